This design comes from an exercise in tuning for small area on the open sky130 flow, not from production work. Where RTL was checked, it was by simulation tests only, not by an equivalence proof against the original. The runs stand in the order in which they began. Some may have run side by side, so a run need not build on the results above it, and the first need not be the original design. Some runs may be left out. An edit can pass the tests and still lose a function that they never use. Only the layout flow was run in run 3; the RTL was not checked for function there. No activity file was given, so power comes from the tool's default toggle rates. The clock port is modelled as an ideal driver; clocking choices that lean on that would not hold on a real chip.

`design.v`:
```
`timescale 1ns/1ps
`default_nettype none
module desc_arbiter (
    input  logic          switch_clk,
    input  logic          arst_n_i,
    input  logic [3:0]    frame_eof_i,
    input  logic [191:0]  src_mac_i,
    input  logic [191:0]  dst_mac_i,
    input  logic [31:0]   start_ptr_i,
    output logic          desc_valid_o,
    output logic [1:0]    desc_port_o,
    output logic [47:0]   desc_src_mac_o,
    output logic [47:0]   desc_dst_mac_o,
    output logic [7:0]    desc_start_ptr_o
);
    localparam int unsigned NUM_PORTS = 4;
    localparam int unsigned PORT_W    = 2;
    logic [3:0]  pending_q;
    logic [47:0] src_q [NUM_PORTS-1:0];
    logic [47:0] dst_q [NUM_PORTS-1:0];
    logic [7:0]  ptr_q [NUM_PORTS-1:0];
    logic [1:0]  rr_ptr_q;
    logic [3:0]  grant;
    logic [1:0]  grant_port;
    logic [1:0]  scan_port;
    logic       found;
    always_ff @(posedge switch_clk) begin
        for (int unsigned p = 0; p < NUM_PORTS; p++) begin
            if (frame_eof_i[p]) begin
                src_q[p] <= src_mac_i[p*48 +: 48];
                dst_q[p] <= dst_mac_i[p*48 +: 48];
                ptr_q[p] <= start_ptr_i[p*8 +: 8];
            end
        end
    end
    always_comb begin
        grant      = '0;
        grant_port = rr_ptr_q;
        scan_port  = rr_ptr_q;
        found      = 1'b0;
        for (int unsigned i = 0; i < NUM_PORTS; i++) begin
            scan_port = PORT_W'((32'(rr_ptr_q) + i) % NUM_PORTS);
            if (!found && pending_q[scan_port]) begin
                found             = 1'b1;
                grant[scan_port]  = 1'b1;
                grant_port        = scan_port;
            end
        end
    end
    always_ff @(posedge switch_clk or negedge arst_n_i) begin
        if (!arst_n_i) begin
            pending_q    <= '0;
            rr_ptr_q     <= '0;
            desc_valid_o <= 1'b0;
        end else begin
            pending_q    <= frame_eof_i | (pending_q & ~grant);
            desc_valid_o <= found;
            if (found) begin
                rr_ptr_q <= PORT_W'((32'(grant_port) + 1) % NUM_PORTS);
            end
        end
    end
    always_ff @(posedge switch_clk) begin
        if (found) begin
            desc_port_o      <= grant_port;
            desc_src_mac_o   <= src_q[grant_port];
            desc_dst_mac_o   <= dst_q[grant_port];
            desc_start_ptr_o <= ptr_q[grant_port];
        end
    end
endmodule
`default_nettype wire
`timescale 1ns/1ps
`default_nettype none
module address_table (
    input  logic          switch_clk,
    input  logic          arst_n_i,
    input  logic          read_req_i,
    input  logic [47:0]   read_mac_i,
    output logic          hit_o,
    output logic [1:0]    read_port_o,
    input  logic          learn_req_i,
    input  logic [47:0]   learn_mac_i,
    input  logic [1:0]    learn_port_i
);
    localparam int unsigned TABLE_IDX_W = 4;
    localparam int unsigned TABLE_DEPTH = 1 << TABLE_IDX_W;
    logic [47:0] entry_mac  [TABLE_DEPTH-1:0];
    logic [1:0]  entry_port [TABLE_DEPTH-1:0];
    logic [TABLE_DEPTH-1:0]entry_valid_q;
    logic [TABLE_IDX_W-1:0]rd_idx;
    logic [TABLE_IDX_W-1:0]wr_idx;
    logic                   bypass;
    logic                   rd_hit;
    logic [1:0]  rd_port;
    assign rd_idx = read_mac_i[TABLE_IDX_W-1:0];
    assign wr_idx = learn_mac_i[TABLE_IDX_W-1:0];
    assign bypass = learn_req_i && (wr_idx == rd_idx);
    always_comb begin
        if (bypass) begin
            rd_hit  = (learn_mac_i == read_mac_i);
            rd_port = learn_port_i;
        end else begin
            rd_hit  = entry_valid_q[rd_idx] && (entry_mac[rd_idx] == read_mac_i);
            rd_port = entry_port[rd_idx];
        end
    end
    always_ff @(posedge switch_clk) begin
        if (learn_req_i) begin
            entry_mac[wr_idx]  <= learn_mac_i;
            entry_port[wr_idx] <= learn_port_i;
        end
    end
    always_ff @(posedge switch_clk or negedge arst_n_i) begin
        if (!arst_n_i) begin
            entry_valid_q <= '0;
            hit_o         <= 1'b0;
        end else begin
            if (learn_req_i) begin
                entry_valid_q[wr_idx] <= 1'b1;
            end
            hit_o <= read_req_i && rd_hit;
        end
    end
    always_ff @(posedge switch_clk) begin
        if (read_req_i) begin
            read_port_o <= rd_port;
        end
    end
endmodule
`default_nettype wire
`timescale 1ns/1ps
`default_nettype none
module forward_ctrl (
    input  logic          switch_clk,
    input  logic          arst_n_i,
    input  logic          desc_valid_i,
    input  logic [1:0]    desc_port_i,
    input  logic [47:0]   desc_src_mac_i,
    input  logic [47:0]   desc_dst_mac_i,
    input  logic [7:0]    desc_start_ptr_i,
    output logic          read_req_o,
    output logic [47:0]   read_mac_o,
    input  logic          hit_i,
    input  logic [1:0]    read_port_i,
    output logic          learn_req_o,
    output logic [47:0]   learn_mac_o,
    output logic [1:0]    learn_port_o,
    output logic [3:0]    push_o,
    output logic [7:0]    push_ptr_o
);
    localparam int unsigned NUM_PORTS = 4;
    localparam logic [47:0] BCAST_MAC = 48'hffff_ffff_ffff;
    localparam logic [1:0] FWD_UNICAST = 2'd0;
    localparam logic [1:0] FWD_FLOOD   = 2'd1;
    localparam logic [1:0] FWD_FILTER  = 2'd2;
    logic        s1_valid_q;
    logic [1:0]  s1_port_q;
    logic [47:0] s1_src_q;
    logic [47:0] s1_dst_q;
    logic [7:0]  s1_ptr_q;
    logic       s2_valid_q;
    logic [3:0]  s2_mask_q;
    logic [7:0]  s2_ptr_q;
    logic [1:0]  fwd;
    logic [3:0]  mask;
    logic [3:0]  ingress_bit;
    assign read_req_o = desc_valid_i;
    assign read_mac_o = desc_dst_mac_i;
    assign learn_req_o  = s1_valid_q;
    assign learn_mac_o  = s1_src_q;
    assign learn_port_o = s1_port_q;
    always_ff @(posedge switch_clk) begin
        if (desc_valid_i) begin
            s1_port_q <= desc_port_i;
            s1_src_q  <= desc_src_mac_i;
            s1_dst_q  <= desc_dst_mac_i;
            s1_ptr_q  <= desc_start_ptr_i;
        end
    end
    assign ingress_bit = NUM_PORTS'(1) << s1_port_q;
    always_comb begin
        if ((s1_dst_q == BCAST_MAC) || !hit_i) begin
            fwd = FWD_FLOOD;
        end else if (read_port_i == s1_port_q) begin
            fwd = FWD_FILTER;
        end else begin
            fwd = FWD_UNICAST;
        end
    end
    always_comb begin
        case (fwd)
            FWD_UNICAST: mask = NUM_PORTS'(1) << read_port_i;
            FWD_FLOOD:   mask = ~ingress_bit;
            default:     mask = '0;
        endcase
    end
    always_ff @(posedge switch_clk or negedge arst_n_i) begin
        if (!arst_n_i) begin
            s1_valid_q <= 1'b0;
            s2_valid_q <= 1'b0;
        end else begin
            s1_valid_q <= desc_valid_i;
            s2_valid_q <= s1_valid_q;
        end
    end
    always_ff @(posedge switch_clk) begin
        if (s1_valid_q) begin
            s2_mask_q <= mask;
            s2_ptr_q  <= s1_ptr_q;
        end
    end
    assign push_o     = s2_valid_q ? s2_mask_q : '0;
    assign push_ptr_o = s2_ptr_q;
endmodule
`default_nettype wire
`timescale 1ns/1ps
`default_nettype none
module voq (
    input  logic          switch_clk,
    input  logic          arst_n_i,
    input  logic          push_i,
    input  logic [7:0]    ptr_i,
    input  logic          pop_i,
    output logic [7:0]    ptr_o,
    output logic          ptr_valid_o,
    output logic          drop_o
);
    localparam int unsigned VOQ_DEPTH = 4;
    localparam int unsigned VOQ_IDX_W = $clog2(VOQ_DEPTH);
    localparam int unsigned VOQ_CNT_W = $clog2(VOQ_DEPTH + 1);
    logic [7:0]  mem [VOQ_DEPTH-1:0];
    logic [VOQ_IDX_W-1:0]wr_idx_q;
    logic [VOQ_IDX_W-1:0]rd_idx_q;
    logic [VOQ_CNT_W-1:0]count_q;
    logic                 do_push;
    logic                 do_pop;
    assign do_pop  = pop_i && (count_q != '0);
    assign do_push = push_i && ((32'(count_q) < VOQ_DEPTH) || do_pop);
    always_ff @(posedge switch_clk) begin
        if (do_push) begin
            mem[wr_idx_q] <= ptr_i;
        end
    end
    always_ff @(posedge switch_clk or negedge arst_n_i) begin
        if (!arst_n_i) begin
            wr_idx_q <= '0;
            rd_idx_q <= '0;
            count_q  <= '0;
            drop_o   <= 1'b0;
        end else begin
            if (do_push) begin
                wr_idx_q <= (32'(wr_idx_q) == VOQ_DEPTH - 1) ? '0 : wr_idx_q + 1'b1;
            end
            if (do_pop) begin
                rd_idx_q <= (32'(rd_idx_q) == VOQ_DEPTH - 1) ? '0 : rd_idx_q + 1'b1;
            end
            if (do_push && !do_pop) begin
                count_q <= count_q + 1'b1;
            end else if (do_pop && !do_push) begin
                count_q <= count_q - 1'b1;
            end
            drop_o <= push_i && !do_push;
        end
    end
    assign ptr_o       = mem[rd_idx_q];
    assign ptr_valid_o = (count_q != '0);
endmodule
`default_nettype wire
`timescale 1ns/1ps
`default_nettype none
module switch_core (
    input  wire         switch_clk,
    input  wire         arst_n_i,
    input  wire  [3:0]   frame_eof_i,
    input  wire  [191:0] src_mac_i,
    input  wire  [191:0] dst_mac_i,
    input  wire  [31:0]  start_ptr_i,
    input  wire  [3:0]   voq_pop_i,
    output wire  [31:0]  voq_ptr_o,
    output wire  [3:0]   voq_valid_o,
    output wire  [3:0]   voq_drop_o
);
    localparam int unsigned NUM_PORTS = 4;
    logic        desc_valid;
    logic [1:0]  desc_port;
    logic [47:0] desc_src_mac;
    logic [47:0] desc_dst_mac;
    logic [7:0]  desc_start_ptr;
    logic        read_req;
    logic [47:0] read_mac;
    logic        hit;
    logic [1:0]  read_port;
    logic        learn_req;
    logic [47:0] learn_mac;
    logic [1:0]  learn_port;
    logic [3:0]  voq_push;
    logic [7:0]  voq_push_ptr;
    desc_arbiter arb_inst (
        .switch_clk       (switch_clk),
        .arst_n_i         (arst_n_i),
        .frame_eof_i      (frame_eof_i),
        .src_mac_i        (src_mac_i),
        .dst_mac_i        (dst_mac_i),
        .start_ptr_i      (start_ptr_i),
        .desc_valid_o     (desc_valid),
        .desc_port_o      (desc_port),
        .desc_src_mac_o   (desc_src_mac),
        .desc_dst_mac_o   (desc_dst_mac),
        .desc_start_ptr_o (desc_start_ptr)
    );
    address_table addr_table (
        .switch_clk   (switch_clk),
        .arst_n_i     (arst_n_i),
        .read_req_i   (read_req),
        .read_mac_i   (read_mac),
        .hit_o        (hit),
        .read_port_o  (read_port),
        .learn_req_i  (learn_req),
        .learn_mac_i  (learn_mac),
        .learn_port_i (learn_port)
    );
    forward_ctrl translator_inst (
        .switch_clk       (switch_clk),
        .arst_n_i         (arst_n_i),
        .desc_valid_i     (desc_valid),
        .desc_port_i      (desc_port),
        .desc_src_mac_i   (desc_src_mac),
        .desc_dst_mac_i   (desc_dst_mac),
        .desc_start_ptr_i (desc_start_ptr),
        .read_req_o       (read_req),
        .read_mac_o       (read_mac),
        .hit_i            (hit),
        .read_port_i      (read_port),
        .learn_req_o      (learn_req),
        .learn_mac_o      (learn_mac),
        .learn_port_o     (learn_port),
        .push_o           (voq_push),
        .push_ptr_o       (voq_push_ptr)
    );
    for (genvar g = 0; g < NUM_PORTS; g++) begin : g_voq
        voq voq_inst (
            .switch_clk  (switch_clk),
            .arst_n_i    (arst_n_i),
            .push_i      (voq_push[g]),
            .ptr_i       (voq_push_ptr),
            .pop_i       (voq_pop_i[g]),
            .ptr_o       (voq_ptr_o[g*8 +: 8]),
            .ptr_valid_o (voq_valid_o[g]),
            .drop_o      (voq_drop_o[g])
        );
    end
endmodule
`default_nettype wire
```
`run.sh`:
```
#!/bin/bash
# synth_recipe.tcl (not shown) runs the flow's synth.tcl, then flattens the netlist and writes it again
# the make line also repeats each setting of config.mk as NAME=value (left out here)
make -C /OpenROAD-flow-scripts/flow DESIGN_CONFIG=/design/flow/config.mk WORK_HOME=/design/flow/orfs CLKGATE_MAP_FILE= SYNTH_SCRIPT=/design/flow/synth_recipe.tcl finish
```
`config.mk`:
```
export PLATFORM = sky130hd
export DESIGN_NAME = switch_core
export DESIGN_NICKNAME = switch_core
export VERILOG_FILES = /design/flow/design.v
export SDC_FILE = /design/flow/constraint.sdc
export NUM_CORES = 4
export LEC_CHECK = 0
export CAP_MARGIN = 20
export CORE_MARGIN = 2
export CORE_UTILIZATION = 40
export SLEW_MARGIN = 20
```
`constraint.sdc`:
```
create_clock -name core_clock -period 5.0 [get_ports {switch_clk}]
set_input_delay 1.0000 -clock core_clock [delete_from_list [all_inputs] [get_ports {switch_clk}]]
set_output_delay 1.0000 -clock core_clock [all_outputs]
set_load 0.01 [all_outputs]
```
==> run summary, run 1 <==
status=no timing/DRC/antenna violations; Post-DP HPWL=between 100 and 150 mm; Cells after DPL=between 5000 and 6000; Clock Root Buffer=clkbuf_16; die height=399 um; Seq/Total Area, Yosys=78.2%; max_cap viols=0; clock slew at reported path FFs=approximately 0.06 ns; area of the core=roughly 150000 um^2; PD cells=approximately 680 nW/um^2; number of global-route vias before repair=roughly 33000; top area cells in the synthesized netlist=edfxtp_1 (76%), mux4_2 (8.2%), mux2i_1 (3.0%); DIE AREA=159000 um^2; slowest stage delay, CP=0.65 ns; synthesized area=62300 um^2; Initial DRC Count=between 3000 and 4000; final clock skew=between 0.03 and 0.04 ns; Sinks on Clock Net=between 1500 and 2000; via count=between 30000 and 40000; Design Area, Final=around 75000 um^2; Rows=about 140; Setup WS post-layout=slightly above 0.7 ns; Syn Area/Cell=20.5 um^2; final wirelength=165 mm; Tot GR Track Use=20.7%; Hold-fix buffers, CTS=0; Area after DPL=70000 um^2; P&R area growth vs syn=21.1%; Arr. time, crit path=between 4 and 5 ns; Worst Path Required=about 5.6 ns; initial core utilization=between 40 and 50%; max-slew violations=0; DR pass1 iterations=7; CTS Buf Count=166; hold slack=between 0.15 and 0.2 ns; Hold Vio Cnt, Final=0; fin cells=5826; Placer Congestion=roughly 0.91; Die Wd=399 um; CTS HTree Levels=4; Total Power=about 51 mW; setup TNS=0 ns; DR WL/cell=28.3 um; Post-Syn Instances=just over 3000; top-count cell post-synth=edfxtp_1; unrepaired setup endpoints after global routing=no; vias per cell=roughly 5.5; I/O pin total=between 400 and 500; achievable frequency=233 MHz; Worst Hold Class=input pin to async pin; slowest CP cell=dfrtp_1; worst vdd ir=~0.46 mV; crit-path cells=inv_1 > ha_1 > nor2_1 > a21oi_1 > or3_1 > nor2_1 > nor2_1 > xnor2_1 > buf_4 > inv_1 > ha_4 > buf_4 > a222oi_1 > mux2i_1; post-route clock period utilization=between 80% and 90%; CTS max path bufs=3; CP most frequent cell=nor2_1; initial antenna violation count=7; # setup viols final=0; # DRC=0; Primary FF master, synth=edfxtp_1; LEAKAGE=between 20 and 30 nW; Resized Gates After CTS=0; worst slew pin tran=roughly 1.1 ns; Crit path max-delay family=adder cells; first-pass GRT wire length=about 230 mm; Post-DRT Antenna Nets=0; Critical Path Source Type=flop; pre-CTS setup slack=a little over 0.7 ns; top cell type's share of synthesized area=between 70% and 80%; Post CTS Setup Buffer Count=0; share of cells above drive strength 1=16.8%; Critical Path Sink Type=flop; Total Nets Final=4108; Post-synth ARST share=3.55%; Post-synth EDFFs=between 1500 and 2000; Setup Crit Path Kind=flop to flop; # port buffers=around 470; CP max FO=43; total gr overflow=0; Final min period=4.29 ns; Post-synth top cells=edfxtp_1 (1570), mux4_2 (226), mux2i_1 (184); clock latency (worst-skew pair)=roughly 0.8 ns; yosys warns=7; flip-flop and latch count after synthesis=1632; post-synth top area cell=edfxtp_1; CP Buf/Inv Count=4; count of cell types in the netlist=64; Max-slew headroom=between 20% and 30%; largest net degree at the start of global routing=106; CTS tree=built; Post-Route Utilization=approximately half
## registers in the layout (all words and copies together) (netlist names), 32 cells and up, named ones only
register	cells
arb_inst.desc_dst_mac_o	48
arb_inst.desc_src_mac_o	48
arb_inst.dst_q	192
addr_table.entry_mac	768
arb_inst.ptr_q	32
addr_table.entry_port	32
translator_inst.s1_dst_q	48
g_voq.voq_inst.mem	128
translator_inst.s1_src_q	48
arb_inst.src_q	192
## layout make-up
class                           count  area, um^2
Tap cell                         2044        2560
Inverter                          149         564
Clock buffer                      199        4420
Timing Repair Buffer              569        5700
Fill cell                       12500       79000
Antenna cell                        5        12.5
Clock inverter                    109         995
Sequential cell                  1632       48700
Multi-Input combinational cell   1119       12500
## cells by family (layout without fill, tap and decap cells)
group | after synthesis | after routing | synth area share [%]
DFF | 1632 | 1632 | 78.2
muxes | 432 | 432 | 11.5
AOI/OAI and AO/OA | 292 | 292 | 3.79
buffers and inverters | 288 | 1026 | 2.02
and+or+nand+nor | 236 | 236 | 1.95
xor gates and xnor gates | 114 | 114 | 1.60
adders and majority gates | 45 | 45 | 0.952
other | 0 | 5 | 0
## cell usage in the layout (no fill, tap or decap), drive strengths merged, types with 41 or more instances in the layout
master,Yosys,layout
edfxtp,1570,1570
clkbuf,64,199
dfrtp,58,58
mux4,226,226
clkdlybuf4s50,0,460
inv,148,155
clkinv,1,84
nand2,56,56
buf,75,109
xor2,79,79
ha,41,41
mux2i,184,184
a222oi,109,109
## metal layers
metal  track usage, %  routed length (um)  up-vias
met5                0                   0        -
met4             5.93                4170        0
met3             3.74               12900      224
met2             33.9               80700     1554
met1             28.5               67200    16700
li1                 -                   -    13600
## final timing paths
kind,slack [ns],startpoint,cells past startpoint,endpoint
max,0.71,arb_inst.rr_ptr_q[0],14,arb_inst.desc_dst_mac_o[29]
min,0.15,arst_n_i,1,arb_inst.pending_q[1]
max reg2reg,0.71,arb_inst.rr_ptr_q[0],14,arb_inst.desc_dst_mac_o[29]
min reg2reg,0.41,arb_inst.desc_src_mac_o[11],0,translator_inst.s1_src_q[11]
max in group asynchronous,3.94,arst_n_i,2,g_voq[3].voq_inst.rd_idx_q[0]
min in group core_clock,0.41,arb_inst.desc_src_mac_o[11],0,translator_inst.s1_src_q[11]
## power by group
group	total (mW)	internal, mW	leakage [nW]	switching, mW
Combinational	15.7	6.88	7.35	8.86
Sequential	23.2	20.1	15.8	3.14
Clock	12.3	6.98	2.65	5.27
==> run 2, diff against run 1 <==
==> design.v (replaced) <==
`timescale 1ns/1ps
`default_nettype none
module switch_core (
    input  wire         switch_clk,
    input  wire         arst_n_i,
    input  wire  [3:0]   frame_eof_i,
    input  wire  [191:0] src_mac_i,
    input  wire  [191:0] dst_mac_i,
    input  wire  [31:0]  start_ptr_i,
    input  wire  [3:0]   voq_pop_i,
    output wire  [31:0]  voq_ptr_o,
    output wire  [3:0]   voq_valid_o,
    output wire  [3:0]   voq_drop_o
);
    logic [47:0] src_q [3:0];
    logic [47:0] dst_q [3:0];
    logic [7:0]  ptr_q [3:0];
    logic [3:0]  pending_q;
    logic [1:0]  rr_ptr_q;
    always_ff @(posedge switch_clk) begin
        for (int p = 0; p < 4; p++) begin
            if (frame_eof_i[p]) begin
                src_q[p] <= src_mac_i[p*48 +: 48];
                dst_q[p] <= dst_mac_i[p*48 +: 48];
                ptr_q[p] <= start_ptr_i[p*8 +: 8];
            end
        end
    end
    logic [3:0] grant;
    logic [1:0] grant_port;
    logic       found;
    always_comb begin
        grant      = '0;
        grant_port = rr_ptr_q;
        found      = 1'b0;
        for (int i = 0; i < 4; i++) begin
            if (!found && pending_q[2'(rr_ptr_q + 2'(i))]) begin
                found                          = 1'b1;
                grant[2'(rr_ptr_q + 2'(i))]    = 1'b1;
                grant_port                     = 2'(rr_ptr_q + 2'(i));
            end
        end
    end
    logic       g1_valid_q;
    logic [1:0] g1_port_q;
    logic [3:0] g2_mask_q;
    logic [1:0] g2_port_q;
    logic [3:0] g3_mask_q;
    logic [7:0] g3_ptr_q;
    always_ff @(posedge switch_clk or negedge arst_n_i) begin
        if (!arst_n_i) begin
            pending_q  <= '0;
            rr_ptr_q   <= '0;
            g1_valid_q <= 1'b0;
        end else begin
            pending_q  <= frame_eof_i | (pending_q & ~grant);
            g1_valid_q <= found;
            if (found) rr_ptr_q <= grant_port + 2'd1;
        end
    end
    always_ff @(posedge switch_clk) begin
        g1_port_q <= grant_port;
        g2_port_q <= g1_port_q;
        g3_ptr_q  <= ptr_q[g2_port_q];
    end
    logic [43:0] tab_mac  [15:0];
    logic [1:0]  tab_port [15:0];
    logic [15:0] tab_valid_q;
    logic [47:0] lk_dst;
    logic [47:0] lk_src;
    logic        hit;
    logic [1:0]  hit_port;
    logic [3:0]  ingress_bit;
    logic [3:0]  mask;
    assign lk_dst      = dst_q[g1_port_q];
    assign lk_src      = src_q[g1_port_q];
    assign hit         = tab_valid_q[lk_dst[3:0]] && (tab_mac[lk_dst[3:0]] == lk_dst[47:4]);
    assign hit_port    = tab_port[lk_dst[3:0]];
    assign ingress_bit = 4'd1 << g1_port_q;
    always_comb begin
        if (!g1_valid_q)
            mask = '0;
        else if ((&lk_dst) || !hit)
            mask = ~ingress_bit;
        else if (hit_port == g1_port_q)
            mask = '0;
        else
            mask = 4'd1 << hit_port;
    end
    always_ff @(posedge switch_clk) begin
        if (g1_valid_q) begin
            tab_mac[lk_src[3:0]]  <= lk_src[47:4];
            tab_port[lk_src[3:0]] <= g1_port_q;
        end
    end
    always_ff @(posedge switch_clk or negedge arst_n_i) begin
        if (!arst_n_i) begin
            tab_valid_q <= '0;
            g2_mask_q   <= '0;
            g3_mask_q   <= '0;
        end else begin
            if (g1_valid_q) tab_valid_q[lk_src[3:0]] <= 1'b1;
            g2_mask_q <= mask;
            g3_mask_q <= g2_mask_q;
        end
    end
    for (genvar g = 0; g < 4; g++) begin : g_voq
        logic [7:0] mem [3:0];
        logic [1:0] wr_idx_q;
        logic [1:0] rd_idx_q;
        logic [2:0] count_q;
        logic       drop_q;
        logic       do_pop;
        logic       do_push;
        assign do_pop  = voq_pop_i[g] && (count_q != 3'd0);
        assign do_push = g3_mask_q[g] && (!count_q[2] || do_pop);
        always_ff @(posedge switch_clk) begin
            if (do_push) mem[wr_idx_q] <= g3_ptr_q;
        end
        always_ff @(posedge switch_clk or negedge arst_n_i) begin
            if (!arst_n_i) begin
                wr_idx_q <= '0;
                rd_idx_q <= '0;
                count_q  <= '0;
                drop_q   <= 1'b0;
            end else begin
                if (do_push) wr_idx_q <= wr_idx_q + 2'd1;
                if (do_pop)  rd_idx_q <= rd_idx_q + 2'd1;
                if (do_push && !do_pop)      count_q <= count_q + 3'd1;
                else if (do_pop && !do_push) count_q <= count_q - 3'd1;
                drop_q <= g3_mask_q[g] && !do_push;
            end
        end
        assign voq_ptr_o[g*8 +: 8] = mem[rd_idx_q];
        assign voq_valid_o[g]      = (count_q != 3'd0);
        assign voq_drop_o[g]       = drop_q;
    end
endmodule
`default_nettype wire
==> run 2 against run 1 <==
- non-clock buffer count fell by 22
- synthesized cell count shrank 9.8%
- highest routed layer is now met5
- clock power fell by 14%
- die area down 15%
- first-iteration DRC count shrank 30%
- utilization up 0.45 points
- worst setup slack got worse by 0.19 ns
- maximum frequency is 4.3% lower
- wire length down 12%
- critical path type unchanged
- via count shrank 13%
- global-route usage grew 0.54 points
- hold slack improved by 0.17 ns
- critical endpoint is now g2_mask_q[1]
==> run summary, run 2 <==
initial core utilization=40.3%; CP Buf/Inv Count=1; initial antenna violation count=5; max reg flops=704; Initial DRC Count=approximately 2600; crit-path cells=mux4_4 > and2b_1 > a221oi_1 > xor2_1 > nor4_1 > a21oi_1 > or3_1 > nor4_2 > buf_4 > a221oi_1; filler instances=between 10000 and 15000; Final min period=4.48 ns; Rows=between 100 and 150; # setup viols final=0; hold slack=0.326 ns; Max-slew headroom=around 26%; Seq/Total Area, Yosys=75.8%; DR WL/cell=about 28 um; Total Nets Final=between 3000 and 4000; Critical Path Sink Type=flop; worst vdd ir=~0.47 mV; Tot GR Track Use=between 20% and 30%; yosys warns=4; # port buffers=approximately 470; slowest stage delay, CP=between 0.8 and 0.9 ns; worst reg2reg endpoint=g2_mask_q[1]; P&R area growth vs syn=22.2%; top-count cell post-synth=edfxtp_1; # DRC=0; Setup Crit Path Kind=flop to flop; Primary FF master, synth=edfxtp_1; Worst Path Required=5.58 ns; Clock Root Buffer=clkbuf_16; CP most frequent cell=a221oi_1; unrepaired setup endpoints after global routing=no; most frequent cells in the layout=edfxtp_1 (1280), clkdlybuf4s50_1 (460), mux2i_1 (300); Worst R2R Start=g1_port_q[1]; Resized Gates After CTS=0; worst slew pin tran=roughly 1.1 ns; Hold-fix buffers, CTS=0; Placer Congestion=0.867; synthesized area=53100 um^2; Post-synth top cells=edfxtp_1 (1280), mux2i_1 (300), mux4_2 (159); Post-synth ARST share=4.65%; final wirelength=145 mm; area of the core=approximately 130000 um^2; achievable frequency=223 MHz; die height=between 300 and 400 um; CTS max path bufs=3; Arr. time, crit path=~5.1 ns; Critical Path Source Type=flop; slowest CP cell=mux4_4; most common cell after layout, fill and taps aside=edfxtp_1; Post-DP HPWL=between 90 and 100 mm; max_cap viols=0; Crit path max-delay family=simple AND/OR/NAND/NOR gates; Post-DRT Antenna Nets=0; Syn Area/Cell=around 19 um^2; clock slew at reported path FFs=~0.060 ns; Post-synth EDFFs=1280; Post-Syn Instances=between 2000 and 3000; final clock skew=roughly 0.04 ns; status=no timing/DRC/antenna violations; top area cells in the synthesized netlist=edfxtp_1 (72%), mux4_2 (6.7%), mux2i_1 (5.7%); clock latency (worst-skew pair)=just under 0.8 ns; Design Area, Final=about 65000 um^2; flip-flop and latch count after synthesis=~1400; Hold Vio Cnt, Final=0; largest net degree at the start of global routing=roughly 110; top cell type's share of synthesized area=72.4%; post-route clock period utilization=about nine tenths; Area after DPL=60200 um^2; CTS tree=built; CTS Buf Count=between 100 and 150; max-slew violations=0; DR pass1 iterations=6; share of cells above drive strength 1=about 15%; Post-Route Utilization=approximately half; Worst Hold Class=input pin to async pin; pre-CTS setup slack=0.620 ns; PD cells=roughly 670 nW/um^2; Worst R2R Setup Slack=~0.52 ns; number of global-route vias before repair=between 20000 and 30000; CP max FO=18; Setup WS post-layout=roughly 0.52 ns; I/O pin total=between 400 and 500; R2R cell count=10; DIE AREA=about 140000 um^2; Sinks on Clock Net=approximately 1400; total gr overflow=0; via count=approximately 28000; vias per cell=about 5.4; setup TNS=0 ns; count of cell types in the netlist=59; post-synth top area cell=edfxtp_1; Post CTS Setup Buffer Count=0; Die Wd=approximately 370 um; CTS HTree Levels=4; first-pass GRT wire length=207 mm; LEAKAGE=around 22 nW
run 2: cell types whose count changed in the layout (fill, tap and decap cells not counted), sizes merged, moves of 22 or more:
cell    previous run  this run
a222oi           109         4
mux4             226       159
inv              155        31
a221oi             7        32
clkinv            84        55
edfxtp          1570      1280
a211oi             4        34
xnor2             35        64
nand2             56       123
buf              109        87
mux2i            184       300
run 2: worst max path at each step:
stage,from,endpoint,slack [ns],cells past startpoint
finish,g1_port_q[1],g2_mask_q[1],0.52,10
global route,g1_port_q[0],g2_mask_q[1],0.45,13
CTS,g1_port_q[1],g2_mask_q[1],0.60,10
detailed placement,g1_port_q[1],g2_mask_q[1],0.62,10
global placement,g1_port_q[1],g2_mask_q[1],0.61,10
floorplan,g1_port_q[0],tab_mac[0][0],0.26,8
run 2: worst reg2reg max path, cell delays in order, from the launching register on:
cell and delay [ns]:
dfxtp_4 0.43, mux4_4 0.87, and2b_1 0.51, a221oi_1 0.69, xor2_1 0.15, nor4_1 0.54
a21oi_1 0.19, or3_1 0.40, nor4_2 0.21, buf_4 0.23, a221oi_1 0.09
run 2: logic make-up after synthesis:
logic type	synth area share, %
compound gates	3.51
xor+xnor	2.36
fa+ha+maj	0.905
buf+inv	1.44
flops	75.8
mux	13.1
simple gates	2.89
run 2: through the flow:
| step | power [mW] | std cells |
|---|---|---|
| after CTS | 43.9 | 5189 |
| after global routing | 45.3 | 5192 |
| after global placement | 33.1 | 4918 |
| after detailed placement | 33.2 | 4918 |
| final | 43.6 | 5192 |
| after floorplan | 26.7 | 2742 |
run 2: power by group:
group          total, mW  internal [mW]  switching, mW
combinational       15.7           5.75           9.99
clock               10.6           6.07           4.53
sequential          17.2           16.2           1.00
run 2: routing by layer:
metal | track usage, % | up-vias | routed length (um)
met3 | 3.49 | 201 | 8820
met4 | 5.99 | 2 | 3610
met5 | 0 | - | 13
met1 | 28.5 | 14700 | 60200
met2 | 35.8 | 1075 | 72300
li1 | - | 12200 | -
run 2: layout make-up:
cell class | instances | area (um^2) | share of cell area [%]
clock inverters | 77 | 732 | 1.13
flip-flops and latches | 1355 | 40300 | 62.1
inverters | 24 | 90.1 | 0.139
diodes | 3 | 7.51 | 0.0116
clock buffers | 194 | 3980 | 6.14
repair buffers | 547 | 5400 | 8.32
multi-input cells | 1237 | 12200 | 18.8
well taps | 1755 | 2200 | 3.39
==> run 3, diff against run 2 <==
--- a/design.v
+++ b/design.v
@@ -42,4 +42,5 @@
         end
     end
+    logic [3:0] g1_oh_q;
     logic       g1_valid_q;
     logic [1:0] g1_port_q;
@@ -52,13 +53,12 @@
             pending_q  <= '0;
             rr_ptr_q   <= '0;
-            g1_valid_q <= 1'b0;
+            g1_oh_q    <= '0;
         end else begin
             pending_q  <= frame_eof_i | (pending_q & ~grant);
-            g1_valid_q <= found;
-            if (found) rr_ptr_q <= grant_port + 2'd1;
+            g1_oh_q    <= grant;
+            if (found) rr_ptr_q <= {grant_port[1] ^ grant_port[0], ~grant_port[0]};
         end
     end
     always_ff @(posedge switch_clk) begin
-        g1_port_q <= grant_port;
         g2_port_q <= g1_port_q;
         g3_ptr_q  <= ptr_q[g2_port_q];
@@ -73,9 +73,32 @@
     logic [3:0]  ingress_bit;
     logic [3:0]  mask;
-    assign lk_dst      = dst_q[g1_port_q];
-    assign lk_src      = src_q[g1_port_q];
-    assign hit         = tab_valid_q[lk_dst[3:0]] && (tab_mac[lk_dst[3:0]] == lk_dst[47:4]);
-    assign hit_port    = tab_port[lk_dst[3:0]];
-    assign ingress_bit = 4'd1 << g1_port_q;
+    assign g1_valid_q = |g1_oh_q;
+    assign g1_port_q  = {g1_oh_q[3] | g1_oh_q[2], g1_oh_q[3] | g1_oh_q[1]};
+    always_comb begin
+        lk_dst = '0;
+        lk_src = '0;
+        for (int p = 0; p < 4; p++) begin
+            lk_dst = lk_dst | ({48{g1_oh_q[p]}} & dst_q[p]);
+            lk_src = lk_src | ({48{g1_oh_q[p]}} & src_q[p]);
+        end
+    end
+    logic [15:0] rd_sel;
+    logic [43:0] rd_mac;
+    logic [1:0]  rd_port;
+    logic        rd_valid;
+    always_comb begin
+        rd_mac   = '0;
+        rd_port  = '0;
+        rd_valid = 1'b0;
+        for (int i = 0; i < 16; i++) begin
+            rd_sel[i] = (lk_dst[3:0] == 4'(i));
+            rd_mac    = rd_mac   | ({44{rd_sel[i]}} & tab_mac[i]);
+            rd_port   = rd_port  | ({2{rd_sel[i]}} & tab_port[i]);
+            rd_valid  = rd_valid | (rd_sel[i] & tab_valid_q[i]);
+        end
+    end
+    assign hit         = rd_valid && (rd_mac == lk_dst[47:4]);
+    assign hit_port    = rd_port;
+    assign ingress_bit = g1_oh_q;
     always_comb begin
         if (!g1_valid_q)
@@ -109,10 +132,16 @@
         logic [1:0] wr_idx_q;
         logic [1:0] rd_idx_q;
-        logic [2:0] count_q;
+        logic [1:0] rd_next;
+        logic [1:0] wr_next;
+        logic       valid_q;
         logic       drop_q;
+        logic       full;
         logic       do_pop;
         logic       do_push;
-        assign do_pop  = voq_pop_i[g] && (count_q != 3'd0);
-        assign do_push = g3_mask_q[g] && (!count_q[2] || do_pop);
+        assign rd_next = {rd_idx_q[1] ^ rd_idx_q[0], ~rd_idx_q[0]};
+        assign wr_next = {wr_idx_q[1] ^ wr_idx_q[0], ~wr_idx_q[0]};
+        assign full    = valid_q && (wr_idx_q == rd_idx_q);
+        assign do_pop  = voq_pop_i[g] && valid_q;
+        assign do_push = g3_mask_q[g] && (!full || do_pop);
         always_ff @(posedge switch_clk) begin
             if (do_push) mem[wr_idx_q] <= g3_ptr_q;
@@ -122,16 +151,15 @@
                 wr_idx_q <= '0;
                 rd_idx_q <= '0;
-                count_q  <= '0;
+                valid_q  <= 1'b0;
                 drop_q   <= 1'b0;
             end else begin
-                if (do_push) wr_idx_q <= wr_idx_q + 2'd1;
-                if (do_pop)  rd_idx_q <= rd_idx_q + 2'd1;
-                if (do_push && !do_pop)      count_q <= count_q + 3'd1;
-                else if (do_pop && !do_push) count_q <= count_q - 3'd1;
-                drop_q <= g3_mask_q[g] && !do_push;
+                if (do_push) wr_idx_q <= wr_next;
+                if (do_pop)  rd_idx_q <= rd_next;
+                valid_q <= do_push || (valid_q && !(do_pop && rd_next == wr_idx_q));
+                drop_q  <= g3_mask_q[g] && !do_push;
             end
         end
         assign voq_ptr_o[g*8 +: 8] = mem[rd_idx_q];
-        assign voq_valid_o[g]      = (count_q != 3'd0);
+        assign voq_valid_o[g]      = valid_q;
         assign voq_drop_o[g]       = drop_q;
     end
==> flow/run.sh (new file) <==
#!/bin/bash
# Standard ORFS layout with two changes: the port buffers are the smallest
# plain buffer, and CTS builds its tree from clkbuf_8 without dummy loads.
set -euo pipefail
export BUFFER_PORTS_ARGS="-buffer_cell sky130_fd_sc_hd__buf_1"
export CTS_ARGS="-sink_clustering_enable -repair_clock_nets -dont_use_dummy_load -buf_list sky130_fd_sc_hd__clkbuf_8 -sink_clustering_size 16 -sink_clustering_max_diameter 50"
bash standard.sh finish > standard_flow.log 2>&1
==> standard.sh (new file) <==
#!/bin/bash
# synth_recipe.tcl (not shown) runs the flow's synth.tcl, then flattens the netlist and writes it again
# the make line also repeats each setting of config.mk as NAME=value (left out here)
make -C /OpenROAD-flow-scripts/flow DESIGN_CONFIG=/design/flow/config.mk WORK_HOME=/design/flow/orfs CLKGATE_MAP_FILE= SYNTH_SCRIPT=/design/flow/synth_recipe.tcl "${@:-finish}"
--- a/config.mk
+++ b/config.mk
@@ -6,6 +6,6 @@
 export NUM_CORES = 4
 export LEC_CHECK = 0
-export CAP_MARGIN = 20
+export CAP_MARGIN = 0
 export CORE_MARGIN = 2
-export CORE_UTILIZATION = 40
-export SLEW_MARGIN = 20
+export CORE_UTILIZATION = 60
+export SLEW_MARGIN = 0
removed: run.sh
==> run 3 against run 2 <==
- via count is 21% higher
- the layout now fails its checks (setup timing)
- largest cell class unchanged
- critical endpoint is now g2_mask_q[2]
- non-clock buffer count grew 100
- register-to-register slack worse by 0.53 ns
- largest power group unchanged
==> run summary, run 3 <==
CTS Buf Count=around 130; unrepaired setup endpoints after global routing=no; most common cell after layout, fill and taps aside=edfxtp_1; I/O pin total=between 400 and 500; DR WL/cell=about 37 um; initial antenna violation count=13; clock latency (worst-skew pair)=0.83 ns; Max-slew headroom=a little over a fifth; Total Nets Final=around 4100; P&R area growth vs syn=11.8%; via count=around 34000; achievable frequency=between 150 and 200 MHz; Worst Hold Class=input pin to async pin; total gr overflow=0; number of global-route vias before repair=33600; area of the core=between 80000 and 90000 um^2; Tot GR Track Use=39.7%; Clock Root Buffer=clkbuf_8; # DRC=0; Arr. time, crit path=between 5 and 6 ns; worst slew pin tran=1.18 ns; Critical Path Sink Type=flop; CTS HTree Levels=4; Worst R2R Start=g1_oh_q[1]; Hold Vio Cnt, Final=0; top-count cell post-synth=edfxtp_1; Design Area, Final=58500 um^2; largest net degree at the start of global routing=just under 100; count of cell types in the netlist=82; Worst Path Required=roughly 5.7 ns; CTS max path bufs=3; final wirelength=~180 mm; slowest CP cell=a2111oi_0; post-route clock period utilization=100%; Post-DRT Antenna Nets=0; PD cells=662 nW/um^2; die height=299 um; most frequent cells in the layout=edfxtp_1 (1280), buf_1 (460), a22oi_1 (255); top area cells in the synthesized netlist=edfxtp_1 (73%), a22oi_1 (3.7%), dfrtp_1 (2.8%); max reg flops=between 700 and 800; clock slew at reported path FFs=approximately 0.080 ns; CP Buf/Inv Count=0; Blocking Checks=setup timing; worst vdd ir=roughly 0.38 mV; Rows=roughly 110; vias per cell=between 7 and 8; max-slew violations=0; first-pass GRT wire length=around 250 mm; Setup WS post-layout=-0.0120 ns; LEAKAGE=slightly below 20 nW; DR pass1 iterations=8; # port buffers=465; slowest stage delay, CP=0.65 ns; Initial DRC Count=between 5000 and 6000; Primary FF master, synth=edfxtp_1; Final min period=roughly 5.0 ns; Crit path max-delay family=simple AND/OR/NAND/NOR gates; synthesized area=around 52000 um^2; Post-synth top cells=edfxtp_1 (1280), a22oi_1 (256), nand2_1 (234); top cell type's share of synthesized area=~73%; post-synth top area cell=edfxtp_1; worst reg2reg endpoint=g2_mask_q[2]; Hold-fix buffers, CTS=0; # setup viols final=1; Total Power=between 30 and 40 mW; initial core utilization=between 60% and 70%; Critical Path Source Type=flop; Post-synth ARST share=between 4 and 5%; Post-Route Utilization=about two thirds; Post-synth EDFFs=roughly 1300; Post-Syn Instances=a little over 3000; Seq/Total Area, Yosys=approximately 77%; CP max FO=22; status=failed layout checks; CTS tree=built; Sinks on Clock Net=roughly 1300; Die Wd=around 300 um; flip-flop and latch count after synthesis=about 1300; max_cap viols=0; Setup Crit Path Kind=flop to flop; final clock skew=0.0671 ns; crit-path cells=a22o_1 > nor2_4 > nor2_1 > a2111oi_0 > nand4_1 > nand2_1 > o2111ai_1 > or4_4 > nor4_4 > nand3_1 > a221oi_1; Post-DP HPWL=~120 mm; filler instances=a little under 6000; Syn Area/Cell=17.0 um^2; share of cells above drive strength 1=13.1%; yosys warns=4; R2R cell count=11; Worst R2R Setup Slack=-0.01 ns; Area after DPL=roughly 57000 um^2; DIE AREA=89600 um^2; Placer Congestion=0.993
run 3: timing repair:
item	CTS	global route
setup buffers	0	3
gates resized for setup	0	5
endpoints found under the setup margin	0	3
run 3: through the flow:
step	cells	hold WS, ns	TNS, ns	setup slack (ns)
floorplan	3072	0.331	0	0.679
global placement	4695	0.414	0	0.204
detailed placement	4695	0.415	0	0.151
CTS	4828	0.235	0	0.102
global route	4834	0.280	0	0.0207
finish	4841	0.258	-0.0120	-0.0120
run 3: worst reg2reg max path, cell delays in order (launching register included):
cell and delay (ns):
dfrtp_4 0.63, a22o_1 0.54, nor2_4 0.60, nor2_1 0.33, a2111oi_0 0.65, nand4_1 0.38, nand2_1 0.24, o2111ai_1 0.14
or4_4 0.61, nor4_4 0.34, nand3_1 0.11, a221oi_1 0.32
run 3: worst max path at each step:
stage,start,end,slack [ns],depth (start not counted)
floorplan,g1_oh_q[1],tab_mac[0][0],0.68,10
global route,g1_oh_q[1],g2_mask_q[2],0.02,14
global placement,g1_oh_q[3],g2_mask_q[1],0.20,13
detailed placement,g1_oh_q[1],g2_mask_q[2],0.15,12
finish,g1_oh_q[1],g2_mask_q[2],-0.01,11
CTS,g1_oh_q[1],g2_mask_q[2],0.10,12
run 3: logic make-up (layout without fill, tap and decap cells):
| family | count (synthesis) | after routing | synth area share (%) |
|---|---|---|---|
| flip-flops | 1348 | 1348 | 76.6 |
| AO/OA/AOI/OAI | 751 | 751 | 11.0 |
| AND/OR/NAND/NOR | 532 | 532 | 4.79 |
| buffers and inverters | 209 | 813 | 1.84 |
| multiplexers | 148 | 148 | 4.16 |
| XOR/XNOR | 56 | 56 | 0.937 |
| adder cells (fa/ha/maj) | 28 | 28 | 0.670 |
| other | 0 | 10 | 0 |
run 3: per-layer routing:
metal  part of all wire (%)  vias to the layer above  GRT usage, %
li1                       -                    13600             -
met1                     36                    16900          53.6
met2                     45                     2800          60.1
met3                     12                      549          9.69
met4                    6.7                        4          22.3
met5                  0.011                        -             0
run 3: where the power goes:
group,leakage [nW],switching (mW),internal [mW]
clock,0.956,3.45,2.37
sequential,12.7,1.10,15.7
combinational,5.67,11.5,4.61
total,19.3,16.0,22.7
run 3: cell type report:
type                    instances  area [um^2]  area share [%]
flip-flops and latches       1348        40100            68.6
multi-input cells            1515        11500            19.7
inverters                      33          124           0.212
diodes                         10         25.0          0.0428
clock buffers                 133         1830            3.13
repair buffers                647         3430            5.86
well taps                    1155         1450            2.47
==> run 4, diff against run 3 <==
--- a/design.v
+++ b/design.v
@@ -60,5 +60,13 @@
         end
     end
+    logic [3:0] lk_idx_q;
+    logic [3:0] grant_idx;
+    always_comb begin
+        grant_idx = '0;
+        for (int p = 0; p < 4; p++)
+            grant_idx = grant_idx | ({4{grant[p]}} & dst_q[p][3:0]);
+    end
     always_ff @(posedge switch_clk) begin
+        lk_idx_q  <= grant_idx;
         g2_port_q <= g1_port_q;
         g3_ptr_q  <= ptr_q[g2_port_q];
@@ -92,5 +100,5 @@
         rd_valid = 1'b0;
         for (int i = 0; i < 16; i++) begin
-            rd_sel[i] = (lk_dst[3:0] == 4'(i));
+            rd_sel[i] = (lk_idx_q == 4'(i));
             rd_mac    = rd_mac   | ({44{rd_sel[i]}} & tab_mac[i]);
             rd_port   = rd_port  | ({2{rd_sel[i]}} & tab_port[i]);
@@ -104,5 +112,5 @@
         if (!g1_valid_q)
             mask = '0;
-        else if ((&lk_dst) || !hit)
+        else if (((&lk_idx_q) && (&lk_dst[47:4])) || !hit)
             mask = ~ingress_bit;
         else if (hit_port == g1_port_q)
==> flow/run.sh (replaced) <==
#!/bin/bash
# ORFS layout of the design, as standard.sh runs it, with three changes:
#  - synthesis maps the logic with an area-oriented ABC script (flow/synth.tcl)
#  - the port buffers are the smallest plain buffer
#  - CTS builds the tree from clkbuf_16 without dummy loads
set -euo pipefail
W=$PWD
export MY_ABC_SCRIPT=$W/flow/abc_area.script
export BUFFER_PORTS_ARGS="-buffer_cell sky130_fd_sc_hd__buf_1"
export CTS_ARGS="-sink_clustering_enable -repair_clock_nets -dont_use_dummy_load -buf_list sky130_fd_sc_hd__clkbuf_16 -sink_clustering_size 24 -sink_clustering_max_diameter 80"
make -C "$FLOW_HOME" DESIGN_CONFIG="$FLOW_CONFIG" WORK_HOME="$W/orfs" CLKGATE_MAP_FILE= \
  SYNTH_SCRIPT="$W/flow/synth.tcl" finish > "$W/make_finish.log" 2>&1
R=$W/orfs/results/$FLOW_PLATFORM/switch_core/base
: # left out here: write the final layout as DEF
==> flow/abc_area.script (new file) <==
&get -n
&st
&dch -f
&nf -a
&put
==> flow/synth.tcl (new file) <==
# The standard flow's synthesis script (synth_recipe.tcl) with one change: ABC maps the
# combinational logic with an area-oriented script (flow/abc_area.script)
# instead of ORFS's speed script. Flip-flop mapping, flattening and renaming
# are unchanged.
proc synth {args} { yosys synth -nofsm -noshare {*}$args }
proc abc {args} {
  set i [lsearch -exact $args -script]
  if {$i >= 0} { lset args [expr {$i + 1}] $::env(MY_ABC_SCRIPT) }
  yosys abc {*}$args
}
source $::env(SCRIPTS_DIR)/synth.tcl
# left out here: clear keep_hierarchy, flatten, clean up, hide names made inside functions, write 1_2_yosys.v
--- a/config.mk
+++ b/config.mk
@@ -8,4 +8,5 @@
 export CAP_MARGIN = 0
 export CORE_MARGIN = 2
-export CORE_UTILIZATION = 60
+export CORE_UTILIZATION = 70
+export SETUP_SLACK_MARGIN = 0.15
 export SLEW_MARGIN = 0
==> run 4 against run 3 <==
- the run now finishes clean
- sequential power about the same
- utilization up 12 points
- critical path depth up 2
- count of clock-buffer cells in the layout down 67
==> run summary, run 4 <==
status=no timing/DRC/antenna violations; P&R area growth vs syn=12.0%; # setup viols final=0; Post-Syn Instances=approximately 2600; Worst R2R Start=lk_idx_q[1]; Total Nets Final=3680; worst slew pin tran=about 0.99 ns; LEAKAGE=around 18 nW; Total Power=between 30 and 40 mW; number of global-route vias before repair=about 29000; crit-path cells=buf_4 > nand2_1 > nor3b_4 > buf_4 > buf_4 > a22oi_1 > nand4_1 > nor2_1 > a211oi_1 > nand3_1 > or4_1 > or2_0 > a211oi_1; max-slew violations=0; final wirelength=around 120 mm; Clk pwr share=17.2%; Post-DRT Antenna Nets=0; unrepaired setup endpoints after global routing=no; Worst R2R Setup Slack=between 0.2 and 0.25 ns; max_cap viols=0; die height=between 200 and 300 um; share of cells above drive strength 1=7.50%; sequential power share=around 52%; Seq/Total Area, Yosys=approximately 82%; Primary FF master, synth=edfxtp_1; achievable frequency=roughly 210 MHz; CTS HTree Levels=3; Post-synth EDFFs=approximately 1300; multi-input logic area=8770 um^2; via count=28800; Post-DP HPWL=between 70 and 80 mm; Syn Area/Cell=about 19 um^2; first-pass GRT wire length=roughly 180 mm; DR WL/cell=~30 um; filler instances=between 3000 and 4000; Sw Pwr=~11 mW; Area after DPL=52900 um^2; Max-slew headroom=about 34%; CP max FO=15; area of the core=between 60000 and 70000 um^2; synthesized area=between 40000 and 50000 um^2; Arr. time, crit path=approximately 5.3 ns; Sinks on Clock Net=about 1400; initial antenna violation count=3; Rows=96; worst vdd ir=around 0.41 mV; initial core utilization=between 70% and 80%; count of cell types in the netlist=between 50 and 60; Critical Path Sink Type=flop; Post-synth ARST share=4.29%; clock slew at reported path FFs=~0.10 ns; final clock skew=around 0.034 ns; hold slack=around 0.26 ns; Worst Path Required=5.52 ns; clock latency (worst-skew pair)=0.64 ns; DR pass1 iterations=9; PD cells=around 590 nW/um^2; Hold Vio Cnt, Final=0; I/O pin total=roughly 470; # DRC=0; Hold-fix buffers, CTS=0; slowest stage delay, CP=0.70 ns; Design Area, Final=between 50000 and 60000 um^2; max reg flops=between 700 and 800; CP most frequent cell=buf_4; most frequent cells in the layout=edfxtp_1 (1280), buf_1 (460), nand2_1 (353); register area=approximately 40000 um^2; vias per cell=between 6 and 7; CTS max path bufs=3; flip-flop and latch count after synthesis=~1400; Post-synth top cells=edfxtp_1 (1280), nand2_1 (353), a22oi_1 (181); Internal Pwr Total=approximately 21 mW; Tot GR Track Use=between 30% and 40%; largest net degree at the start of global routing=62; slowest CP cell=a211oi_1; DIE AREA=roughly 70000 um^2; Crit path max-delay family=simple AND/OR/NAND/NOR gates; setup TNS=0 ns; Placer Congestion=approximately 0.86; Worst Hold Class=input pin to async pin; post-synth top area cell=edfxtp_1; Initial DRC Count=4279; Die Wd=approximately 270 um; top-count cell post-synth=edfxtp_1; top area cells in the synthesized netlist=edfxtp_1 (79%), a222oi_1 (3.3%), dfrtp_1 (3.0%); Gate power share=a little under a third; total gr overflow=0; CP startpoint=lk_idx_q[1]; Clock Root Buffer=clkbuf_16; yosys warns=4; # port buffers=about 470; top cell type's share of synthesized area=between 70 and 80%; post-route clock period utilization=95.6%; CTS Buf Count=between 60 and 70; CP Buf/Inv Count=3; Critical Path Source Type=flop; Setup Crit Path Kind=flop to flop; most common cell after layout, fill and taps aside=edfxtp_1; sw frac=34.4%; CTS tree=built; Final min period=4.78 ns
## run 4: changes by cell type after synthesis, sizes merged, moves of 60 or more
| cell | change |
|---|---|
| nand4 | +69 |
| clkbuf | -70 |
| buf | -98 |
| mux2i | -60 |
| nand2 | +116 |
| a22oi | -84 |
| a222oi | +152 |
## run 4: logic make-up (layout without fill, tap and decap cells)
group | count (synthesis) | in the layout | synth area share, %
DFF | 1352 | 1352 | 82.4
and+or+nand+nor | 621 | 621 | 5.90
AOI/OAI and AO/OA | 488 | 488 | 8.34
xor gates and xnor gates | 48 | 48 | 0.862
muxes | 36 | 36 | 1.57
buffers and inverters | 34 | 659 | 0.323
adders and majority gates | 24 | 24 | 0.616
other | 0 | 3 | 0
## run 4: final cells by class
| type | count | share of cell area (%) |
|---|---|---|
| Sequential cell | 1352 | 73.6 |
| Multi-Input combinational cell | 1217 | 16.1 |
| Timing Repair Buffer | 567 | 4.97 |
| Clock buffer | 66 | 3.03 |
| Tap cell | 931 | 2.13 |
| Inverter | 26 | 0.179 |
| Antenna cell | 3 | 0.0138 |
## run 4: final timing paths
kind | end | depth (start not counted)
worst min register to register | g3_mask_q[0] | 0
max in group asynchronous | g_voq[1].rd_idx_q[0] | 2
worst min-delay path | g_voq[3].drop_q | 1
worst max register to register | g2_mask_q[3] | 13
min in group core_clock | g3_mask_q[0] | 0
worst max-delay path | g2_mask_q[3] | 13
## run 4: per-layer routing
metal	track usage, %	part of all wire (%)	vias to the layer above
met5	0	0.014	-
met4	12.8	4.1	2
met3	7.74	13	334
met2	55.4	48	2149
met1	48.5	35	14300
li1	-	-	12100
## run 4: per-stage QoR
| step | setup slack (ns) | utilization [%] | instances |
|---|---|---|---|
| 2_1_floorplan | 0.0975 | - | 2603 |
| 3_3_place_gp | 0.281 | 76.8 | 4091 |
| 3_5_place_dp | 0.0323 | 76.8 | 4091 |
| 4_1_cts | 0.277 | 79.3 | 4157 |
| 5_1_grt | 0.189 | 79.3 | 4159 |
| 6_report | 0.221 | 79.3 | 4162 |
## run 4: power by group through the flow
stage          Combinational [mW]  Clock [mW]  Sequential [mW]
6_report                     9.82        5.54             16.9
5_1_grt                      10.4        5.91             17.1
4_1_cts                      9.59        5.56             16.9
3_5_place_dp                 9.53           0             17.1
3_3_place_gp                 9.25           0             17.0
2_1_floorplan                5.35           0             16.9
## run 4: repair_timing
item | 4_1_cts | 5_1_grt
endpoints found under the setup margin | 4 | 4
resized for setup | 1 | 2
pin swaps | 0 | 0
setup buffers | 0 | 2
==> run 5, diff against run 4 <==
--- a/config.mk
+++ b/config.mk
@@ -8,5 +8,5 @@
 export CAP_MARGIN = 0
 export CORE_MARGIN = 2
-export CORE_UTILIZATION = 70
+export CORE_UTILIZATION = 60
 export SETUP_SLACK_MARGIN = 0.15
 export SLEW_MARGIN = 0
==> run 5 against run 4 <==
- utilization down 11 points
- sequential power about the same
- cell count up 2.8%
- die area up 16%
- area after synthesis unchanged
- wire length up 2.3%
- global-route usage down 4.4 points
- clock power up 1%
- combinational power down 1%
- critical endpoint is now g2_mask_q[1]
==> run summary, run 5 <==
# diodes=0; total gr overflow=0; Post-Route Utilization=between 60% and 70%; Total Nets Final=around 3700; filler instances=about 5400; DIE AREA=roughly 84000 um^2; area of the core=between 80000 and 90000 um^2; CTS tree=built; Post-Syn Instances=2603; first-pass GRT wire length=approximately 180 mm; status=no timing/DRC/antenna violations; Post-synth top cells=edfxtp_1 (1280), nand2_1 (353), a22oi_1 (181); Clock Root Buffer=clkbuf_16; Post-synth EDFFs=roughly 1300; # setup viols final=0; Post-synth ARST share=under 10%; most frequent cells in the layout=edfxtp_1 (1280), buf_1 (460), nand2_1 (353); top area cells in the synthesized netlist=edfxtp_1 (79%), a222oi_1 (3.3%), dfrtp_1 (3.0%); most common cell after layout, fill and taps aside=edfxtp_1; clock slew at reported path FFs=approximately 0.10 ns; count of cell types in the netlist=a little over 50; Final min period=around 4.8 ns; worst vdd ir=0.352 mV; achievable frequency=roughly 210 MHz; Syn Area/Cell=~19 um^2; Post CTS Setup Buffer Count=0; final wirelength=roughly 130 mm; setup TNS=0 ns; yosys warns=4; post-route clock period utilization=between 90% and 100%; die height=289 um; multi-input logic area=8760 um^2; Cells after DPL=4213; Initial DRC Count=3819; Arr. time, crit path=around 5.3 ns; Hold-fix buffers, CTS=0; # DRC=0; register area=40200 um^2; top cell type's share of synthesized area=78.8%; max-slew violations=0; PD cells=between 500 and 600 nW/um^2; Tot GR Track Use=roughly 30%; unrepaired setup endpoints after global routing=no; Critical Path Sink Type=flop; max_cap viols=0; initial core utilization=roughly 60%; synthesized area=48800 um^2; flip-flop and latch count after synthesis=~1400; share of cells above drive strength 1=roughly 7.3%; Sinks on Clock Net=~1400; top-count cell post-synth=edfxtp_1; P&R area growth vs syn=12.2%; CTS HTree Levels=3; Setup Crit Path Kind=flop to flop; worst slew pin tran=1.16 ns; DR WL/cell=29.8 um; Rows=approximately 100; Placer Congestion=0.861; WHS Path Cells=0; LEAKAGE=17.5 nW; fin cells=~4300; final clock skew=~0.042 ns; number of global-route vias before repair=28100; vias per cell=between 6 and 7; Max-slew headroom=20.7%; max reg flops=704; CP max FO=15; Total Power=about 32 mW; Resized Gates After CTS=1; Post-DRT Antenna Nets=0; DR pass1 iterations=10; Post-DP HPWL=roughly 80 mm; Worst Path Required=about 5.5 ns; CTS Buf Count=between 60 and 70; Seq/Total Area, Yosys=between 80% and 90%; Die Wd=289 um; CTS max path bufs=3; largest net degree at the start of global routing=62; via count=28100; # port buffers=465; I/O pin total=466; post-synth top area cell=edfxtp_1; Hold Vio Cnt, Final=0; initial antenna violation count=2; R2R cell count=11; Worst Hold Class=flop to flop; clock latency (worst-skew pair)=0.64 ns; Primary FF master, synth=edfxtp_1; Critical Path Source Type=flop
run 5: changes by cell type in the layout (fill, tap and decap cells not counted):
cell / before / now
a21boi_0: 17 / 18
dfxtp_1: 14 / 11
nor4_4: 2 / 1
diode_2: 3 / 0
dfxtp_2: 0 / 3
buf_12: 15 / 18
nor4_1: 6 / 7
buf_4: 87 / 75
a21boi_1: 1 / 0
run 5: final timing paths:
kind	start	end	slack (ns)
setup / recovery	lk_idx_q[3]	g2_mask_q[1]	0.25
hold / removal	g2_mask_q[3]	g3_mask_q[3]	0.37
setup reg to reg	lk_idx_q[3]	g2_mask_q[1]	0.25
hold reg to reg	g2_mask_q[3]	g3_mask_q[3]	0.37
min in group asynchronous	arst_n_i	pending_q[1]	0.51
max in group asynchronous	arst_n_i	g_voq[0].wr_idx_q[1]	3.85
run 5: routing by layer:
layer / track usage, % / wire length (um)
met1: 44.0 / 50000
met2: 48.8 / 61400
met3: 5.77 / 12800
met4: 7.16 / 3050
met5: 0 / 21
run 5: per-stage QoR:
stage	setup slack [ns]	hold slack (ns)	area, um^2
floorplan	0.0975	0.331	48900
global placement	0.453	0.345	53100
detailed placement	0.204	0.354	53100
CTS	0.161	0.370	54700
global route	0.196	0.389	54700
finish	0.246	0.368	54700
run 5: worst max-delay path, cell delays in order, from the launching register on:
cell,delay [ns]
dfxtp_1,0.61
nor4b_4,0.93
buf_4,0.44
a222oi_1,0.11
nand2_1,0.12
nor2_1,0.07
xnor2_1,0.12
or4_1,0.55
nor4_1,0.61
nand4_1,0.33
or2_0,0.39
a211oi_1,0.33
run 5: cells by family after synthesis:
group	Yosys count	synth area share [%]
AND/OR/NAND/NOR	621	5.90
buffers and inverters	34	0.323
AO/OA/AOI/OAI	488	8.34
multiplexers	36	1.57
flip-flops	1352	82.4
adder cells (fa/ha/maj)	24	0.616
XOR/XNOR	48	0.862
run 5: layout make-up:
type | count | area share, %
clock buffers | 66 | 3.02
inverters | 26 | 0.178
multi-input cells | 1217 | 16.0
flip-flops and latches | 1352 | 73.5
well taps | 1060 | 2.42
repair buffers | 558 | 4.91
run 5: power by group:
group          internal, mW  leakage, nW  switching, mW
logic                  3.03         3.93           6.68
registers              15.7         12.7           1.17
clock network          2.37        0.813           3.23
total                  21.1         17.5           11.1
==> run 6, diff against run 5 <==
--- a/flow/run.sh
+++ b/flow/run.sh
@@ -8,5 +8,5 @@
 export MY_ABC_SCRIPT=$W/flow/abc_area.script
 export BUFFER_PORTS_ARGS="-buffer_cell sky130_fd_sc_hd__buf_1"
-export CTS_ARGS="-sink_clustering_enable -repair_clock_nets -dont_use_dummy_load -buf_list sky130_fd_sc_hd__clkbuf_16 -sink_clustering_size 24 -sink_clustering_max_diameter 80"
+export CTS_ARGS="-sink_clustering_enable -repair_clock_nets -dont_use_dummy_load -buf_list sky130_fd_sc_hd__clkbuf_16 -sink_clustering_size 28 -sink_clustering_max_diameter 100"
 make -C "$FLOW_HOME" DESIGN_CONFIG="$FLOW_CONFIG" WORK_HOME="$W/orfs" CLKGATE_MAP_FILE= \
   SYNTH_SCRIPT="$W/flow/synth.tcl" finish > "$W/make_finish.log" 2>&1
==> flow/abc_area.script (replaced) <==
&get -n
&st
&dch -f
&nf -a -R 1000
&st
&dch -f
&nf -a -R 1000
&put
--- a/config.mk
+++ b/config.mk
@@ -9,4 +9,4 @@
 export CORE_MARGIN = 2
 export CORE_UTILIZATION = 60
-export SETUP_SLACK_MARGIN = 0.15
+export SETUP_SLACK_MARGIN = 0.05
 export SLEW_MARGIN = 0
==> run 6 against run 5 <==
- utilization decreased by 0.34 points
- via count is 0.72% higher
- critical path depth grew 3
- worst setup slack got worse by 0.024 ns
- synthesized cell count down 2.3%
- non-clock buffer count did not move
- die area shrank 0.32%
- sequential power barely moved
- hold slack worse by 0.0093 ns
- largest cell class unchanged
- area after synthesis fell by 0.32%
- highest routed layer is now met4
- design area shrank 0.66%
- still clean on timing, DRC and antenna
- critical endpoint is now g2_mask_q[3]
- wire length grew 3.3%
==> run summary, run 6 <==
Placer Congestion=0.883; Initial DRC Count=4223; number of global-route vias before repair=about 28000; max_cap viols=0; Setup Crit Path Kind=flop to flop; Clock Root Buffer=clkbuf_16; unrepaired setup endpoints after global routing=no; Post-synth EDFFs=roughly 1300; Max-slew headroom=a little over a fifth; LEAKAGE=approximately 17 nW; yosys warns=4; post-synth top area cell=edfxtp_1; initial core utilization=approximately 60%; post-route clock period utilization=95.6%; Post-synth top cells=edfxtp_1 (1280), a22oi_1 (268), nand2_1 (249); setup TNS=0 ns; largest net degree at the start of global routing=just over 60; final clock skew=approximately 0.058 ns; Post-synth ARST share=4.29%; Met3 Wirelength=roughly 13 mm; Critical Path Source Type=flop; vias per cell=just under 7; achievable frequency=between 200 and 250 MHz; pre-CTS setup slack=between 0.2 and 0.25 ns; met1 wire length=~51 mm; final wirelength=~130 mm; most common cell after layout, fill and taps aside=edfxtp_1; DR pass1 iterations=10; die height=between 200 and 300 um; Final min period=4.78 ns; CTS max path bufs=3; flip-flop and latch count after synthesis=between 1000 and 1500; Post-DP HPWL=~80 mm; share of cells above drive strength 1=between 7 and 8%; PD cells=a little under 600 nW/um^2; worst vdd ir=between 0.3 and 0.4 mV; Critical Path Sink Type=flop; CTS HTree Levels=2; fin cells=4213; max layer used=met4; clock slew at reported path FFs=0.11 ns; top area cells in the synthesized netlist=edfxtp_1 (79%), a22oi_1 (4.1%), a222oi_1 (3.0%); # DRC=0; Total Nets Final=between 3000 and 4000; first-pass GRT wire length=188 mm; # port buffers=465; top-count cell post-synth=edfxtp_1; Worst R2R Setup Slack=approximately 0.22 ns; DR WL/cell=around 31 um; initial antenna violation count=2; max reg flops=between 700 and 800; CTS tree=built; Syn Area/Cell=19.1 um^2; area of the core=just over 80000 um^2; worst slew pin tran=between 1 and 1.5 ns; Cells after DPL=4149; max-slew violations=0; filler instances=5337; met2 wire length=about 63 mm; top cell type's share of synthesized area=79.1%; Post-DRT Antenna Nets=0; Tot GR Track Use=31.3%; total gr overflow=0; Post-Syn Instances=between 2000 and 3000; most frequent cells in the layout=edfxtp_1 (1280), buf_1 (460), a22oi_1 (268); hold slack=between 0.3 and 0.4 ns; Seq/Total Area, Yosys=~83%; DIE AREA=between 80000 and 90000 um^2; Worst Path Required=about 5.6 ns; Arr. time, crit path=between 5 and 6 ns; Die Wd=roughly 290 um; via count=~28000; Primary FF master, synth=edfxtp_1; CP max FO=12; # setup viols final=0; clock latency (worst-skew pair)=0.67 ns; Sinks on Clock Net=approximately 1400; count of cell types in the netlist=46; status=no timing/DRC/antenna violations; P&R area growth vs syn=11.8%; synthesized area=around 49000 um^2; I/O pin total=between 400 and 500; Hold Vio Cnt, Final=0; CTS Buf Count=between 50 and 60; Worst Hold Class=flop to flop; Setup WS post-layout=between 0.2 and 0.25 ns; Rows=104
==> run 6: worst paths after layout <==
check	from	to	cells past startpoint
max	lk_idx_q[0]	g2_mask_q[3]	14
min	g2_mask_q[2]	g3_mask_q[2]	0
max reg2reg	lk_idx_q[0]	g2_mask_q[3]	14
min reg2reg	g2_mask_q[2]	g3_mask_q[2]	0
max in group asynchronous	arst_n_i	tab_valid_q[10]	2
min in group asynchronous	arst_n_i	g1_oh_q[3]	2
==> run 6: cells by family (layout without fill, tap and decap cells) <==
| kind of cell | count (synthesis) | count (layout) | synth area share, % |
|---|---|---|---|
| AOI/OAI and AO/OA | 526 | 526 | 8.85 |
| xor gates and xnor gates | 39 | 39 | 0.703 |
| adders and majority gates | 24 | 24 | 0.618 |
| buffers and inverters | 30 | 634 | 0.294 |
| DFF | 1352 | 1352 | 82.7 |
| muxes | 44 | 44 | 1.87 |
| other | 0 | 4 | 0 |
| and+or+nand+nor | 529 | 530 | 5.00 |
==> run 6: critical path: stages (launching register included) <==
cell and delay (ns):
dfxtp_1 0.62, nand2b_2 0.44, nor2_4 0.21, buf_4 0.24, a22oi_1 0.15, nand4_1 0.13
nor2_1 0.26, o22ai_1 0.13, a221oi_1 0.41, o2111ai_1 0.18, nor4_1 0.58, nand4_1 0.20
or4_1 0.62, mux2_1 0.40, nor2_1 0.10
==> run 6: per-stage QoR <==
step                      utilization [%]  instance area [um^2]  power, mW
final                                67.6                 54300       31.5
after detailed placement             65.8                 52900       26.5
after global routing                 67.6                 54300       32.7
after floorplan                         -                 48600       21.8
after global placement               65.8                 52900       26.2
after CTS                            67.5                 54300       31.4
==> run 6: metal layers <==
| metal | vias up | GRT usage, % |
|---|---|---|
| met3 | 213 | 3.97 |
| met2 | 1674 | 50.6 |
| met5 | - | 0 |
| li1 | 11900 | - |
| met1 | 14600 | 45.7 |
| met4 | 0 | 9.21 |
==> run 6: timing repair <==
action / CTS / global route
endpoints found under the hold margin: 0 / 0
setup buffers: 0 / 5
hold buffers: 0 / 0
setup endpoints to repair: 0 / 4
gates resized for setup: 0 / 4
==> run 6: layout make-up <==
class / count / area [um^2] / share of cell area [%]
multi-input combinational: 1163 / 8570 / 15.8
clock buffer: 54 / 1350 / 2.49
inverter: 22 / 82.6 / 0.152
timing repair buffer: 558 / 2820 / 5.19
sequential: 1352 / 40200 / 73.9
tap: 1060 / 1330 / 2.44
antenna: 4 / 10.0 / 0.0184
==> run 6: where the power goes <==
part | total (mW) | leakage (nW) | switching, mW | internal [mW]
sequential | 16.8 | 12.7 | 1.15 | 15.7
clock | 5.09 | 0.665 | 3.14 | 1.94
combinational | 9.55 | 3.90 | 6.74 | 2.81
==> run 7, diff against run 6 <==
--- a/flow/run.sh
+++ b/flow/run.sh
@@ -8,5 +8,5 @@
 export MY_ABC_SCRIPT=$W/flow/abc_area.script
 export BUFFER_PORTS_ARGS="-buffer_cell sky130_fd_sc_hd__buf_1"
-export CTS_ARGS="-sink_clustering_enable -repair_clock_nets -dont_use_dummy_load -buf_list sky130_fd_sc_hd__clkbuf_16 -sink_clustering_size 28 -sink_clustering_max_diameter 100"
+export CTS_ARGS="-sink_clustering_enable -repair_clock_nets -dont_use_dummy_load -buf_list sky130_fd_sc_hd__clkbuf_16 -sink_clustering_size 24 -sink_clustering_max_diameter 80"
 make -C "$FLOW_HOME" DESIGN_CONFIG="$FLOW_CONFIG" WORK_HOME="$W/orfs" CLKGATE_MAP_FILE= \
   SYNTH_SCRIPT="$W/flow/synth.tcl" finish > "$W/make_finish.log" 2>&1
==> run 7 against run 6 <==
- via count fell by 0.11%
- highest routed layer unchanged
- wire length is 0.28% lower
- critical endpoint is now g2_mask_q[0]
- die area unchanged
- cell count up 0.24%
- first-iteration DRC count down 2.2%
- clock skew shrank 0.018 ns
- hold slack got worse by 0.0028 ns
- area after synthesis is the same
- worst setup slack better by 0.11 ns
==> run summary, run 7 <==
Critical Path Sink Type=flop; unrepaired setup endpoints after global routing=no; Initial DRC Count=4132; Primary FF master, synth=edfxtp_1; Critical Path Source Type=flop; max reg flops=a little over 700; number of global-route vias before repair=28200; Post-DP HPWL=between 80 and 90 mm; worst vdd ir=0.336 mV; DR WL/cell=roughly 31 um; max_cap viols=0; Post-DRT Antenna Nets=0; Clock Root Buffer=clkbuf_16; # port buffers=roughly 470; flip-flop and latch count after synthesis=roughly 1400; CTS tree=built; status=no timing/DRC/antenna violations; largest net degree at the start of global routing=62; post-synth top area cell=edfxtp_1; Post-synth top cells=edfxtp_1 (1280), a22oi_1 (268), nand2_1 (249); Hold-fix buffers, CTS=0; clock slew at reported path FFs=around 0.09 ns; PD cells=~580 nW/um^2; Post-synth ARST share=under 10%; CTS HTree Levels=3; # DRC=0; P&R area growth vs syn=12.4%; area of the core=80400 um^2; DR pass1 iterations=8; DIE AREA=83300 um^2; Seq/Total Area, Yosys=a little over 80%; slowest CP cell=nor2_4; Rows=around 100; Sinks on Clock Net=between 1000 and 1500; via count=28300; worst slew pin tran=around 1.1 ns; Syn Area/Cell=approximately 19 um^2; fin cells=4223; hold slack=0.356 ns; Total Nets Final=roughly 3600; clock latency (worst-skew pair)=0.64 ns; Arr. time, crit path=~5.2 ns; initial core utilization=60.4%; share of cells above drive strength 1=7.66%; filler instances=between 5000 and 6000; max-slew violations=0; Max-slew headroom=23.2%; Cells after DPL=~4100; pre-CTS setup slack=about 0.23 ns; Final min period=4.67 ns; CTS max path bufs=3; Worst Path Required=between 5 and 6 ns; Worst Hold Class=flop to flop; post-route clock period utilization=a little over 90%; Placer Congestion=between 0.8 and 0.9; most frequent cells in the layout=edfxtp_1 (1280), buf_1 (460), a22oi_1 (268); first-pass GRT wire length=188 mm; # setup viols final=0; most common cell after layout, fill and taps aside=edfxtp_1; Post-synth EDFFs=roughly 1300; slowest stage delay, CP=just under 0.7 ns; final wirelength=between 100 and 150 mm; count of cell types in the netlist=between 40 and 50; top cell type's share of synthesized area=about four fifths; Tot GR Track Use=31.5%; Die Wd=289 um; LEAKAGE=around 17 nW; achievable frequency=between 200 and 250 MHz; top-count cell post-synth=edfxtp_1; die height=roughly 290 um; total gr overflow=0; Setup Crit Path Kind=flop to flop; Setup WS post-layout=0.328 ns; vias per cell=between 6 and 7; I/O pin total=approximately 470; initial antenna violation count=2; crit-path cells=nand2b_1 > nor2_4 > buf_4 > a22oi_1 > nand4_1 > nor2_1 > a221oi_1 > o2111ai_1 > nor3_1 > nand4_1 > or4_1 > mux2_1 > nor2_1; CTS Buf Count=66; Hold Vio Cnt, Final=0; CP max FO=20; synthesized area=a little under 50000 um^2; final clock skew=approximately 0.039 ns; top area cells in the synthesized netlist=edfxtp_1 (79%), a22oi_1 (4.1%), a222oi_1 (3.0%); Post-Syn Instances=roughly 2500; yosys warns=4
run 7: cell counts after synthesis:
Identical to the previous run, type by type.
run 7: cell families after synthesis:
kind of cell	after synthesis	share of synthesized area, %
flip-flops	1352	82.7
buffers and inverters	30	0.294
adder cells (fa/ha/maj)	24	0.618
AND/OR/NAND/NOR	529	5.00
AO/OA/AOI/OAI	526	8.85
multiplexers	44	1.87
XOR/XNOR	39	0.703
run 7: layout make-up:
| class | count | area [um^2] | area share, % |
|---|---|---|---|
| Antenna cell | 2 | 5.00 | 0.00916 |
| Clock buffer | 66 | 1650 | 3.02 |
| Inverter | 22 | 82.6 | 0.151 |
| Multi-Input combinational cell | 1163 | 8570 | 15.7 |
| Sequential cell | 1352 | 40200 | 73.6 |
| Tap cell | 1060 | 1330 | 2.43 |
| Timing Repair Buffer | 558 | 2810 | 5.14 |
run 7: power by group:
group | switching, mW | internal (mW)
clock | 3.19 | 2.37
combinational | 6.73 | 2.81
sequential | 1.15 | 15.7
run 7: worst paths after layout:
| kind | startpoint | endpoint | slack [ns] | cells after the start |
|---|---|---|---|---|
| worst max register to register | lk_idx_q[0] | g2_mask_q[0] | 0.33 | 13 |
| worst min register to register | g2_mask_q[2] | g3_mask_q[2] | 0.36 | 0 |
| max in group asynchronous | arst_n_i | tab_valid_q[11] | 3.88 | 2 |
| worst max-delay path | lk_idx_q[0] | g2_mask_q[0] | 0.33 | 13 |
| worst min-delay path | g2_mask_q[2] | g3_mask_q[2] | 0.36 | 0 |
| min in group asynchronous | arst_n_i | g1_oh_q[3] | 0.51 | 2 |
run 7: what timing repair did:
action / 4_1_cts / 5_1_grt
endpoints found under the hold margin: 0 / 0
setup buffers: 0 / 5
resized for setup: 0 / 4
endpoints found under the setup margin: 0 / 3
run 7: worst max-delay path: cells and delay by family, from the launching register on:
kind	cells	cell delay, ns
mux	1	0.38
flops	1	0.61
simple gates	8	2.30
compound gates	3	0.79
buf+inv	1	0.48
run 7: stage by stage:
stage          utilization [%]  setup TNS (ns)  area, um^2  power [mW]
2_1_floorplan                -          -11.92       48600        21.8
6_report                  67.9               0       54600        31.9
3_3_place_gp              65.8               0       52900        26.2
5_1_grt                   67.9               0       54600        33.2
4_1_cts                   67.9               0       54600        31.9
3_5_place_dp              65.8               0       52900        26.5
run 7: layer usage:
| layer | track usage (%) | wire length, um | vias up |
|---|---|---|---|
| li1 | - | - | 11900 |
| met4 | 9.27 | 3820 | 0 |
| met5 | 0 | 0 | - |
| met2 | 50.7 | 63300 | 1733 |
| met1 | 45.8 | 51200 | 14400 |
| met3 | 4.35 | 12700 | 218 |
==> run 8, diff against run 7 <==
--- a/design.v
+++ b/design.v
@@ -147,6 +147,6 @@
         logic       do_pop;
         logic       do_push;
-        assign rd_next = {rd_idx_q[1] ^ rd_idx_q[0], ~rd_idx_q[0]};
-        assign wr_next = {wr_idx_q[1] ^ wr_idx_q[0], ~wr_idx_q[0]};
+        assign rd_next = {rd_idx_q[0], ~rd_idx_q[1]};
+        assign wr_next = {wr_idx_q[0], ~wr_idx_q[1]};
         assign full    = valid_q && (wr_idx_q == rd_idx_q);
         assign do_pop  = voq_pop_i[g] && valid_q;
--- a/flow/run.sh
+++ b/flow/run.sh
@@ -8,5 +8,5 @@
 export MY_ABC_SCRIPT=$W/flow/abc_area.script
 export BUFFER_PORTS_ARGS="-buffer_cell sky130_fd_sc_hd__buf_1"
-export CTS_ARGS="-sink_clustering_enable -repair_clock_nets -dont_use_dummy_load -buf_list sky130_fd_sc_hd__clkbuf_16 -sink_clustering_size 24 -sink_clustering_max_diameter 80"
+export CTS_ARGS="-sink_clustering_enable -repair_clock_nets -dont_use_dummy_load -buf_list sky130_fd_sc_hd__clkbuf_16 -sink_clustering_size 26 -sink_clustering_max_diameter 90"
 make -C "$FLOW_HOME" DESIGN_CONFIG="$FLOW_CONFIG" WORK_HOME="$W/orfs" CLKGATE_MAP_FILE= \
   SYNTH_SCRIPT="$W/flow/synth.tcl" finish > "$W/make_finish.log" 2>&1
==> run 8 against run 7 <==
- count of clock-buffer cells in the layout down 8
- clock skew up 0.028 ns
- sequential power about the same
- combinational power down 1%
- area after synthesis down 0.41%
- non-clock buffer count up 7
- wire length up 0.18%
- global-route usage down 0.21 points
- power down 1.2%
==> run summary, run 8 <==
busiest layer in global routing=met2; most frequent cells in the layout=edfxtp_1 (1280), buf_1 (460), a22oi_1 (268); Initial DRC Count=roughly 4100; R2R cell count=15; initial antenna violation count=1; post-synth top area cell=edfxtp_1; top-count cell post-synth=edfxtp_1; CTS Buf Count=58; max reg flops=704; Total Power=31.5 mW; Resized Gates After CTS=0; crit-path cells=nand2_1 > nor2_4 > a22oi_1 > nand4_1 > nor2_1 > nand2_1 > o21ai_0 > nor4_1 > nand4_1 > nor4_1 > nor4b_1 > nand4_1 > buf_4 > mux2i_1 > and2_0; Post-synth top cells=edfxtp_1 (1280), a22oi_1 (268), nand2_1 (267); Worst Hold Class=flop to flop; WHS Path Cells=0; number of global-route vias before repair=around 28000; worst vdd ir=0.319 mV; met3 usage=under 10%; Hold-fix buffers, CTS=0; flip-flop and latch count after synthesis=around 1400; via count=around 28000; Final min period=4.78 ns; unrepaired setup endpoints after global routing=no; final clock skew=slightly below 0.07 ns; max-slew violations=0; Arr. time, crit path=5.30 ns; Rows=approximately 100; Area after DPL=52800 um^2; Worst Path Required=5.52 ns; CTS tree=built; PD cells=about 580 nW/um^2; Post-Syn Instances=between 2000 and 3000; most common cell after layout, fill and taps aside=edfxtp_1; pre-CTS setup slack=0.495 ns; clock slew at reported path FFs=~0.10 ns; met2 Use GR=about 50%; final wirelength=131 mm; worst slew pin tran=1.31 ns; total gr overflow=0; clock latency (worst-skew pair)=between 0.6 and 0.7 ns; Die Wd=between 200 and 300 um; max_cap viols=0; Hold Vio Cnt, Final=0; DR WL/cell=about 31 um; Design Area, Final=54200 um^2; # port buffers=about 470; die height=288 um; count of cell types in the netlist=between 40 and 50; share of cells above drive strength 1=under 10%; CTS max path bufs=3; Cells after DPL=~4200; slowest stage delay, CP=0.97 ns; Sinks on Clock Net=about 1400; I/O pin total=between 400 and 500; Critical Path Sink Type=flop; Post-synth ARST share=~4.3%; LEAKAGE=about 17 nW; achievable frequency=209 MHz; Total Nets Final=3609; fin cells=roughly 4200; yosys warns=4; P&R area growth vs syn=12.1%; status=no timing/DRC/antenna violations; largest net degree at the start of global routing=106; CP most frequent cell=nand4_1; Tot GR Track Use=31.3%; Seq/Total Area, Yosys=83.0%; Post-DP HPWL=~80 mm; # DRC=0; # setup viols final=0; CTS HTree Levels=2; Critical Path Source Type=flop; area of the core=between 80000 and 90000 um^2; Setup Crit Path Kind=flop to flop; Syn Area/Cell=around 19 um^2; vias per cell=around 6.7; DR pass1 iterations=6; Max-slew headroom=12.6%; Setup WS post-layout=between 0.2 and 0.25 ns; top area cells in the synthesized netlist=edfxtp_1 (79%), a22oi_1 (4.2%), a222oi_1 (3.1%); post-route clock period utilization=~96%; Placer Congestion=a little under 0.9; initial core utilization=60.4%; Post CTS Setup Buffer Count=0; Post-Route Utilization=slightly below 70%; Primary FF master, synth=edfxtp_1; Clock Root Buffer=clkbuf_16; DIE AREA=between 80000 and 90000 um^2; met1 usage=44.8%; synthesized area=between 40000 and 50000 um^2; Post-DRT Antenna Nets=0; Post-synth EDFFs=1280; top cell type's share of synthesized area=about four fifths; slowest CP cell=nor2_4; first-pass GRT wire length=between 150 and 200 mm; CP max FO=24
-- run 8: cell count changes in the layout (fill, tap and decap cells not counted), moves of 13 or more --
cell / change
nand2_1: +18
ha_1: -16
a21oi_1: +15
o21ai_0: +14
and3_1: -13
xnor2_1: -13
-- run 8: worst paths after layout --
path                               from                   end  slack (ns)
setup / recovery            lk_idx_q[0]          g2_mask_q[3]        0.22
hold / removal             g2_mask_q[0]          g3_mask_q[0]        0.36
setup reg to reg            lk_idx_q[0]          g2_mask_q[3]        0.22
hold reg to reg            g2_mask_q[0]          g3_mask_q[0]        0.36
max in group asynchronous      arst_n_i  g_voq[3].rd_idx_q[0]        3.86
min in group asynchronous      arst_n_i          pending_q[1]        0.45
-- run 8: area by class of cell --
cell class | count | area (um^2)
diodes | 1 | 2.50
clock buffers | 58 | 1450
fillers | 5393 | 25900
inverters | 21 | 78.8
multi-input cells | 1177 | 8370
flip-flops and latches | 1352 | 40200
well taps | 1060 | 1330
repair buffers | 565 | 2830
-- run 8: logic make-up after synthesis --
kind of cell,synth area share [%]
AOI/OAI and AO/OA,9.17
xor gates and xnor gates,0.398
adders and majority gates,0.207
buffers and inverters,0.287
DFF,83.0
muxes,1.83
and+or+nand+nor,5.10
-- run 8: report_power, final --
group / switching [mW] / internal (mW) / total [mW] / leakage (nW)
Combinational: 6.65 / 2.78 / 9.43 / 3.83
Clock: 3.16 / 2.07 / 5.23 / 0.715
Sequential: 1.22 / 15.6 / 16.9 / 12.7
Total: 11.0 / 20.5 / 31.5 / 17.3
-- run 8: routing by layer --
metal	up-vias	part of all wire, %
met5	-	0
met4	0	3.0
met3	207	10
met2	1742	48
met1	14500	39
li1	12000	-
-- run 8: worst max-delay path, delay by kind of cell, from the launching register on --
family | cells | cell delay, ns
compound gates | 2 | 0.26
buf+inv | 1 | 0.26
flops | 1 | 0.64
mux | 1 | 0.12
simple gates | 11 | 3.35
-- run 8: metrics by stage --
step	TNS [ns]	hold slack (ns)
6_report	0	0.362
5_1_grt	0	0.374
4_1_cts	0	0.363
3_5_place_dp	0	0.354
3_3_place_gp	0	0.341
2_1_floorplan	-64.44	0.331
==> run 9, diff against run 8 <==
==> flow/run.sh (replaced) <==
#!/bin/bash
# ORFS layout of the design, as standard.sh runs it, with three changes:
#  - synthesis maps the logic with an area-oriented ABC script (flow/synth.tcl)
#  - the port buffers are the smallest plain buffer
#  - CTS builds the tree from clkbuf_8 without dummy loads
set -euo pipefail
W=$PWD
export MY_ABC_SCRIPT=$W/flow/abc_area.script
export BUFFER_PORTS_ARGS="-buffer_cell sky130_fd_sc_hd__buf_1"
export CTS_ARGS="-sink_clustering_enable -repair_clock_nets -dont_use_dummy_load -buf_list sky130_fd_sc_hd__clkbuf_8 -sink_clustering_size 16 -sink_clustering_max_diameter 80"
make -C "$FLOW_HOME" DESIGN_CONFIG="$FLOW_CONFIG" WORK_HOME="$W/orfs" CLKGATE_MAP_FILE= \
  SYNTH_SCRIPT="$W/flow/synth.tcl" finish > "$W/make_finish.log" 2>&1
R=$W/orfs/results/$FLOW_PLATFORM/switch_core/base
: # left out here: write the final layout as DEF
==> run 9 against run 8 <==
- sequential power is essentially flat
- power down 1.1%
- critical path type unchanged
- area after synthesis unchanged
- global-route usage up 0.23 points
- worst setup slack better by 0.12 ns
- die area stayed put
- cell count increased by 0.99%
- maximum frequency grew 2.5%
- clock skew fell by 0.0074 ns
- critical path depth stayed put
- sequential share of layout area rose by 0.16 points
==> run summary, run 9 <==
status=no timing/DRC/antenna violations; Worst Path Required=around 5.6 ns; Post-synth EDFFs=1280; DR WL/cell=~30 um; # setup viols final=0; slowest stage delay, CP=0.64 ns; Total Power=roughly 31 mW; Die Wd=288 um; Seq/Total Area, Yosys=between 80 and 90%; worst slew pin tran=around 1.2 ns; achievable frequency=~210 MHz; vias per cell=6.67; Hold Vio Cnt, Final=0; worst reg2reg endpoint=g2_mask_q[3]; initial core utilization=about three fifths; clock latency (worst-skew pair)=between 0.7 and 0.8 ns; hold slack=0.340 ns; Worst R2R Start=lk_idx_q[0]; area of the core=80200 um^2; top area cells in the synthesized netlist=edfxtp_1 (79%), a22oi_1 (4.2%), a222oi_1 (3.1%); Cells after DPL=4173; Post-DP HPWL=around 80 mm; max reg flops=704; slowest CP cell=dfxtp_1; post-route clock period utilization=93.3%; DR pass1 iterations=6; max-slew violations=0; R2R cell count=15; share of cells above drive strength 1=slightly below 9%; Tot GR Track Use=31.5%; Rows=104; total gr overflow=0; largest net degree at the start of global routing=about 110; final wirelength=around 130 mm; most frequent cells in the layout=edfxtp_1 (1280), buf_1 (460), a22oi_1 (268); Post-DRT Antenna Nets=0; worst vdd ir=between 0.2 and 0.3 mV; post-synth top area cell=edfxtp_1; met3 usage=under 10%; Primary FF master, synth=edfxtp_1; clock slew at reported path FFs=~0.10 ns; max_cap viols=0; Levels on crit path=15; Syn Area/Cell=approximately 19 um^2; HP Start=g2_mask_q[1]; Post-synth top cells=edfxtp_1 (1280), a22oi_1 (268), nand2_1 (267); Max-slew headroom=~18%; I/O pin total=between 400 and 500; Critical Path Source Type=flop; final clock skew=roughly 0.060 ns; met2 Use GR=49.6%; Crit path max-delay family=simple AND/OR/NAND/NOR gates; # port buffers=between 400 and 500; busiest layer in global routing=met2; PD cells=roughly 580 nW/um^2; Final min period=around 4.7 ns; die height=288 um; unrepaired setup endpoints after global routing=no; CTS Buf Count=94; via count=28500; first-pass GRT wire length=roughly 190 mm; # DRC=0; Clock Root Buffer=clkbuf_8; synthesized area=roughly 48000 um^2; crit-path cells=nand2b_1 > nor2_4 > buf_4 > a22oi_1 > nand4_1 > nor2_1 > o22ai_1 > nor4_1 > nand4_1 > nor4_1 > nor4b_1 > nand4_1 > buf_4 > mux2i_1 > and2_0; Post-Syn Instances=about 2600; Sinks on Clock Net=between 1000 and 1500; hold endpoint=g3_mask_q[1]; met1 usage=approximately 44%; Placer Congestion=0.869; Worst R2R Setup Slack=around 0.33 ns; top cell type's share of synthesized area=79.4%; initial antenna violation count=3; CP most frequent cell=nand4_1; multi-input logic area=around 8400 um^2; Critical Path Sink Type=flop; filler instances=between 5000 and 6000; Worst Hold Class=flop to flop; CTS HTree Levels=3; flip-flop and latch count after synthesis=between 1000 and 1500; Setup Crit Path Kind=flop to flop; register area=between 40000 and 50000 um^2; Post-synth ARST share=about 4.3%; CP max FO=20; CTS tree=built; number of global-route vias before repair=around 29000; count of cell types in the netlist=45; LEAKAGE=about 17 nW; WHS Path Cells=0; most common cell after layout, fill and taps aside=edfxtp_1; Total Nets Final=3649; Arr. time, crit path=5.25 ns; top-count cell post-synth=edfxtp_1; CTS max path bufs=3; CP Buf/Inv Count=2; DIE AREA=82900 um^2; P&R area growth vs syn=11.8%; yosys warns=4; Initial DRC Count=3974; fin cells=between 4000 and 5000
## run 9: cell types whose count changed in the layout (fill, tap and decap cells not counted), sizes merged
cell    change
buf         +3
clkbuf     +36
diode       +2
nor2        +1
## run 9: repair_timing
action | CTS | global route
endpoints found under the setup margin | 0 | 2
hold buffers | 0 | 0
setup buffers | 0 | 3
gates resized for setup | 0 | 2
## run 9: per-stage QoR
step	instance area (um^2)	TNS, ns	setup slack (ns)	utilization (%)
2_1_floorplan	48400	-64.44	-0.120	-
5_1_grt	54100	0	0.0667	67.5
6_report	54100	0	0.334	67.5
4_1_cts	54100	0	0.396	67.4
3_5_place_dp	52800	0	0.495	65.8
3_3_place_gp	52800	0	0.534	65.8
## run 9: layer usage
metal,share of wire [%],vias to the layer above
li1,-,12000
met1,38,14500
met2,47,1816
met3,11,238
met4,3.3,2
met5,0.0083,-
## run 9: final cells by class
class,count,share of cell area [%]
diodes,3,0.0139
inverters,21,0.146
clock buffers,94,2.39
repair buffers,568,5.26
flip-flops and latches,1352,74.3
well taps,1060,2.45
multi-input cells,1178,15.5
## run 9: worst register-to-register path: cells and delay by family, from the launching register on
| kind | cells | cell delay [ns] |
|---|---|---|
| multiplexers | 1 | 0.12 |
| AND/OR/NAND/NOR | 10 | 2.78 |
| AO/OA/AOI/OAI | 2 | 0.40 |
| flip-flops | 1 | 0.64 |
| buffers and inverters | 2 | 0.59 |
## run 9: cell families after synthesis
kind of cell    synth area share, %
flops                          83.0
compound gates                 9.17
simple gates                   5.10
mux                            1.83
buf+inv                       0.287
xor+xnor                      0.398
fa+ha+maj                     0.207
## run 9: worst max path at each step
stage / start / endpoint
floorplan: g1_oh_q[3] / tab_mac[12][0]
global placement: lk_idx_q[0] / g2_mask_q[3]
detailed placement: lk_idx_q[0] / g2_mask_q[3]
CTS: lk_idx_q[0] / g2_mask_q[3]
global route: lk_idx_q[0] / g2_mask_q[2]
finish: lk_idx_q[0] / g2_mask_q[3]
## run 9: power breakdown
group	switching, mW	internal, mW	leakage [nW]
clock network	3.20	1.69	0.676
registers	1.22	15.6	12.7
logic	6.65	2.79	3.85
==> run 10, diff against run 9 <==
==> flow/abc_area.script (replaced) <==
&get -n
&st
&syn4
&dch -f
&nf -a -R 1000
&st
&dch -f
&nf -a -R 1000
&put
--- a/config.mk
+++ b/config.mk
@@ -9,4 +9,5 @@
 export CORE_MARGIN = 2
 export CORE_UTILIZATION = 60
+export GPL_TIMING_DRIVEN = 0
 export SETUP_SLACK_MARGIN = 0.05
 export SLEW_MARGIN = 0
==> run 10 against run 9 <==
- via count up 1.3%
- maximum frequency down 1.1%
- hold slack worse by 0.046 ns
- largest power group unchanged
==> run summary, run 10 <==
Critical Path Source Type=flop; count of cell types in the netlist=42; Post-DRT Antenna Nets=0; status=no timing/DRC/antenna violations; CTS Buf Count=94; xor-xnor portion of the synthesized cell area=less than 1%; DR pass1 iterations=10; Post-Syn Instances=between 2000 and 3000; DR WL/cell=29.6 um; share of cells above drive strength 1=approximately 8.0%; Initial DRC Count=4032; Rows=roughly 100; Max-slew headroom=between 10 and 15%; Tot GR Track Use=a little under a third; Post-DP HPWL=roughly 87 mm; area share of fa/ha/maj cells after synthesis=0.207%; Critical Path Sink Type=flop; Setup Crit Path Kind=flop to flop; # port buffers=between 400 and 500; Clock Root Buffer=clkbuf_8; area of the core=80200 um^2; post-synth top area cell=edfxtp_1; CP max FO=9; clock latency (worst-skew pair)=between 0.7 and 0.8 ns; Primary FF master, synth=edfxtp_1; most common cell after layout, fill and taps aside=edfxtp_1; Setup WS post-layout=around 0.28 ns; number of global-route vias before repair=roughly 29000; most frequent cells in the layout=edfxtp_1 (1280), buf_1 (460), nand2_1 (351); max-slew violations=0; Post-synth EDFFs=~1300; yosys warns=4; # DRC=0; largest family of logic cells by synthesized area=compound AO/OA/AOI/OAI gates; top area cells in the synthesized netlist=edfxtp_1 (80%), a22oi_1 (4.2%), a222oi_1 (3.9%); P&R area growth vs syn=13.8%; register area=around 40000 um^2; Worst Hold Class=input pin to async pin; via count=around 29000; Syn Area/Cell=about 18 um^2; Final min period=about 4.7 ns; synthesized area=between 40000 and 50000 um^2; Arr. time, crit path=~5.3 ns; Placer Congestion=between 0.8 and 0.9; post-route clock period utilization=between 90% and 100%; largest net degree at the start of global routing=65; Seq/Total Area, Yosys=83.1%; Post-synth ARST share=4.29%; top-count cell post-synth=edfxtp_1; max reg flops=between 700 and 800; pre-CTS setup slack=-0.461 ns; filler instances=about 5300; die height=around 290 um; met1 wire length=~50 mm; # setup viols final=0; worst vdd ir=between 0.3 and 0.4 mV; unrepaired setup endpoints after global routing=no; Total Nets Final=3771; simple-gate share of the synthesized area=approximately 5.8%; Compound-Gate Fraction of Synth Area=under 10%; max layer used=met5; CTS max path bufs=3; final clock skew=between 0.04 and 0.05 ns; max_cap viols=0; Hold Vio Cnt, Final=0; first-pass GRT wire length=188 mm; clock slew at reported path FFs=0.10 ns; multi-input logic area=around 8300 um^2; Post-Route Utilization=roughly two thirds; DIE AREA=82800 um^2; Worst Path Required=~5.6 ns; fraction of synthesized area in multiplexers=0%; top cell type's share of synthesized area=approximately 80%; Sinks on Clock Net=about 1400; Met3 Wirelength=between 10 and 15 mm; CTS HTree Levels=3; Die Wd=around 290 um; PD cells=approximately 570 nW/um^2; total gr overflow=0; initial antenna violation count=3; Post-synth top cells=edfxtp_1 (1280), nand2_1 (351), a22oi_1 (268); I/O pin total=466; worst slew pin tran=1.32 ns; met2 wire length=between 60 and 70 mm; final wirelength=130 mm; CTS tree=built; flip-flop and latch count after synthesis=1352; LEAKAGE=17.6 nW; Hold-fix buffers, CTS=0; achievable frequency=roughly 210 MHz; initial core utilization=approximately three fifths; vias per cell=6.58
==> run 10: cell count changes after synthesis, moves of 5 or more <==
cell      previous run  this run
a21o_1               8         3
a222oi_1           152       189
a31o_1              11         4
and3_1               3         8
clkinv_1            21        32
mux4_2              36         0
nand2_1            267       351
nor2_1             101       107
o21bai_1             1        14
xor2_1               8        14
==> run 10: logic make-up after synthesis <==
logic type	count (synthesis)
flops	1352
simple gates	642
compound gates	591
buf+inv	40
xor+xnor	26
fa+ha+maj	8
==> run 10: critical path, cell delays in order, from the launching register on <==
cell and delay [ns]:
dfxtp_2 0.51, nand2b_2 0.34, nor3_4 0.11, buf_6 0.19, buf_6 0.15, buf_4 0.21
a222oi_1 0.27, and3_1 0.21, nand4_1 0.23, xor2_1 0.22, nor4_1 0.41, nand4_1 0.37
nor3_4 0.33, nand3_2 0.22, nand2b_1 0.22, a211oi_1 0.30, nand2_1 0.10, o21ai_0 0.17
==> run 10: layer usage <==
metal / GRT usage (%) / up-vias
met1: 43.6 / 14600
met5: 0 / -
met3: 4.84 / 253
li1: - / 12400
met4: 9.31 / 4
met2: 52.0 / 1707
==> run 10: final timing paths <==
check | from | to | slack [ns] | cells past startpoint
worst max-delay path | lk_idx_q[0] | g2_mask_q[2] | 0.28 | 17
worst min-delay path | arst_n_i | rr_ptr_q[0] | 0.29 | 1
worst max register to register | lk_idx_q[0] | g2_mask_q[2] | 0.28 | 17
worst min register to register | g2_mask_q[3] | g3_mask_q[3] | 0.36 | 0
max in group asynchronous | arst_n_i | g_voq[0].wr_idx_q[1] | 4.09 | 2
min in group core_clock | g2_mask_q[3] | g3_mask_q[3] | 0.36 | 0
==> run 10: cell type report <==
| type | count | area share [%] |
|---|---|---|
| Antenna cell | 1 | 0.00455 |
| Inverter | 32 | 0.219 |
| Buffer | 8 | 0.109 |
| Clock buffer | 94 | 2.35 |
| Multi-Input combinational cell | 1267 | 15.0 |
| Timing Repair Buffer | 582 | 6.78 |
| Tap cell | 1060 | 2.41 |
| Sequential cell | 1352 | 73.1 |
==> run 10: stage by stage <==
stage                     power, mW   TNS, ns  hold slack [ns]  instance area (um^2)  std cells
after global placement         25.7  -4429.10            0.334                 51400       4184
final                          31.4         0            0.294                 55000       4396
after global routing           32.7         0            0.298                 55000       4396
after detailed placement       26.6     -1.19            0.338                 53500       4289
after floorplan                21.7    -41.24            0.331                 48300       2659
after CTS                      31.3         0            0.249                 54900       4387
==> run 10: report_power, final <==
part / switching, mW / internal, mW / total (mW)
logic: 6.85 / 2.90 / 9.75
clock network: 3.15 / 1.69 / 4.84
registers: 1.07 / 15.7 / 16.8
total: 11.1 / 20.3 / 31.4
==> run 10: timing repair <==
| action | CTS | global route |
|---|---|---|
| setup buffers | 4 | 7 |
| hold endpoints to repair | 0 | 0 |
| setup endpoints to repair | 4 | 3 |
| pin swaps | 3 | 2 |
| resized for setup | 10 | 3 |
==> run 11, diff against run 10 <==
--- a/flow/run.sh
+++ b/flow/run.sh
@@ -4,7 +4,10 @@
 #  - the port buffers are the smallest plain buffer
 #  - CTS builds the tree from clkbuf_8 without dummy loads
+#  - floorplan skips its pre-placement timing repair (REMOVE_ABC_BUFFERS), which
+#    upsized gates on nets that placement buffers anyway
 set -euo pipefail
 W=$PWD
 export MY_ABC_SCRIPT=$W/flow/abc_area.script
+export REMOVE_ABC_BUFFERS=1
 export BUFFER_PORTS_ARGS="-buffer_cell sky130_fd_sc_hd__buf_1"
 export CTS_ARGS="-sink_clustering_enable -repair_clock_nets -dont_use_dummy_load -buf_list sky130_fd_sc_hd__clkbuf_8 -sink_clustering_size 16 -sink_clustering_max_diameter 80"
==> flow/abc_area.script (replaced) <==
&get -n
&st
&dch -f
&nf -a -R 1000
&st
&dch -f
&nf -a -R 1000
&put
--- a/config.mk
+++ b/config.mk
@@ -9,5 +9,4 @@
 export CORE_MARGIN = 2
 export CORE_UTILIZATION = 60
-export GPL_TIMING_DRIVEN = 0
 export SETUP_SLACK_MARGIN = 0.05
 export SLEW_MARGIN = 0
==> run 11 against run 10 <==
- clock power increased by 1%
- largest power group unchanged
- register-to-register slack improved by 0.16 ns
- hold slack improved by 0.064 ns
- wire length increased by 0.42%
- critical endpoint is now g2_mask_q[3]
- flip-flop and latch count unchanged
- via count decreased by 1.5%
==> run summary, run 11 <==
Setup Crit Path Kind=flop to flop; top-count cell post-synth=edfxtp_1; Primary FF master, synth=edfxtp_1; Post-synth ARST share=under 10%; Critical Path Sink Type=flop; vias per cell=6.70; DR WL/cell=about 31 um; area of the core=80200 um^2; LEAKAGE=between 15 and 20 nW; Worst Hold Class=flop to flop; first-pass GRT wire length=187 mm; max reg flops=~700; CTS tree=built; initial core utilization=around three fifths; clock slew at reported path FFs=approximately 0.10 ns; die height=288 um; Resized Gates After CTS=0; Post-DP HPWL=78.1 mm; I/O pin total=466; CTS Buf Count=94; CP max FO=25; Post-synth EDFFs=~1300; Area after DPL=between 50000 and 60000 um^2; count of cell types in the netlist=45; Hold Vio Cnt, Final=0; Worst R2R Setup Slack=between 0.4 and 0.5 ns; final wirelength=~130 mm; most common cell after layout, fill and taps aside=edfxtp_1; largest net degree at the start of global routing=approximately 110; Arr. time, crit path=5.16 ns; Worst R2R Start=lk_idx_q[3]; worst slew pin tran=around 1.2 ns; # DRC=0; CTS HTree Levels=3; CTS max path bufs=3; Design Area, Final=between 50000 and 60000 um^2; WHS Path Cells=0; Syn Area/Cell=~19 um^2; share of cells above drive strength 1=7.96%; R2R cell count=14; post-synth top area cell=edfxtp_1; Worst Path Required=around 5.6 ns; top cell type's share of synthesized area=around four fifths; synthesized area=between 40000 and 50000 um^2; Total Nets Final=3626; Post-Syn Instances=between 2000 and 3000; post-route clock period utilization=91.1%; PD cells=approximately 580 nW/um^2; max-slew violations=0; clock latency (worst-skew pair)=~0.76 ns; top area cells in the synthesized netlist=edfxtp_1 (79%), a22oi_1 (4.2%), a222oi_1 (3.1%); DR pass1 iterations=7; # port buffers=465; flip-flop and latch count after synthesis=roughly 1400; via count=approximately 28000; Tot GR Track Use=31.4%; Clock Root Buffer=clkbuf_8; unrepaired setup endpoints after global routing=no; Placer Congestion=roughly 0.87; DIE AREA=around 83000 um^2; Sinks on Clock Net=around 1400; Seq/Total Area, Yosys=between 80 and 90%; Rows=roughly 100; CP startpoint=lk_idx_q[3]; total gr overflow=0; Initial DRC Count=roughly 4100; Total Power=31.0 mW; number of global-route vias before repair=~29000; final clock skew=between 0.04 and 0.05 ns; Hold-fix buffers, CTS=0; Post CTS Setup Buffer Count=0; Critical Path End=g2_mask_q[3]; Max-slew headroom=about a fifth; Die Wd=roughly 290 um; Post-DRT Antenna Nets=0; # setup viols final=0; worst vdd ir=around 0.43 mV; achievable frequency=220 MHz; worst reg2reg endpoint=g2_mask_q[3]; most frequent cells in the layout=edfxtp_1 (1280), buf_1 (460), a22oi_1 (268); yosys warns=4; P&R area growth vs syn=11.3%; status=no timing/DRC/antenna violations; Final min period=approximately 4.6 ns; Post-synth top cells=edfxtp_1 (1280), a22oi_1 (268), nand2_1 (267); initial antenna violation count=4; max_cap viols=0; Critical Path Source Type=flop
-- run 11: cell types whose count changed in the layout (fill, tap and decap cells not counted), sizes merged, moves of 6 or more --
cell,before,now
nand2,351,267
buf,590,544
a222oi,189,152
mux4,0,36
o21bai,14,1
clkinv,32,21
a31o,4,11
nor2,107,101
xor2,14,8
-- run 11: cell type report --
type	instances	area, um^2
Sequential cell	1352	40200
Antenna cell	4	10.0
Fill cell	5486	26300
Inverter	21	78.8
Timing Repair Buffer	548	2650
Tap cell	1060	1330
Clock buffer	94	1290
Multi-Input combinational cell	1175	8310
-- run 11: kinds of logic after synthesis --
kind of cell	share of synthesized area (%)
compound gates	9.17
xor+xnor	0.398
fa+ha+maj	0.207
buf+inv	0.287
flops	83.0
mux	1.83
simple gates	5.10
-- run 11: how the worst min path moves through the flow --
stage / startpoint / endpoint / slack (ns)
6_report: g2_mask_q[1] / g3_mask_q[1] / 0.36
5_1_grt: g2_mask_q[1] / g3_mask_q[1] / 0.35
4_1_cts: g2_mask_q[1] / g3_mask_q[1] / 0.34
3_5_place_dp: g2_mask_q[1] / g3_mask_q[1] / 0.34
3_3_place_gp: g2_mask_q[1] / g3_mask_q[1] / 0.34
2_1_floorplan: g2_mask_q[0] / g3_mask_q[0] / 0.33
-- run 11: report_power, final --
group | internal (mW) | switching [mW] | total, mW
combinational | 2.69 | 6.56 | 9.25
clock | 1.69 | 3.20 | 4.89
sequential | 15.7 | 1.18 | 16.8
total | 20.0 | 10.9 | 31.0
-- run 11: layer usage --
layer	wire [um]	track usage [%]	part of all wire, %
met1	50200	44.5	38
met2	62600	50.0	48
met3	13900	6.26	11
met4	4120	10.1	3.1
met5	0	0	0
-- run 11: through the flow --
step	cells	setup WS, ns	hold slack [ns]	util, %	TNS (ns)
final	4254	0.446	0.358	67.2	0
after global routing	4253	0.441	0.353	67.2	0
after CTS	4250	0.674	0.344	67.2	0
after detailed placement	4156	0.684	0.341	65.6	0
after global placement	4156	0.923	0.339	65.6	0
after floorplan	2548	-1.03	0.331	-	-77.22
-- run 11: critical path, cell delays in order, from the launching register on --
cell,delay [ns]
dfxtp_1,0.51
nand2b_1,0.29
nor2_4,0.96
a22oi_1,0.23
nand4_1,0.16
nor2_1,0.06
xor2_1,0.15
nor4_1,0.53
nand4_1,0.19
nor4_1,0.20
nor4b_1,0.35
nand4_1,0.23
buf_4,0.26
mux2i_1,0.12
and2_0,0.18
==> run 12, diff against run 11 <==
--- a/flow/run.sh
+++ b/flow/run.sh
@@ -1,4 +1,4 @@
 #!/bin/bash
-# ORFS layout of the design, as standard.sh runs it, with three changes:
+# ORFS layout of the design, as standard.sh runs it, with these changes:
 #  - synthesis maps the logic with an area-oriented ABC script (flow/synth.tcl)
 #  - the port buffers are the smallest plain buffer
==> flow/abc_area.script (replaced) <==
&get -n
&st
&syn4
&dch -f
&nf -a -R 1000
&st
&dch -f
&nf -a -R 1000
&put
--- a/config.mk
+++ b/config.mk
@@ -9,4 +9,4 @@
 export CORE_MARGIN = 2
 export CORE_UTILIZATION = 60
-export SETUP_SLACK_MARGIN = 0.05
+export SETUP_SLACK_MARGIN = 0.1
 export SLEW_MARGIN = 0
==> run 12 against run 11 <==
- clock skew up 0.00096 ns
- critical path type unchanged
- power up 0.22%
- non-clock buffer count up 3
- clock power about the same
- register-to-register slack worse by 0.11 ns
- combinational power up 1%
- critical path depth up 2
- largest cell class unchanged
- wire length about the same
- sequential power about the same
- utilization down 0.094 points
- design area down 0.14%
- still clean
==> run summary, run 12 <==
CTS tree=built; yosys warns=4; Worst Hold Class=input pin to async pin; worst slew pin tran=between 1 and 1.5 ns; slowest stage delay, CP=0.87 ns; PD cells=a little under 600 nW/um^2; Initial DRC Count=4073; Rows=roughly 100; Final min period=between 4 and 5 ns; most frequent cells in the layout=edfxtp_1 (1280), buf_1 (460), nand2_1 (351); die height=around 290 um; CP Buf/Inv Count=2; Post CTS Setup Buffer Count=0; DR WL/cell=30.0 um; DIE AREA=82800 um^2; total gr overflow=0; unrepaired setup endpoints after global routing=no; P&R area growth vs syn=11.3%; Crit path max-delay family=simple AND/OR/NAND/NOR gates; via count=between 20000 and 30000; CP max FO=24; Sinks on Clock Net=1352; Post-DP HPWL=around 80 mm; top area cells in the synthesized netlist=edfxtp_1 (80%), a22oi_1 (4.2%), a222oi_1 (3.9%); CP most frequent cell=nand3_1; Max-slew headroom=between 10 and 15%; achievable frequency=between 200 and 250 MHz; initial antenna violation count=4; Post-Syn Instances=roughly 2700; initial core utilization=around three fifths; status=no timing/DRC/antenna violations; final clock skew=0.0467 ns; post-route clock period utilization=between 90% and 100%; CP startpoint=lk_idx_q[0]; Worst R2R Setup Slack=0.34 ns; CTS Buf Count=94; Post-synth top cells=edfxtp_1 (1280), nand2_1 (351), a22oi_1 (268); CTS max path bufs=3; Worst R2R Start=lk_idx_q[0]; synthesized area=48300 um^2; share of cells above drive strength 1=between 6 and 7%; clock latency (worst-skew pair)=~0.74 ns; slowest CP cell=nor2_4; Levels on crit path=16; Post-synth EDFFs=approximately 1300; max reg flops=704; Critical Path Sink Type=flop; CTS HTree Levels=3; crit-path cells=nand2_1 > nor2_4 > buf_4 > a22o_1 > a221oi_1 > nand3_1 > nor2_1 > xnor2_1 > nor4_1 > nand4_1 > nor3_1 > nand3_1 > nand2b_1 > a211oi_1 > clkinv_1 > o22ai_1; R2R cell count=16; top cell type's share of synthesized area=roughly four fifths; DR pass1 iterations=8; Resized Gates After CTS=0; vias per cell=~6.6; Critical Path End=g2_mask_q[3]; post-synth top area cell=edfxtp_1; # setup viols final=0; max-slew violations=0; Die Wd=288 um; Seq/Total Area, Yosys=around 83%; largest net degree at the start of global routing=71; filler instances=5558; Worst Path Required=approximately 5.7 ns; Placer Congestion=just under 0.9; hold slack=0.152 ns; most common cell after layout, fill and taps aside=edfxtp_1; count of cell types in the netlist=42; first-pass GRT wire length=about 190 mm; Tot GR Track Use=between 30% and 40%; flip-flop and latch count after synthesis=roughly 1400; # DRC=0; Post-DRT Antenna Nets=0; Setup Crit Path Kind=flop to flop; Total Nets Final=about 3700; area of the core=about 80000 um^2; Primary FF master, synth=edfxtp_1; Critical Path Source Type=flop; number of global-route vias before repair=28600; Hold Vio Cnt, Final=0; # port buffers=465; Arr. time, crit path=5.31 ns; I/O pin total=~470; clock slew at reported path FFs=0.10 ns; top-count cell post-synth=edfxtp_1; LEAKAGE=17.2 nW; Clock Root Buffer=clkbuf_8; worst vdd ir=~0.38 mV; final wirelength=131 mm; max_cap viols=0; Hold-fix buffers, CTS=0; Post-Route Utilization=~67%; Syn Area/Cell=18.2 um^2; Post-synth ARST share=roughly 4.3%; worst reg2reg endpoint=g2_mask_q[3]
-- run 12: cell count changes in the layout (fill, tap and decap cells not counted), moves of 6 or more --
cell and delta:
o21bai_1 +13, nand2_1 +84, a222oi_1 +37, xor2_1 +6, nor2_1 +6, a31o_1 -7, mux4_2 -36, clkinv_1 +11
-- run 12: worst min path at each step --
stage,start,to,slack [ns],cells after the start
3_3_place_gp,g2_mask_q[0],g3_mask_q[0],0.33,0
3_5_place_dp,g2_mask_q[0],g3_mask_q[0],0.34,0
2_1_floorplan,g2_mask_q[0],g3_mask_q[0],0.33,0
4_1_cts,arst_n_i,rr_ptr_q[1],0.11,1
6_report,arst_n_i,rr_ptr_q[1],0.15,1
5_1_grt,arst_n_i,rr_ptr_q[0],0.13,1
-- run 12: cell families (layout without fill, tap and decap cells) --
| family | Yosys count | after routing | share of synthesized area, % |
|---|---|---|---|
| flip-flops | 1352 | 1352 | 83.1 |
| buffers and inverters | 40 | 677 | 0.373 |
| AND/OR/NAND/NOR | 642 | 642 | 5.84 |
| XOR/XNOR | 26 | 26 | 0.471 |
| other | 0 | 3 | 0 |
| adder cells (fa/ha/maj) | 8 | 8 | 0.207 |
| AO/OA/AOI/OAI | 591 | 591 | 9.97 |
-- run 12: stage by stage --
step	total power [mW]	setup slack [ns]	setup TNS [ns]	std cells	area (um^2)
finish	31.0	0.336	0	4359	53800
global route	32.3	0.178	0	4358	53800
CTS	31.0	0.424	0	4356	53800
detailed placement	26.3	0.419	0	4262	52500
global placement	26.0	0.516	0	4262	52500
floorplan	21.7	-0.730	-43.75	2651	48300
-- run 12: final cells by class --
class,count,area (um^2),area share (%)
Clock buffer,94,1290,2.41
Sequential cell,1352,40200,74.7
Timing Repair Buffer,551,2660,4.94
Multi-Input combinational cell,1267,8190,15.2
Inverter,32,120,0.223
Tap cell,1060,1330,2.47
Antenna cell,3,7.51,0.0140
-- run 12: per-layer routing --
metal,GRT usage (%),vias to the layer above,share of wire [%]
met5,0,-,0.020
met4,7.40,4,2.2
met3,5.23,188,11
met2,50.9,1819,48
met1,45.5,14600,39
li1,-,12300,-
-- run 12: report_power, final --
part,switching (mW),internal (mW)
Clock,3.19,1.69
Sequential,1.09,15.7
Combinational,6.84,2.52
Total,11.1,19.9
==> run 13, diff against run 12 <==
==> flow/abc_area.script (replaced) <==
&get -n
&st
&dch -f
&nf -a
&put
--- a/config.mk
+++ b/config.mk
@@ -9,4 +9,4 @@
 export CORE_MARGIN = 2
 export CORE_UTILIZATION = 60
-export SETUP_SLACK_MARGIN = 0.1
+export SETUP_SLACK_MARGIN = 0.05
 export SLEW_MARGIN = 0
==> run 13 against run 12 <==
- utilization up 0.47 points
- sequential power about the same
- clock skew down 0.0066 ns
- hold slack better by 0.21 ns
- area after synthesis up 0.55%
- via count down 0.91%
- critical endpoint unchanged
==> run summary, run 13 <==
Setup WS post-layout=0.169 ns; via count=between 20000 and 30000; post-synth top area cell=edfxtp_1; top cell type's share of synthesized area=approximately 79%; initial core utilization=approximately 60%; Arr. time, crit path=about 5.5 ns; clock slew at reported path FFs=about 0.090 ns; multi-input logic area=around 8500 um^2; # DRC=0; Clk pwr share=15.6%; achievable frequency=roughly 210 MHz; first-pass GRT wire length=183 mm; Sinks on Clock Net=between 1000 and 1500; die height=about 290 um; max_cap viols=0; Area after DPL=52800 um^2; post-route clock period utilization=a little over nine tenths; setup TNS=0 ns; CTS max path bufs=3; Design Area, Final=roughly 54000 um^2; Critical Path End=g2_mask_q[3]; filler instances=~5400; Primary FF master, synth=edfxtp_1; Tot GR Track Use=30.3%; Die Wd=around 290 um; Post-synth top cells=edfxtp_1 (1280), nand2_1 (377), a22oi_1 (183); Post-synth ARST share=4.29%; Sw Pwr=approximately 11 mW; Hold Vio Cnt, Final=0; flip-flop and latch count after synthesis=1352; synthesized area=around 49000 um^2; sw frac=35.0%; yosys warns=4; Worst Hold Class=flop to flop; most common cell after layout, fill and taps aside=edfxtp_1; area of the core=80300 um^2; CTS HTree Levels=3; Total Nets Final=3695; Critical Path Source Type=flop; DR pass1 iterations=10; share of cells above drive strength 1=under 10%; vias per cell=about 6.6; CP max FO=56; Initial DRC Count=between 3000 and 4000; top-count cell post-synth=edfxtp_1; Post-synth EDFFs=1280; sequential power share=between 50 and 60%; DIE AREA=~83000 um^2; initial antenna violation count=2; max-slew violations=0; CP startpoint=g1_oh_q[0]; Post-DP HPWL=between 70 and 80 mm; most frequent cells in the layout=edfxtp_1 (1280), buf_1 (460), nand2_1 (377); LEAKAGE=~17 nW; Clock Root Buffer=clkbuf_8; Internal Pwr Total=20.4 mW; Max-slew headroom=between 15 and 20%; worst vdd ir=about 0.33 mV; unrepaired setup endpoints after global routing=no; count of cell types in the netlist=55; I/O pin total=between 400 and 500; Rows=104; clock latency (worst-skew pair)=approximately 0.74 ns; top area cells in the synthesized netlist=edfxtp_1 (79%), a222oi_1 (3.3%), dfrtp_1 (3.0%); Critical Path Sink Type=flop; DR WL/cell=29.7 um; PD cells=between 500 and 600 nW/um^2; Final min period=4.83 ns; worst reg2reg endpoint=g2_mask_q[3]; register area=around 40000 um^2; Worst R2R Start=g1_oh_q[0]; Setup Crit Path Kind=flop to flop; Worst Path Required=5.64 ns; status=no timing/DRC/antenna violations; largest net degree at the start of global routing=106; # setup viols final=0; Placer Congestion=between 0.8 and 0.9; P&R area growth vs syn=11.7%; CTS Buf Count=94; total gr overflow=0; Seq/Total Area, Yosys=between 80% and 90%; pre-CTS setup slack=-0.244 ns; R2R cell count=13; CTS tree=built; Worst R2R Setup Slack=~0.17 ns; number of global-route vias before repair=about 28000; Post-Syn Instances=approximately 2600; # port buffers=about 470; Gate power share=between 30% and 40%; worst slew pin tran=1.20 ns; Syn Area/Cell=18.7 um^2; Post-DRT Antenna Nets=0; max reg flops=roughly 700; final clock skew=0.0401 ns; final wirelength=128 mm
-- run 13: cell count changes in the layout (fill, tap and decap cells not counted), moves of 9 or more --
| cell | change |
|---|---|
| a222oi_1 | -31 |
| mux4_2 | +32 |
| a22oi_1 | -85 |
| buf_4 | +22 |
| a221o_1 | +13 |
| clkinv_1 | -10 |
| nand2_1 | +26 |
| nor2_4 | -9 |
| a21oi_1 | -12 |
| a21boi_0 | +11 |
| nor2_1 | -29 |
| nand4_1 | +16 |
-- run 13: critical path, stage by stage (launching register included) --
cell and delay (ns):
dfrtp_4 0.71, buf_12 0.31, a222oi_1 0.17, nand2_1 0.28, nand4_1 0.14, or4b_1 0.59
nor4b_4 0.46, nand4_1 0.19, o41ai_1 0.73, nor4_1 0.18, nand4_1 0.28, buf_4 0.20
mux2_1 0.32, nor2_1 0.09
-- run 13: timing repair --
item	4_1_cts	5_1_grt
setup endpoints to repair	4	4
setup buffers	0	6
gates resized for setup	1	6
gates cloned	0	0
pin swaps	0	1
hold buffers	0	0
-- run 13: per-stage QoR --
stage               std cells  util [%]  hold WS (ns)  total power [mW]
finish                   4322      67.6         0.362              31.4
global route             4320      67.5         0.373              32.6
CTS                      4313      67.4         0.361              31.2
detailed placement       4219      65.8         0.338              26.5
global placement         4219      65.8         0.340              26.2
floorplan                2593         -         0.331              22.0
-- run 13: power groups by stage --
stage	Clock, mW	Sequential [mW]	Combinational, mW
3_5_place_dp	0	17.3	9.19
3_3_place_gp	0	17.2	9.01
4_1_cts	4.99	17.0	9.22
5_1_grt	5.36	17.2	10.1
6_report	4.90	17.0	9.48
2_1_floorplan	0	16.8	5.16
-- run 13: cell families after synthesis --
logic type / after synthesis / synth area share [%]
flops: 1352 / 82.7
simple gates: 644 / 6.13
compound gates: 495 / 8.43
mux: 41 / 1.69
xor+xnor: 31 / 0.559
buf+inv: 30 / 0.294
fa+ha+maj: 8 / 0.206
-- run 13: worst min path at each step --
stage	end	slack [ns]	depth (start not counted)	from
after CTS	src_q[3][30]	0.36	1	src_mac_i[174]
after detailed placement	g3_mask_q[2]	0.34	0	g2_mask_q[2]
after global placement	g3_mask_q[0]	0.34	0	g2_mask_q[0]
after global routing	dst_q[1][36]	0.37	1	dst_mac_i[84]
after floorplan	g3_mask_q[0]	0.33	0	g2_mask_q[0]
final	g3_mask_q[1]	0.36	0	g2_mask_q[1]
-- run 13: per-layer routing --
layer	vias up	track usage (%)	wire length (um)
met5	-	0	8
met4	2	8.11	3360
met3	214	4.62	12600
met2	1678	47.9	61400
met1	14600	45.0	51100
li1	12100	-	-
-- run 13: final cells by class --
type,instances,share of cell area (%)
inverter,22,0.152
tap,1060,2.45
timing repair buffer,572,5.17
clock buffer,94,2.39
multi-input combinational,1219,15.7
antenna,3,0.0138
sequential,1352,74.1

## afterwards: timing with drivers on the ports
The flow's constraints put no driver on any port. The routed layouts listed below were extracted and timed again, unchanged, in two steps. Step 1 (the two cells are an assumption about what drives the block):
set clk [get_ports {switch_clk}]
set_driving_cell -lib_cell sky130_fd_sc_hd__clkbuf_16 $clk
set_driving_cell -lib_cell sky130_fd_sc_hd__buf_2 [delete_from_list [all_inputs] $clk]
Step 2 adds t to the input delays and takes it off the output delays; t is the mean of the earliest and latest rising clock arrival at the registers after step 1. Input paths then give back, and output paths get back, about the clock's delay inside the block. a / b / c = ideal / step 1 / step 2; a / b = the first two.
run	shift t [ns]	setup slack, ns	hold WS [ns]	worst setup path at the end	cell pins on the clock port's net
run 1	0.853	0.711 / 0.711 / 0.711	0.152 / 0.114 / 0.409	register to register	1
run 2	0.831	0.517 / 0.517 / 0.517	0.326 / 0.310 / 0.352	register to register	1
run 3	0.881	-0.012 / -0.012 / -0.012	0.258 / 0.216 / 0.419	register to register	1
run 4	0.692	0.221 / 0.221 / 0.221	0.258 / 0.212 / 0.398	register to register	1
run 5	0.687	0.246 / 0.246 / 0.246	0.368 / 0.368 / 0.368	register to register	1
run 6	0.710	0.222 / 0.222 / 0.222	0.359 / 0.359 / 0.359	register to register	1
run 7	0.693	0.328 / 0.328 / 0.328	0.356 / 0.356 / 0.356	register to register	1
run 8	0.730	0.217 / 0.217 / 0.217	0.362 / 0.362 / 0.362	register to register	1
run 9	0.786	0.334 / 0.334 / 0.334	0.340 / 0.340 / 0.340	register to register	1
run 10	0.786	0.283 / 0.283 / 0.283	0.294 / 0.246 / 0.361	register to register	1
run 11	0.803	0.446 / 0.446 / 0.446	0.358 / 0.339 / 0.358	register to register	1
run 12	0.782	0.336 / 0.336 / 0.336	0.152 / 0.106 / 0.362	register to register	1
run 13	0.793	0.169 / 0.169 / 0.169	0.362 / 0.356 / 0.362	register to register	1
